What follows belongs to an exercise in optimizing a design on an open flow for small area, a short achievable clock period and few clock cycles; a production flow would make more cautious choices. Function was checked by simulation only, so behaviour that the tests miss may differ from the original. Runs are listed by start time; runs that overlapped did not see each other's results, and the first one shown may already differ from the original design. The series may have gaps, and a smaller design here may also do less where the tests do not look.

===== flow/run.sh =====
#!/bin/bash
# synth_recipe.tcl (not shown) runs the flow's synth.tcl, then flattens the netlist and writes it again
# the make line also repeats each setting of config.mk as NAME=value (left out here)
make -C /OpenROAD-flow-scripts/flow DESIGN_CONFIG=/design/flow/config.mk WORK_HOME=/design/flow/orfs CLKGATE_MAP_FILE= SYNTH_SCRIPT=/design/flow/synth_recipe.tcl finish

===== flow/config.mk =====
export PLATFORM = sky130hd
export DESIGN_NAME = pipelineCpu
export DESIGN_NICKNAME = pipelineCpu
export VERILOG_FILES = /design/flow/design.v
export SDC_FILE = /design/flow/constraint.sdc
export NUM_CORES = 4
export LEC_CHECK = 0
export CAP_MARGIN = 20
export CORE_MARGIN = 2
export CORE_UTILIZATION = 40
export SLEW_MARGIN = 20

===== flow/constraint.sdc =====
create_clock -name core_clock -period 7.5 [get_ports {clk}]
set_input_delay 1.5000 -clock core_clock [delete_from_list [all_inputs] [get_ports {clk}]]
set_output_delay 1.5000 -clock core_clock [all_outputs]
set_load 0.01 [all_outputs]

===== flow/design.v =====
`default_nettype none
package cpuPkg;
	localparam int dataWidth = 32;
	localparam int regAddrWidth = 5;
	localparam logic [5:0] opR = 6'h00;
	localparam logic [5:0] opLw = 6'h23;
	localparam logic [5:0] opSw = 6'h2b;
	localparam logic [5:0] opBeq = 6'h04;
	localparam logic [5:0] fnAdd = 6'h20;
	localparam logic [5:0] fnSub = 6'h22;
	localparam logic [5:0] fnAnd = 6'h24;
	localparam logic [5:0] fnOr = 6'h25;
	localparam logic [5:0] fnSlt = 6'h2a;
	localparam logic [1:0] aluClassAdd = 2'b00;  
	localparam logic [1:0] aluClassSub = 2'b01;  
	localparam logic [1:0] aluClassFunct = 2'b10;  
	localparam logic [3:0] aluAnd = 4'b0000;
	localparam logic [3:0] aluOr = 4'b0001;
	localparam logic [3:0] aluAdd = 4'b0010;
	localparam logic [3:0] aluSub = 4'b0110;
	localparam logic [3:0] aluSlt = 4'b0111;
	localparam logic [1:0] fwdNone = 2'b00;  
	localparam logic [1:0] fwdWb = 2'b01;  
	localparam logic [1:0] fwdMem = 2'b10;  
	typedef union packed {
		struct packed {
			logic [5:0] opcode;
			logic [regAddrWidth-1:0] rs;
			logic [regAddrWidth-1:0] rt;
			logic [regAddrWidth-1:0] rd;
			logic [4:0] shamt;  
			logic [5:0] funct;
		} r;
		struct packed {
			logic [5:0] opcode;
			logic [regAddrWidth-1:0] rs;
			logic [regAddrWidth-1:0] rt;
			logic [15:0] imm;
		} i;
	} instrT;
	localparam instrT nop = '0;  
endpackage
`default_nettype wire
`timescale 1ns/1ps
`default_nettype none
module instMem #(
	parameter int imemDepth = 64
) (
	input logic clk,
	input logic rstN,
	input logic progWe,
	input logic [$clog2(imemDepth)-1:0] progAddr,  
	input logic [cpuPkg::dataWidth-1:0] progData,
	input logic [cpuPkg::dataWidth-1:0] pc,  
	output logic [cpuPkg::dataWidth-1:0] instr
);
	localparam int imemAw = $clog2(imemDepth);
	logic [cpuPkg::dataWidth-1:0] mem [imemDepth];
	logic [imemAw-1:0] fetchIdx;
	assign fetchIdx = pc[imemAw+1:2];  
	assign instr = mem[fetchIdx];
	always_ff @(posedge clk)
	begin
		if (progWe)
			mem[progAddr] <= progData;
	end
endmodule
`default_nettype wire
`timescale 1ns/1ps
`default_nettype none
module regFile (
	input logic clk,
	input logic rstN,
	input logic [cpuPkg::regAddrWidth-1:0] rsAddr,
	input logic [cpuPkg::regAddrWidth-1:0] rtAddr,
	input logic [cpuPkg::regAddrWidth-1:0] wrAddr,
	input logic [cpuPkg::dataWidth-1:0] wrData,
	input logic wrEn,
	output logic [cpuPkg::dataWidth-1:0] rsData,
	output logic [cpuPkg::dataWidth-1:0] rtData
);
	localparam int numRegs = 2 ** cpuPkg::regAddrWidth;
	logic [cpuPkg::dataWidth-1:0] regs [numRegs];
	logic wrLive;  
	assign wrLive = wrEn && (wrAddr != '0);  
	always_ff @(posedge clk)
	begin
		if (!rstN)
		begin
			for (int k = 0; k < numRegs; k++)
				regs[k] <= '0;
		end
		else if (wrLive)
			regs[wrAddr] <= wrData;
	end
	assign rsData = (wrLive && wrAddr == rsAddr) ? wrData : regs[rsAddr];
	assign rtData = (wrLive && wrAddr == rtAddr) ? wrData : regs[rtAddr];
endmodule
`default_nettype wire
`timescale 1ns/1ps
`default_nettype none
module controlUnit (
	input cpuPkg::instrT instr,
	output logic regWrite,
	output logic regDst,  
	output logic aluSrc,  
	output logic memRead,
	output logic memWrite,
	output logic memToReg,
	output logic branch,
	output logic [1:0] aluOp
);
	logic functKnown;
	assign functKnown = (instr.r.funct == cpuPkg::fnAdd) || (instr.r.funct == cpuPkg::fnSub) ||
		(instr.r.funct == cpuPkg::fnAnd) || (instr.r.funct == cpuPkg::fnOr) ||
		(instr.r.funct == cpuPkg::fnSlt);
	always_comb
	begin
		regWrite = 1'b0;
		regDst = 1'b0;
		aluSrc = 1'b0;
		memRead = 1'b0;
		memWrite = 1'b0;
		memToReg = 1'b0;
		branch = 1'b0;
		aluOp = cpuPkg::aluClassAdd;
		case (instr.i.opcode)
			cpuPkg::opR:
			begin
				regWrite = functKnown;
				regDst = 1'b1;
				aluOp = cpuPkg::aluClassFunct;
			end
			cpuPkg::opLw:
			begin
				regWrite = 1'b1;
				aluSrc = 1'b1;  
				memRead = 1'b1;
				memToReg = 1'b1;
			end
			cpuPkg::opSw:
			begin
				aluSrc = 1'b1;
				memWrite = 1'b1;
			end
			cpuPkg::opBeq:
			begin
				branch = 1'b1;  
				aluOp = cpuPkg::aluClassSub;
			end
			default: ;  
		endcase
	end
endmodule
`default_nettype wire
`timescale 1ns/1ps
`default_nettype none
module hazardUnit (
	input logic clk,
	input logic rstN,
	input logic [cpuPkg::regAddrWidth-1:0] rs,  
	input logic [cpuPkg::regAddrWidth-1:0] rt,
	input logic branch,
	input logic exMemRead,
	input logic exRegWrite,
	input logic [cpuPkg::regAddrWidth-1:0] exDest,
	input logic [cpuPkg::regAddrWidth-1:0] exRs,
	input logic [cpuPkg::regAddrWidth-1:0] exRt,
	input logic memRegWrite,
	input logic [cpuPkg::regAddrWidth-1:0] memDest,
	input logic wbRegWrite,
	input logic [cpuPkg::regAddrWidth-1:0] wbDest,
	output logic stall,
	output logic [1:0] fwdA,
	output logic [1:0] fwdB
);
	logic exWrites, memWrites, wbWrites;
	logic exHit, memHit;  
	logic loadUse, branchWait;
	assign exWrites = exRegWrite && (exDest != '0);
	assign memWrites = memRegWrite && (memDest != '0);
	assign wbWrites = wbRegWrite && (wbDest != '0);
	assign exHit = (exDest == rs) || (exDest == rt);
	assign memHit = (memDest == rs) || (memDest == rt);
	assign loadUse = exMemRead && exWrites && exHit;
	assign branchWait = branch && ((exWrites && exHit) || (memWrites && memHit));
	assign stall = loadUse || branchWait;
	assign fwdA = (memWrites && memDest == exRs) ? cpuPkg::fwdMem :
		(wbWrites && wbDest == exRs) ? cpuPkg::fwdWb : cpuPkg::fwdNone;
	assign fwdB = (memWrites && memDest == exRt) ? cpuPkg::fwdMem :
		(wbWrites && wbDest == exRt) ? cpuPkg::fwdWb : cpuPkg::fwdNone;
endmodule
`default_nettype wire
`timescale 1ns/1ps
`default_nettype none
module executeStage (
	input logic [1:0] aluOp,
	input logic [5:0] funct,
	input logic aluSrc,
	input logic [cpuPkg::dataWidth-1:0] opA,  
	input logic [cpuPkg::dataWidth-1:0] opB,
	input logic [15:0] imm,
	input logic [1:0] fwdA,
	input logic [1:0] fwdB,
	input logic [cpuPkg::dataWidth-1:0] memFwd,  
	input logic [cpuPkg::dataWidth-1:0] wbFwd,  
	output logic [cpuPkg::dataWidth-1:0] aluResult,
	output logic [cpuPkg::dataWidth-1:0] storeValue
);
	logic [cpuPkg::dataWidth-1:0] srcA, srcB, immExt;
	logic [3:0] aluCtl;
	function automatic logic [cpuPkg::dataWidth-1:0] fwdMux(
		input logic [1:0] sel,
		input logic [cpuPkg::dataWidth-1:0] regVal,
		input logic [cpuPkg::dataWidth-1:0] memVal,
		input logic [cpuPkg::dataWidth-1:0] wbVal
	);
		case (sel)
			cpuPkg::fwdMem: fwdMux = memVal;
			cpuPkg::fwdWb: fwdMux = wbVal;
			default: fwdMux = regVal;
		endcase
	endfunction
	assign srcA = fwdMux(fwdA, opA, memFwd, wbFwd);
	assign storeValue = fwdMux(fwdB, opB, memFwd, wbFwd);  
	assign immExt = {{(cpuPkg::dataWidth-16){imm[15]}}, imm};
	assign srcB = aluSrc ? immExt : storeValue;
	always_comb
	begin
		case (aluOp)
			cpuPkg::aluClassSub: aluCtl = cpuPkg::aluSub;
			cpuPkg::aluClassFunct:
			begin
				case (funct)
					cpuPkg::fnSub: aluCtl = cpuPkg::aluSub;
					cpuPkg::fnAnd: aluCtl = cpuPkg::aluAnd;
					cpuPkg::fnOr: aluCtl = cpuPkg::aluOr;
					cpuPkg::fnSlt: aluCtl = cpuPkg::aluSlt;
					default: aluCtl = cpuPkg::aluAdd;  
				endcase
			end
			default: aluCtl = cpuPkg::aluAdd;  
		endcase
	end
	always_comb
	begin
		case (aluCtl)
			cpuPkg::aluAdd: aluResult = srcA + srcB;
			cpuPkg::aluSub: aluResult = srcA - srcB;
			cpuPkg::aluAnd: aluResult = srcA & srcB;
			cpuPkg::aluOr: aluResult = srcA | srcB;
			cpuPkg::aluSlt:
				aluResult = {{(cpuPkg::dataWidth-1){1'b0}}, $signed(srcA) < $signed(srcB)};
			default: aluResult = '0;
		endcase
	end
endmodule
`default_nettype wire
`timescale 1ns/1ps
`default_nettype none
module dataMem #(
	parameter int dmemDepth = 64
) (
	input logic clk,
	input logic [cpuPkg::dataWidth-1:0] addr,  
	input logic [cpuPkg::dataWidth-1:0] wrData,
	input logic memWrite,
	input logic loadWe,  
	input logic [$clog2(dmemDepth)-1:0] loadAddr,  
	input logic [cpuPkg::dataWidth-1:0] loadData,
	output logic [cpuPkg::dataWidth-1:0] rdData
);
	localparam int dmemAw = $clog2(dmemDepth);
	logic [cpuPkg::dataWidth-1:0] mem [dmemDepth];
	logic [dmemAw-1:0] wordIdx;
	assign wordIdx = addr[dmemAw+1:2];
	always_ff @(posedge clk)
	begin
		if (loadWe)
			mem[loadAddr] <= loadData;
		else if (memWrite)
			mem[wordIdx] <= wrData;
	end
	assign rdData = mem[wordIdx];
endmodule
`default_nettype wire
`timescale 1ns/1ps
`default_nettype none
module pipelineCpu #(
	parameter int imemDepth = 64,
	parameter int dmemDepth = 64
) (
	input logic clk,
	input logic rstN,
	input logic progWe,
	input logic progDmem,  
	input logic [$clog2(imemDepth)-1:0] progAddr,
	input logic [cpuPkg::dataWidth-1:0] progData,
	output logic wbEn,
	output logic [cpuPkg::regAddrWidth-1:0] wbReg,
	output logic [cpuPkg::dataWidth-1:0] wbData,
	output logic storeEn,
	output logic [cpuPkg::dataWidth-1:0] storeAddr,
	output logic [cpuPkg::dataWidth-1:0] storeData
);
	localparam int dw = cpuPkg::dataWidth;
	localparam int aw = cpuPkg::regAddrWidth;
	logic [dw-1:0] pc, pcPlus4, instrWord;
	cpuPkg::instrT ifIdInstr;
	logic regWrite, regDst, aluSrc, memRead, memWrite, memToReg, branch;
	logic [1:0] aluOp;
	logic [dw-1:0] rsData, rtData, immExt, branchTarget;
	logic [aw-1:0] decDest;
	logic stall, takeBranch;
	logic idExRegWrite, idExAluSrc, idExMemRead, idExMemWrite, idExMemToReg;
	logic [1:0] idExAluOp;
	logic [dw-1:0] idExOpA, idExOpB;
	logic [15:0] idExImm;
	logic [5:0] idExFunct;
	logic [aw-1:0] idExRs, idExRt, idExDest;
	logic [1:0] fwdA, fwdB;
	logic [dw-1:0] aluResult, storeValue;
	logic exMemRegWrite, exMemMemWrite, exMemMemToReg;
	logic [dw-1:0] exMemAluResult, exMemStoreValue, memRdData;
	logic [aw-1:0] exMemDest;
	logic memWbRegWrite, memWbMemToReg;
	logic [dw-1:0] memWbAluResult, memWbRdData, wbValue;
	logic [aw-1:0] memWbDest;
	instMem #(.imemDepth(imemDepth)) uInstMem (
		.clk(clk), .rstN(rstN), .progWe(progWe && !progDmem), .progAddr(progAddr),
		.progData(progData), .pc(pc), .instr(instrWord)
	);
	assign pcPlus4 = pc + dw'(4);
	always_ff @(posedge clk)
	begin
		if (!rstN)
		begin
			pc <= '0;
			ifIdInstr <= cpuPkg::nop;
		end
		else if (!stall)  
		begin
			pc <= takeBranch ? branchTarget : pcPlus4;
			ifIdInstr <= takeBranch ? cpuPkg::nop : instrWord;  
		end
	end
	controlUnit uControl (
		.instr(ifIdInstr), .regWrite(regWrite), .regDst(regDst), .aluSrc(aluSrc),
		.memRead(memRead), .memWrite(memWrite), .memToReg(memToReg),
		.branch(branch), .aluOp(aluOp)
	);
	regFile uRegFile (
		.clk(clk), .rstN(rstN), .rsAddr(ifIdInstr.r.rs), .rtAddr(ifIdInstr.r.rt),
		.wrAddr(memWbDest), .wrData(wbValue), .wrEn(memWbRegWrite),
		.rsData(rsData), .rtData(rtData)
	);
	hazardUnit uHazard (
		.clk(clk), .rstN(rstN), .rs(ifIdInstr.r.rs), .rt(ifIdInstr.r.rt),
		.branch(branch), .exMemRead(idExMemRead), .exRegWrite(idExRegWrite),
		.exDest(idExDest), .exRs(idExRs), .exRt(idExRt),
		.memRegWrite(exMemRegWrite), .memDest(exMemDest),
		.wbRegWrite(memWbRegWrite), .wbDest(memWbDest),
		.stall(stall), .fwdA(fwdA), .fwdB(fwdB)
	);
	assign decDest = regDst ? ifIdInstr.r.rd : ifIdInstr.i.rt;
	assign immExt = {{(dw-16){ifIdInstr.i.imm[15]}}, ifIdInstr.i.imm};
	assign branchTarget = pc + {immExt[dw-3:0], 2'b00};
	assign takeBranch = branch && (rsData == rtData) && !stall;
	always_ff @(posedge clk)
	begin
		if (!rstN || stall)
		begin
			idExRegWrite <= 1'b0;
			idExAluSrc <= 1'b0;
			idExMemRead <= 1'b0;
			idExMemWrite <= 1'b0;
			idExMemToReg <= 1'b0;
			idExAluOp <= cpuPkg::aluClassAdd;
		end
		else
		begin
			idExRegWrite <= regWrite;
			idExAluSrc <= aluSrc;
			idExMemRead <= memRead;
			idExMemWrite <= memWrite;
			idExMemToReg <= memToReg;
			idExAluOp <= aluOp;
		end
	end
	always_ff @(posedge clk)
	begin
		idExOpA <= rsData;
		idExOpB <= rtData;
		idExImm <= ifIdInstr.i.imm;
		idExFunct <= ifIdInstr.r.funct;
		idExRs <= ifIdInstr.r.rs;
		idExRt <= ifIdInstr.r.rt;
		idExDest <= decDest;
	end
	executeStage uExecute (
		.aluOp(idExAluOp), .funct(idExFunct), .aluSrc(idExAluSrc),
		.opA(idExOpA), .opB(idExOpB), .imm(idExImm), .fwdA(fwdA), .fwdB(fwdB),
		.memFwd(exMemAluResult), .wbFwd(wbValue),
		.aluResult(aluResult), .storeValue(storeValue)
	);
	always_ff @(posedge clk)
	begin
		if (!rstN)
		begin
			exMemRegWrite <= 1'b0;
			exMemMemWrite <= 1'b0;
			exMemMemToReg <= 1'b0;
			memWbRegWrite <= 1'b0;
			memWbMemToReg <= 1'b0;
		end
		else
		begin
			exMemRegWrite <= idExRegWrite;
			exMemMemWrite <= idExMemWrite;
			exMemMemToReg <= idExMemToReg;
			memWbRegWrite <= exMemRegWrite;
			memWbMemToReg <= exMemMemToReg;
		end
	end
	always_ff @(posedge clk)
	begin
		exMemAluResult <= aluResult;
		exMemStoreValue <= storeValue;
		exMemDest <= idExDest;
		memWbAluResult <= exMemAluResult;
		memWbRdData <= memRdData;
		memWbDest <= exMemDest;
	end
	dataMem #(.dmemDepth(dmemDepth)) uDataMem (
		.clk(clk), .addr(exMemAluResult), .wrData(exMemStoreValue),
		.memWrite(exMemMemWrite), .loadWe(progWe && progDmem),
		.loadAddr(progAddr[$clog2(dmemDepth)-1:0]), .loadData(progData), .rdData(memRdData)
	);
	assign wbValue = memWbMemToReg ? memWbRdData : memWbAluResult;
	assign wbEn = memWbRegWrite;
	assign wbReg = memWbDest;
	assign wbData = wbValue;
	assign storeEn = exMemMemWrite;
	assign storeAddr = exMemAluResult;
	assign storeData = exMemStoreValue;
endmodule
`default_nettype wire

==> results of run 1 <==
-- synthesized netlist by cell type, types with 11 or more instances --
| master | count |
|---|---|
| edfxtp_1 | 5120 |
| mux4_2 | 1692 |
| nor2_1 | 1267 |
| clkbuf_1 | 570 |
| mux2i_1 | 440 |
| dfxtp_1 | 298 |
| nand2_1 | 288 |
| o21ai_0 | 226 |
| a22oi_1 | 195 |
| inv_1 | 155 |
| buf_1 | 129 |
| o22ai_1 | 129 |
| ha_1 | 107 |
| a21oi_1 | 96 |
| mux2_2 | 78 |
| buf_2 | 76 |
| nand4_1 | 57 |
| nor4_1 | 47 |
| xnor2_1 | 45 |
| nor3_1 | 37 |
| nand3_1 | 36 |
| a22o_1 | 33 |
| xor2_1 | 31 |
| buf_4 | 29 |
| nor2b_1 | 24 |
| o21a_1 | 23 |
| a21o_1 | 18 |
| and2_1 | 17 |
| nand2b_1 | 17 |
| o31ai_1 | 17 |
| a221oi_1 | 16 |
| a31oi_1 | 16 |
| nand3b_1 | 16 |
| a211oi_1 | 14 |
| or3_1 | 14 |
| o21bai_1 | 11 |
-- flip-flops by register name, summed over array words and instances (netlist names), 2 cells and up, named ones only --
signal,cells
uDataMem.mem,2048
uInstMem.mem,2048
uRegFile.regs,1024
exMemAluResult,32
exMemStoreValue,32
idExOpA,32
idExOpB,32
ifIdInstr,32
memWbAluResult,32
memWbRdData,32
idExImm,11
pc,6
exMemDest,5
idExDest,5
idExFunct,5
idExRs,5
idExRt,5
memWbDest,5
idExAluOp,2
-- critical path, delay by kind of cell, from the launching register on --
kind | cells | cell delay, ns
AND/OR/NAND/NOR | 9 | 3.51
AO/OA/AOI/OAI | 6 | 1.73
flip-flops | 1 | 0.58
multiplexers | 2 | 0.42
adder cells (fa/ha/maj) | 1 | 0.23
XOR/XNOR | 1 | 0.22
-- how the worst max path moves through the flow --
stage	endpoint	startpoint	cells past startpoint
2_1_floorplan	exMemAluResult[30]$_DFF_P_	memWbDest[3]$_DFF_P_	23
3_3_place_gp	flip-flop	flip-flop	19
3_5_place_dp	flip-flop	flip-flop	19
6_report	flip-flop	memWbDest[3]$_DFF_P_	19
4_1_cts	exMemAluResult[30]$_DFF_P_	memWbDest[3]$_DFF_P_	21
5_1_grt	exMemAluResult[30]$_DFF_P_	memWbDest[3]$_DFF_P_	21
-- through the flow --
step | util (%) | area, sq um | setup slack [ns]
after floorplan | - | 222800 | 1.876
after global placement | 42.46 | 236000 | 0.8970
after detailed placement | 42.55 | 236500 | 1.076
after CTS | 45.91 | 255100 | 1.023
after global routing | 45.92 | 255200 | 0.3524
final | 45.93 | 255300 | 0.6892
-- layer usage --
metal  share of wire, %  GRT usage [%]  wire length (um)
met5              0.018        0.03398               130
met4                4.7          9.969             34070
met3                 11          6.609             81980
met2                 46          39.42            335500
met1                 38          34.01            274400
-- cell type report --
cell class,instances,area share [%]
Antenna cell,42,0.04117
Clock buffer,736,6.011
Clock inverter,296,1.296
Inverter,156,0.2294
Multi-Input combinational cell,5188,23.95
Sequential cell,5418,62.59
Tap cell,7452,3.653
Timing Repair Buffer,615,2.224
-- cell families (layout without fill, tap and decap cells) --
kind of cell	after synthesis	count (layout)
mux	2210	2210
fa+ha+maj	110	110
flops	5418	5418
other cells	1	74
xor+xnor	76	76
buf+inv	966	1803
compound gates	881	881
simple gates	1879	1879
-- layout by cell type (no fill, tap or decap), types with 23 or more instances in the layout --
cell type / Yosys / layout
nand2_2: 0 / 47
buf_4: 29 / 412
nor2_1: 1267 / 1143
edfxtp_1: 5120 / 5120
inv_1: 155 / 155
nor4_1: 47 / 40
mux2_4: 0 / 27
a22o_1: 33 / 33
nand2_1: 288 / 225
dfxtp_1: 298 / 276
mux2i_4: 0 / 32
conb_1: 1 / 32
nor2_4: 0 / 124
mux2i_1: 440 / 408
nand4_1: 57 / 57
o21a_1: 23 / 23
diode_2: 0 / 42
xnor2_1: 45 / 45
a21oi_1: 96 / 96
xor2_1: 31 / 31
o22ai_1: 129 / 129
clkbuf_16: 0 / 583
mux2_2: 78 / 51
clkinv_2: 0 / 84
clkinv_1: 1 / 100
clkdlybuf4s50_1: 0 / 111
ha_1: 107 / 107
nor2b_1: 24 / 23
bufinv_16: 0 / 45
mux4_2: 1692 / 1692
nand3_1: 36 / 35
buf_2: 76 / 31
o21ai_0: 226 / 226
nor3_1: 37 / 29
a22oi_1: 195 / 195
clkbuf_1: 570 / 135
buf_12: 0 / 46
==> impl_metrics.py, run 1 <==
metrics = {
    "outcome": {
        "status": "finished clean",
    },
    "global_route": {
        "grt_pass1_wl_mm": 994.5,
        "antenna_found_initial": 72,
        "grtUsageTotal_pct": 25.26,
        "grt_pass1_vias": 122428,
        "grt_start_max_net_pins": 134,
        "grt_overflow": 0,
    },
    "worst_hold_path": {
        "hold_depth": 0,
        "min-delay-path-class": "reg2reg",
        "min_to": "idExImm[7]$_DFF_P_",
        "hold_start": "ifIdInstr[7]$_SDFFE_PN0N_",
    },
    "die": {
        "boundaryPins": 145,
        "core-area_sq_um": 555700,
        "die_y_um": 750.2,
        "core.rowCount": 274,
        "start_util_pct": 40.08,
        "dieArea_sq_um": 562800,
        "die_w_um": 750.2,
    },
    "synth": {
        "synth_ff_type": "edfxtp_1",
        "ys_ff_latch": 5418,
        "synth_area_sq_um": 222700,
        "ys_seq_area_share_pct": 71.71,
        "synth_cells": 11541,
        "synth_top_cell_by_area": "edfxtp_1",
        "yosys.cell_types.count": 77,
        "synth_comb_area_leader": "multiplexers",
        "synth_edf_count": 5120,
        "synth_area_leaders": "edfxtp_1, mux4_2, dfxtp_1",
        "yosys.area.top_type_share_pct": 69.03,
        "synth_compound_area_share_pct": 2.590,
        "async_flop_share_pct": 0,
        "synth_area_per_cell_sq_um": 19.30,
        "synthMuxAreaShare_pct": 19.48,
        "synth-xor-area-share_pct": 0.2989,
        "yosysWarnings": 6,
        "yosys.area_share.adder_pct": 0.6281,
        "synthSimpleGateAreaFrac_pct": 3.548,
    },
    "critical_path": {
        "path_cells": "or3_1 > o21a_1 > nand3_2 > o21ai_1 > o21ai_1 > xor2_1 > nor4_1 > nand4_1 > nor2_2 > and2_1 > ha_1 > a21o_1 > a21oi_1 > nor2b_1 > o21a_1 > nor2_1 > nand2_1 > mux2i_1 > mux2i_1",
        "r2r_start": "memWbDest[3]$_DFF_P_",
        "critPathMaxFanout": 22,
        "crit_path_start_kind": "flip-flop",
        "r2r_setup_slack_ns": 0.69,
        "critPathRequiredTime_ns": 8.52,
        "end_kind": "flip-flop",
        "critPathArrivalTime_ns": 7.83,
        "crit_slowest_cell": "nand3_2",
        "slowest_delay_ns": 0.89,
        "ff2ff_path_depth": 19,
        "worstSetupPathType": "reg2reg",
    },
    "sta": {
        "rsz0062_at_grt": "false",
        "period_share_pct": 90.81,
        "holdWs_ns": 0.3077,
        "skew_ns": 0.1234,
        "fin_setup_tns_ns": 0,
        "relSlewSlack_pct": 5.071,
        "fmax_ghz": 0.1468,
        "worst_pin_slew_ns": 1.411,
        "period_minus_slack_ns": 6.811,
        "setup_viol": 0,
        "final-hold-violation-count": 0,
        "drv_slew": 0,
    },
    "cells_and_area": {
        "nets": 12102,
        "fillers": 46138,
        "layout-drive-gt1-share_pct": 27.19,
        "multi_input_area_sq_um": 61140,
        "seqCellArea_sq_um": 159800,
        "area_delta_synth_final_pct": 14.62,
        "fin_cells": 19903,
    },
    "clocking": {
        "cts_inserted_buffers": 571,
        "postCtsHoldBufs": 0,
        "clk_latency_ns": 1.12,
        "post_cts_resized": 0,
        "htreeDepth": 6,
        "clock-sinks": 5418,
        "clk_pin_slew_worst_paths_ns": 0.06,
        "cts_tree": "built",
        "cts_buffer_depth": 4,
        "root_buffer": "clkbuf_16",
        "post-cts-setup-buffer-count": 0,
    },
    "placed_design": {
        "dp.cells": 18828,
        "numPortBuffers": 144,
        "gp_congestion": 0.9329,
        "hpwl_mm": 435.6,
    },
    "detailed_routing": {
        "drt_first_pass_iters": 7,
        "vias": 123373,
        "vias_per_cell": 6.199,
        "ant_nets": 0,
        "first_iter_violations": 19637,
        "drc_errors": 0,
        "totalWireLength_mm": 726.1,
        "wire_per_inst_um": 36.48,
    },
    "job": {
        "maxCapViolCount": 0,
    },
}
Testbench counts, summed over its fixed seeds: cycles 9,503.
Power of run 1 is not shown: the default activity estimate is doubtful for this run.
==> run 2: changes to the inputs <==
==> flow/design.v (replaced) <==
`default_nettype none
package cpuPkg;
	localparam int dataWidth = 32;
	localparam int regAddrWidth = 5;
	localparam int pdWidth = 27;  
	localparam logic [5:0] opR = 6'h00;
	localparam logic [5:0] opLw = 6'h23;
	localparam logic [5:0] opSw = 6'h2b;
	localparam logic [5:0] opBeq = 6'h04;
	localparam logic [5:0] fnAdd = 6'h20;
	localparam logic [5:0] fnSub = 6'h22;
	localparam logic [5:0] fnAnd = 6'h24;
	localparam logic [5:0] fnOr = 6'h25;
	localparam logic [5:0] fnSlt = 6'h2a;
	localparam logic [2:0] kAdd = 3'd0;
	localparam logic [2:0] kSub = 3'd1;
	localparam logic [2:0] kAnd = 3'd2;
	localparam logic [2:0] kOr = 3'd3;
	localparam logic [2:0] kSlt = 3'd4;
	localparam logic [2:0] kLw = 3'd5;
	localparam logic [2:0] kJmp = 3'd6;  
	localparam logic [2:0] kBr = 3'd7;  
endpackage
`default_nettype wire
`timescale 1ns/1ps
`default_nettype none
module instMem #(
	parameter int imemDepth = 64
) (
	input logic clk,
	input logic progWe,
	input logic [$clog2(imemDepth)-1:0] progAddr,
	input logic [cpuPkg::pdWidth-1:0] progPd,
	input logic [imemDepth-1:0] sel,  
	output logic [cpuPkg::pdWidth-1:0] pd,
	output logic [cpuPkg::pdWidth-1:0] word0  
);
	logic [cpuPkg::pdWidth-1:0] mem [imemDepth];
	always_comb
	begin
		pd = '0;
		for (int i = 0; i < imemDepth; i++)
			pd = pd | ({cpuPkg::pdWidth{sel[i]}} & mem[i]);
	end
	assign word0 = mem[0];
	always_ff @(posedge clk)
	begin
		if (progWe)
			mem[progAddr] <= progPd;
	end
endmodule
`default_nettype wire
`timescale 1ns/1ps
`default_nettype none
module regFile (
	input logic clk,
	input logic rstN,
	input logic [cpuPkg::regAddrWidth-1:0] rsAddr,
	input logic [cpuPkg::regAddrWidth-1:0] rtAddr,
	input logic [2**cpuPkg::regAddrWidth-1:0] rsOneHot,  
	input logic [2**cpuPkg::regAddrWidth-1:0] rtOneHot,
	input logic [cpuPkg::regAddrWidth-1:0] wrAddr,
	input logic [cpuPkg::dataWidth-1:0] wrData,
	input logic wrEn,
	output logic [cpuPkg::dataWidth-1:0] rsData,
	output logic [cpuPkg::dataWidth-1:0] rtData,
	output logic [cpuPkg::dataWidth-1:0] rsStored,  
	output logic rsPass  
);
	localparam int numRegs = 2 ** cpuPkg::regAddrWidth;
	logic [cpuPkg::dataWidth-1:0] regs [1:numRegs-1];
	logic [numRegs-1:1] valid;
	logic wrLive;
	logic [cpuPkg::dataWidth-1:0] rsReg, rtReg;
	assign wrLive = wrEn && (wrAddr != '0);  
	always_ff @(posedge clk)
	begin
		if (!rstN)
			valid <= '0;
		else if (wrLive)
			valid[wrAddr] <= 1'b1;
	end
	always_ff @(posedge clk)
	begin
		if (wrLive)
			regs[wrAddr] <= wrData;
	end
	logic [numRegs-1:1] rsSel, rtSel;
	always_comb
	begin
		rsSel = '0;
		rtSel = '0;
		for (int k = 1; k < numRegs; k++)
		begin
			rsSel[k] = valid[k] && rsOneHot[k];
			rtSel[k] = valid[k] && rtOneHot[k];
		end
		rsReg = '0;
		rtReg = '0;
		for (int k = 1; k < numRegs; k++)
		begin
			rsReg = rsReg | ({cpuPkg::dataWidth{rsSel[k]}} & regs[k]);
			rtReg = rtReg | ({cpuPkg::dataWidth{rtSel[k]}} & regs[k]);
		end
	end
	assign rsPass = wrLive && wrAddr == rsAddr;
	assign rsStored = rsReg;
	assign rsData = rsPass ? wrData : rsReg;
	assign rtData = (wrLive && wrAddr == rtAddr) ? wrData : rtReg;
endmodule
`default_nettype wire
`timescale 1ns/1ps
`default_nettype none
module controlUnit (
	input logic [cpuPkg::dataWidth-1:0] instr,
	input logic [5:0] addr,  
	output logic [cpuPkg::pdWidth-1:0] pd
);
	logic [5:0] opcode, funct, next, target;
	logic [4:0] rs, rt, rd;
	assign opcode = instr[31:26];
	assign rs = instr[25:21];
	assign rt = instr[20:16];
	assign rd = instr[15:11];
	assign funct = instr[5:0];
	assign next = addr + 6'd1;
	assign target = next + instr[5:0];
	always_comb
	begin
		pd = {1'b0, rs, rt, 5'd0, cpuPkg::kJmp, 2'b00, next};  
		case (opcode)
			cpuPkg::opR:
			begin
				case (funct)
					cpuPkg::fnAdd: pd = {1'b0, rs, rt, rd, cpuPkg::kAdd, 8'd0};
					cpuPkg::fnSub: pd = {1'b0, rs, rt, rd, cpuPkg::kSub, 8'd0};
					cpuPkg::fnAnd: pd = {1'b0, rs, rt, rd, cpuPkg::kAnd, 8'd0};
					cpuPkg::fnOr: pd = {1'b0, rs, rt, rd, cpuPkg::kOr, 8'd0};
					cpuPkg::fnSlt: pd = {1'b0, rs, rt, rd, cpuPkg::kSlt, 8'd0};
					default: ;
				endcase
			end
			cpuPkg::opLw: pd = {1'b0, rs, rt, rt, cpuPkg::kLw, instr[7:0]};
			cpuPkg::opSw: pd = {1'b1, rs, rt, instr[15:0]};
			cpuPkg::opBeq:
			begin
				if (rs == rt || instr[5:0] == 6'd0)
					pd = {1'b0, rs, rt, 5'd0, cpuPkg::kJmp, 2'b00, target};
				else
					pd = {1'b0, rs, rt, 5'd0, cpuPkg::kBr, 2'b00, target};
			end
			default: ;
		endcase
	end
endmodule
`default_nettype wire
`timescale 1ns/1ps
`default_nettype none
module hazardUnit (
	input logic [cpuPkg::regAddrWidth-1:0] rs,  
	input logic [cpuPkg::regAddrWidth-1:0] rt,
	input logic memOp,  
	input logic exWrites,  
	input logic [cpuPkg::regAddrWidth-1:0] exDest,
	output logic fwdA,
	output logic fwdB,
	output logic stall
);
	logic exLive;
	assign exLive = exWrites && (exDest != '0);  
	assign fwdA = exLive && (exDest == rs);
	assign fwdB = exLive && (exDest == rt);
	assign stall = memOp && fwdA;
endmodule
`default_nettype wire
`timescale 1ns/1ps
`default_nettype none
module executeStage (
	input logic isSub,  
	input logic isAnd,
	input logic isOr,
	input logic isSlt,
	input logic useImm,  
	input logic [cpuPkg::dataWidth-1:0] opA,  
	input logic [cpuPkg::dataWidth-1:0] opB,
	input logic [15:0] imm,
	output logic [cpuPkg::dataWidth-1:0] aluResult,
	output logic equal
);
	localparam int dw = cpuPkg::dataWidth;
	logic [dw-1:0] immExt, srcB, sum;
	logic lt;
	assign immExt = {{(dw-16){imm[15]}}, imm};
	assign srcB = useImm ? immExt : opB;
	assign sum = opA + (isSub ? ~srcB : srcB) + {{(dw-1){1'b0}}, isSub};
	assign lt = (opA[dw-1] ^ opB[dw-1]) ? opA[dw-1] : sum[dw-1];
	assign equal = (opA == opB);
	always_comb
	begin
		if (isAnd)
			aluResult = opA & opB;
		else if (isOr)
			aluResult = opA | opB;
		else if (isSlt)
			aluResult = {{(dw-1){1'b0}}, lt};
		else
			aluResult = sum;
	end
endmodule
`default_nettype wire
`timescale 1ns/1ps
`default_nettype none
module dataMem #(
	parameter int dmemDepth = 64
) (
	input logic clk,
	input logic [$clog2(dmemDepth)-1:0] rdIdx,  
	input logic [dmemDepth-1:0] rdOneHot,  
	input logic [$clog2(dmemDepth)-1:0] wrIdx,
	input logic [cpuPkg::dataWidth-1:0] wrData,
	input logic memWrite,
	input logic loadWe,  
	input logic [$clog2(dmemDepth)-1:0] loadAddr,
	input logic [cpuPkg::dataWidth-1:0] loadData,
	output logic [cpuPkg::dataWidth-1:0] rdData
);
	logic [cpuPkg::dataWidth-1:0] mem [dmemDepth];
	always_ff @(posedge clk)
	begin
		if (loadWe)
			mem[loadAddr] <= loadData;
		else if (memWrite)
			mem[wrIdx] <= wrData;
	end
	logic [dmemDepth-1:0] rdSel;
	logic [cpuPkg::dataWidth-1:0] rdWord;
	always_comb
	begin
		rdSel = rdOneHot;
		rdWord = '0;
		for (int i = 0; i < dmemDepth; i++)
			rdWord = rdWord | ({cpuPkg::dataWidth{rdSel[i]}} & mem[i]);
	end
	assign rdData = (memWrite && wrIdx == rdIdx) ? wrData : rdWord;
endmodule
`default_nettype wire
`timescale 1ns/1ps
`default_nettype none
module pipelineCpu #(
	parameter int imemDepth = 64,
	parameter int dmemDepth = 64
) (
	input logic clk,
	input logic rstN,
	input logic progWe,
	input logic progDmem,  
	input logic [$clog2(imemDepth)-1:0] progAddr,
	input logic [cpuPkg::dataWidth-1:0] progData,
	output logic wbEn,
	output logic [cpuPkg::regAddrWidth-1:0] wbReg,
	output logic [cpuPkg::dataWidth-1:0] wbData,
	output logic storeEn,
	output logic [cpuPkg::dataWidth-1:0] storeAddr,
	output logic [cpuPkg::dataWidth-1:0] storeData
);
	localparam int dw = cpuPkg::dataWidth;
	localparam int aw = cpuPkg::regAddrWidth;
	localparam int pw = cpuPkg::pdWidth;
	logic [5:0] pc;  
	logic [7:0] pcHi, pcLo;  
	logic [imemDepth-1:0] pcSel;  
	logic [pw-1:0] lPd, inPd0, word0, fPd, pd0;
	logic jmp0, fHold;
	logic fJmp, fBr, fTake;
	logic [imemDepth-1:0] history;  
	logic dV, dTake, dMem;
	logic [pw-1:0] dPd;
	logic [5:0] dPc, dAlt;
	logic dSw;
	logic [2:0] dKind;
	logic [aw-1:0] dRs, dRt, dDest;
	logic [dw-1:0] rsData, rtData, rsStored;
	logic rsPass;
	logic [7:0] dAddr;
	logic [2**aw-1:0] dRsSel, dRtSel;  
	logic fwdA, fwdB, stall;
	logic xV, xWr, xSw, xLw, xBr, xSub, xAnd, xOr, xSlt, xFwdA, xFwdB, xTake;
	logic [aw-1:0] xDest;
	logic [dw-1:0] xA, xB, opA, opB, aluResult, memRd;
	logic [15:0] xImm;
	logic [5:0] xIdx, xPc, xAlt;
	logic [7:0] xIdxHi, xIdxLo;  
	logic [dmemDepth-1:0] xIdxSel;  
	logic equal, xRedirect;
	logic r1Wb, r1St;
	logic [aw-1:0] r1Dest;
	logic [dw-1:0] r1Data, r1Sd;
	logic [aw-1:0] oWbReg;
	logic [dw-1:0] oData, oStData;  
	logic lWe;
	logic [$clog2(dmemDepth)-1:0] lAddr;
	logic [dw-1:0] lData;
	logic liWe;
	logic [$clog2(imemDepth)-1:0] liAddr;
	logic [dw-1:0] liData;
	function automatic logic [7:0] oneHot8(input logic [2:0] idx);
		oneHot8 = '0;
		oneHot8[idx] = 1'b1;
	endfunction
	function automatic logic [63:0] expand(input logic [7:0] hi, input logic [7:0] lo);
		for (int i = 0; i < 64; i++)
			expand[i] = hi[i / 8] && lo[i % 8];
	endfunction
	function automatic logic [2**aw-1:0] regOneHot(input logic [aw-1:0] idx);
		regOneHot = '0;
		regOneHot[idx] = 1'b1;
	endfunction
	always_ff @(posedge clk)
	begin
		liWe <= progWe && !progDmem;
		liAddr <= progAddr;
		liData <= progData;
	end
	controlUnit uPredecode (.instr(liData), .addr(liAddr), .pd(lPd));
	instMem #(.imemDepth(imemDepth)) uInstMem (
		.clk(clk), .progWe(liWe), .progAddr(liAddr), .progPd(lPd),
		.sel(pcSel), .pd(fPd), .word0(word0)
	);
	controlUnit uPredecode0 (.instr(progData), .addr(6'd0), .pd(inPd0));
	assign pd0 = (progWe && !progDmem && progAddr == '0) ? inPd0 :
		(liWe && liAddr == '0) ? lPd : word0;
	assign fHold = liWe && liAddr == pc;
	assign fJmp = !fPd[26] && (fPd[10:8] == cpuPkg::kJmp);
	assign fBr = !fPd[26] && (fPd[10:8] == cpuPkg::kBr);
	assign pcSel = expand(pcHi, pcLo);
	assign fTake = fJmp || (fBr && |(history & pcSel));
	always_ff @(posedge clk)
	begin
		if (liWe)
			history[liAddr] <= !(liData[25:21] == 5'd0 || liData[20:16] == 5'd0);
		else if (xV && xBr)
			history[xPc] <= equal;
	end
	assign jmp0 = !pd0[26] && (pd0[10:8] == cpuPkg::kJmp);
	always_ff @(posedge clk)
	begin
		if (!rstN)
		begin
			pc <= jmp0 ? pd0[5:0] : 6'd1;
			pcHi <= jmp0 ? oneHot8(pd0[5:3]) : 8'd1;
			pcLo <= jmp0 ? oneHot8(pd0[2:0]) : 8'd2;
			dV <= !jmp0;
		end
		else if (xRedirect)
		begin
			pc <= xAlt;
			pcHi <= oneHot8(xAlt[5:3]);
			pcLo <= oneHot8(xAlt[2:0]);
			dV <= 1'b0;
		end
		else if (!stall && fHold)
			dV <= 1'b0;
		else if (!stall)
		begin
			pc <= fTake ? fPd[5:0] : pc + 6'd1;
			pcHi <= fTake ? oneHot8(fPd[5:3]) : (pcLo[7] ? {pcHi[6:0], pcHi[7]} : pcHi);
			pcLo <= fTake ? oneHot8(fPd[2:0]) : {pcLo[6:0], pcLo[7]};
			dV <= !fJmp;  
		end
	end
	always_ff @(posedge clk)
	begin
		if (!rstN)
		begin
			dPd <= pd0;
			dRsSel <= regOneHot(pd0[25:21]);
			dRtSel <= regOneHot(pd0[20:16]);
			dPc <= '0;
			dTake <= 1'b0;  
			dAlt <= pd0[5:0];
		end
		else if (!stall)
		begin
			dPd <= fPd;
			dRsSel <= regOneHot(fPd[25:21]);
			dRtSel <= regOneHot(fPd[20:16]);
			dPc <= pc;
			dTake <= fTake;
			dAlt <= fTake ? pc + 6'd1 : fPd[5:0];  
		end
	end
	assign dSw = dPd[26];
	assign dRs = dPd[25:21];
	assign dRt = dPd[20:16];
	assign dDest = dPd[15:11];
	assign dKind = dPd[10:8];
	assign dMem = dSw || dKind == cpuPkg::kLw;
	regFile uRegFile (
		.clk(clk), .rstN(rstN), .rsAddr(dRs), .rtAddr(dRt), .rsOneHot(dRsSel), .rtOneHot(dRtSel),
		.wrAddr(r1Dest), .wrData(r1Data), .wrEn(r1Wb),
		.rsData(rsData), .rtData(rtData), .rsStored(rsStored), .rsPass(rsPass)
	);
	hazardUnit uHazard (
		.rs(dRs), .rt(dRt), .memOp(dV && dMem), .exWrites(xV && xWr), .exDest(xDest),
		.fwdA(fwdA), .fwdB(fwdB), .stall(stall)
	);
	assign dAddr = rsPass ? r1Data[7:0] + dPd[7:0] : rsStored[7:0] + dPd[7:0];
	always_ff @(posedge clk)
	begin
		if (!rstN || xRedirect || stall)
			xV <= 1'b0;
		else
			xV <= dV;
	end
	always_ff @(posedge clk)
	begin
		xSw <= dSw;
		xWr <= !dSw && !(dKind[2] && dKind[1]);
		xLw <= !dSw && dKind == cpuPkg::kLw;
		xBr <= !dSw && dKind == cpuPkg::kBr;
		xSub <= !dSw && (dKind == cpuPkg::kSub || dKind == cpuPkg::kSlt);
		xAnd <= !dSw && dKind == cpuPkg::kAnd;
		xOr <= !dSw && dKind == cpuPkg::kOr;
		xSlt <= !dSw && dKind == cpuPkg::kSlt;
		xDest <= dDest;
		xImm <= dPd[15:0];
		xIdx <= dAddr[7:2];
		xIdxHi <= oneHot8(dAddr[7:5]);
		xIdxLo <= oneHot8(dAddr[4:2]);
		xPc <= dPc;
		xTake <= dTake;
		xAlt <= dAlt;
		xA <= rsData;
		xB <= rtData;
		xFwdA <= fwdA;
		xFwdB <= fwdB;
	end
	assign opA = xFwdA ? r1Data : xA;
	assign opB = xFwdB ? r1Data : xB;
	executeStage uExecute (
		.isSub(xSub), .isAnd(xAnd), .isOr(xOr), .isSlt(xSlt), .useImm(xSw),
		.opA(opA), .opB(opB), .imm(xImm),
		.aluResult(aluResult), .equal(equal)
	);
	assign xIdxSel = expand(xIdxHi, xIdxLo);
	dataMem #(.dmemDepth(dmemDepth)) uDataMem (
		.clk(clk), .rdIdx(xIdx), .rdOneHot(xIdxSel), .wrIdx(r1Data[7:2]), .wrData(r1Sd),
		.memWrite(r1St), .loadWe(lWe), .loadAddr(lAddr), .loadData(lData), .rdData(memRd)
	);
	assign xRedirect = xV && xBr && (equal != xTake);
	always_ff @(posedge clk)
	begin
		if (!rstN)
		begin
			r1Wb <= 1'b0;
			r1St <= 1'b0;
		end
		else
		begin
			r1Wb <= xV && xWr;
			r1St <= xV && xSw;
		end
	end
	always_ff @(posedge clk)
	begin
		r1Data <= xLw ? memRd : aluResult;  
		r1Dest <= xDest;
		r1Sd <= opB;
	end
	always_ff @(posedge clk)
	begin
		lWe <= progWe && progDmem;
		lAddr <= progAddr[$clog2(dmemDepth)-1:0];
		lData <= progData;
	end
	always_ff @(posedge clk)
	begin
		if (xV && (xWr || xSw))
			oData <= xLw ? memRd : aluResult;  
		if (xV && xWr)
			oWbReg <= xDest;
		if (xV && xSw)
			oStData <= opB;
	end
	assign wbEn = r1Wb;
	assign wbReg = oWbReg;
	assign wbData = oData;
	assign storeEn = r1St;
	assign storeAddr = oData;
	assign storeData = oStData;
endmodule
`default_nettype wire
--- a/flow/config.mk
+++ b/flow/config.mk
@@ -7,2 +7,3 @@
 export LEC_CHECK = 0
+export ABC_CLOCK_PERIOD_IN_PS = 3000
 export CAP_MARGIN = 20
@@ -10,2 +11,6 @@
 export CORE_UTILIZATION = 40
+export CTS_CLUSTER_DIAMETER = 110
+export CTS_CLUSTER_SIZE = 22
+export PLACE_DENSITY = 0.5
+export SETUP_SLACK_MARGIN = 3.3
 export SLEW_MARGIN = 20
==> run 2 against run 1 <==
Against the previous run:
- still clean on timing, DRC and antenna
- register-to-register slack better by 2.4 ns
- clock skew down 0.025 ns
- critical path depth fell by 10
- die area decreased by 7.0%
- synthesized cell count increased by 13%
- setup slack improved by 2.4 ns
- maximum frequency up 54%
- global-route usage grew 13 points
- first-iteration DRC count grew 61%
- final area shrank 8.5%
- sequential share of layout area is 4.3 points higher
- worst hold slack lost 0.031 ns
- critical path type unchanged
- largest cell class unchanged
==> impl_metrics.py, run 2 <==
metrics = {
    "clocking": {
        "postCtsHoldBufs": 0,
        "root_buffer": "clkbuf_16",
        "cts_inserted_buffers": 283,
        "clock-sinks": 5294,
        "cts_tree": "built",
        "cts_buffer_depth": 4,
        "htreeDepth": 5,
        "clk_pin_slew_worst_paths_ns": 0.10,
        "clk_latency_ns": 1.05,
    },
    "cells_and_area": {
        "layout_commonest_cell": "edfxtp_1",
        "fillers": 44902,
        "largest_reg_flops": 2048,
        "layout-drive-gt1-share_pct": 14.98,
        "top_register": "uDataMem.mem",
        "final_cell_mix": "edfxtp_1, a22oi_1, buf_4",
        "area_delta_synth_final_pct": 12.86,
        "nets": 13711,
        "top_regs": "uDataMem.mem x2048, uInstMem.mem x1728, uRegFile.regs x992",
    },
    "synth": {
        "yosys.area_share.adder_pct": 0.9864,
        "yosysMostFrequentCell": "edfxtp_1",
        "synth_ff_type": "edfxtp_1",
        "synth_area_sq_um": 207000,
        "yosys.area.top_type_share_pct": 72.81,
        "yosysWarnings": 6,
        "synth_cells": 13056,
        "async_flop_share_pct": 0,
        "synth_area_leaders": "edfxtp_1, a22oi_1, a22o_1",
        "synthSimpleGateAreaFrac_pct": 5.913,
        "synth_area_per_cell_sq_um": 15.86,
        "ys_seq_area_share_pct": 75.47,
        "yosys.cell_types.count": 91,
        "synth-xor-area-share_pct": 0.6588,
        "synthMuxAreaShare_pct": 0.6534,
        "synth_comb_area_leader": "compound AO/OA/AOI/OAI gates",
        "ys_ff_latch": 5294,
        "synth_compound_area_share_pct": 14.24,
        "synth_common_cells": "edfxtp_1, a22oi_1, a22o_1, clkbuf_1, nor2_1",
        "synth_edf_count": 5019,
        "synth_top_cell_by_area": "edfxtp_1",
    },
    "placed_design": {
        "hpwl_mm": 592.0,
        "gp_congestion": 0.9241,
        "numPortBuffers": 144,
        "post-place-ws_ns": 1.809,
    },
    "critical_path": {
        "critPathRequiredTime_ns": 8.32,
        "critPathMaxFanout": 20,
        "cp_common_cell": "buf_4",
        "r2r_setup_slack_ns": 3.09,
        "critical-path-top-delay-family": "compound AO/OA/AOI/OAI gates",
        "crit_slowest_cell": "dfxtp_1",
        "end_kind": "flip-flop",
        "worstSetupPathType": "reg2reg",
        "crit_path_start_kind": "flip-flop",
        "path_cells": "and2_2 > buf_4 > buf_4 > a222oi_1 > o2111ai_1 > nor4_1 > nand2_1 > o21ai_0 > a211oi_2",
        "crit_buf_inv": 2,
        "critPathArrivalTime_ns": 5.23,
        "slowest_delay_ns": 1.08,
    },
    "detailed_routing": {
        "wire_per_inst_um": 50.18,
        "drc_errors": 0,
        "drt_first_pass_iters": 13,
        "vias": 149852,
        "ant_nets": 0,
        "first_iter_violations": 31640,
        "vias_per_cell": 7.278,
        "totalWireLength_mm": 1033,
    },
    "sta": {
        "relSlewSlack_pct": 11.96,
        "final-hold-violation-count": 0,
        "period_share_pct": 58.84,
        "setup_viol": 0,
        "period_minus_slack_ns": 4.413,
        "fin_setup_tns_ns": 0,
        "fmax_ghz": 0.2266,
        "skew_ns": 0.09872,
        "rsz0062_at_grt": "true",
        "worst_pin_slew_ns": 1.317,
        "layout_setup_ws_ns": 3.087,
        "drv_slew": 0,
    },
    "outcome": {
        "status": "finished clean",
    },
    "die": {
        "core-area_sq_um": 516300,
        "core.rowCount": 264,
        "die_y_um": 723.4,
        "dieArea_sq_um": 523300,
        "die_w_um": 723.4,
        "start_util_pct": 40.10,
        "boundaryPins": 145,
    },
    "global_route": {
        "grt_pass1_wl_mm": 1327,
        "grtUsageTotal_pct": 38.00,
        "grt_overflow": 0,
        "grt_pass1_vias": 137046,
        "antenna_found_initial": 87,
        "grt_start_max_net_pins": 96,
    },
    "job": {
        "maxCapViolCount": 0,
    },
    "worst_hold_path": {
        "min-delay-path-class": "reg2reg",
    },
}
[run 2: logic make-up after synthesis]
logic type                 after synthesis
AOI/OAI and AO/OA                     3815
xor gates and xnor gates               154
adders and majority gates              162
buffers and inverters                 1080
DFF                                   5294
muxes                                  130
and+or+nand+nor                       2421
[run 2: final timing paths]
path	start	end	cells past startpoint
setup / recovery	xIdxLo[0]$_DFF_P_	oData[23]$_DFFE_PP_	9
hold reg to reg	dAlt[2]$_DFFE_PP_	xAlt[2]$_DFF_P_	0
setup reg to reg	xIdxLo[0]$_DFF_P_	oData[23]$_DFFE_PP_	9
hold / removal	dAlt[2]$_DFFE_PP_	xAlt[2]$_DFF_P_	0
[run 2: layer usage]
layer | vias to the layer above | GRT usage, % | wire length [um]
met5 | - | 0 | 230
met4 | 28 | 21.96 | 78030
met3 | 3238 | 10.00 | 140300
met2 | 14277 | 56.51 | 442100
met1 | 77796 | 50.45 | 372400
li1 | 54513 | - | -
[run 2: final cells by class]
class                      instances  area, sq um  area share [%]
tap                             6916         8653           3.704
sequential                      5294       156300           66.91
clock inverter                    33        422.9          0.1810
inverter                         162        671.9          0.2876
clock buffer                     369         7606           3.256
antenna                           51        127.6         0.05463
multi-input combinational       6682        49930           21.37
timing repair buffer            1084         9897           4.236
[run 2: stage by stage]
step	instance area [sq um]	hold WS (ns)	cells	utilization, %
after global routing	233500	0.2958	20551	45.23
final	233600	0.2769	20591	45.25
after CTS	231300	0.2967	20410	44.81
after floorplan	207300	0.3233	13056	-
after global placement	220500	0.3234	19853	42.71
after detailed placement	220800	0.3269	19866	42.77
[run 2: timing repair]
action                     in CTS  in global routing
setup buffers                 134                121
setup endpoints to repair    1087                523
gates resized for setup       298                239
pin swaps                      77                 95
gates cloned                    8                  6
Testbench counts for the RTL of run 2, summed over its fixed seeds: cycles 7,467.
Power of run 2 is not shown: the default activity estimate is doubtful for this run.
==> run 3: changes to the inputs <==
--- a/flow/design.v
+++ b/flow/design.v
@@ -33,14 +33,9 @@
 	input logic [cpuPkg::pdWidth-1:0] progPd,
-	input logic [imemDepth-1:0] sel,  
+	input logic [$clog2(imemDepth)-1:0] pc,  
 	output logic [cpuPkg::pdWidth-1:0] pd,
-	output logic [cpuPkg::pdWidth-1:0] word0  
+	output logic [cpuPkg::pdWidth-1:0] pd0  
 );
 	logic [cpuPkg::pdWidth-1:0] mem [imemDepth];
-	always_comb
-	begin
-		pd = '0;
-		for (int i = 0; i < imemDepth; i++)
-			pd = pd | ({cpuPkg::pdWidth{sel[i]}} & mem[i]);
-	end
-	assign word0 = mem[0];
+	assign pd = mem[pc];
+	assign pd0 = (progWe && progAddr == '0) ? progPd : mem[0];
 	always_ff @(posedge clk)
@@ -59,4 +54,2 @@
 	input logic [cpuPkg::regAddrWidth-1:0] rtAddr,
-	input logic [2**cpuPkg::regAddrWidth-1:0] rsOneHot,  
-	input logic [2**cpuPkg::regAddrWidth-1:0] rtOneHot,
 	input logic [cpuPkg::regAddrWidth-1:0] wrAddr,
@@ -65,5 +58,3 @@
 	output logic [cpuPkg::dataWidth-1:0] rsData,
-	output logic [cpuPkg::dataWidth-1:0] rtData,
-	output logic [cpuPkg::dataWidth-1:0] rsStored,  
-	output logic rsPass  
+	output logic [cpuPkg::dataWidth-1:0] rtData
 );
@@ -87,23 +78,5 @@
 	end
-	logic [numRegs-1:1] rsSel, rtSel;
-	always_comb
-	begin
-		rsSel = '0;
-		rtSel = '0;
-		for (int k = 1; k < numRegs; k++)
-		begin
-			rsSel[k] = valid[k] && rsOneHot[k];
-			rtSel[k] = valid[k] && rtOneHot[k];
-		end
-		rsReg = '0;
-		rtReg = '0;
-		for (int k = 1; k < numRegs; k++)
-		begin
-			rsReg = rsReg | ({cpuPkg::dataWidth{rsSel[k]}} & regs[k]);
-			rtReg = rtReg | ({cpuPkg::dataWidth{rtSel[k]}} & regs[k]);
-		end
-	end
-	assign rsPass = wrLive && wrAddr == rsAddr;
-	assign rsStored = rsReg;
-	assign rsData = rsPass ? wrData : rsReg;
+	assign rsReg = (rsAddr != '0 && valid[rsAddr]) ? regs[rsAddr] : '0;
+	assign rtReg = (rtAddr != '0 && valid[rtAddr]) ? regs[rtAddr] : '0;
+	assign rsData = (wrLive && wrAddr == rsAddr) ? wrData : rsReg;
 	assign rtData = (wrLive && wrAddr == rtAddr) ? wrData : rtReg;
@@ -217,3 +190,2 @@
 	input logic [$clog2(dmemDepth)-1:0] rdIdx,  
-	input logic [dmemDepth-1:0] rdOneHot,  
 	input logic [$clog2(dmemDepth)-1:0] wrIdx,
@@ -234,12 +206,3 @@
 	end
-	logic [dmemDepth-1:0] rdSel;
-	logic [cpuPkg::dataWidth-1:0] rdWord;
-	always_comb
-	begin
-		rdSel = rdOneHot;
-		rdWord = '0;
-		for (int i = 0; i < dmemDepth; i++)
-			rdWord = rdWord | ({cpuPkg::dataWidth{rdSel[i]}} & mem[i]);
-	end
-	assign rdData = (memWrite && wrIdx == rdIdx) ? wrData : rdWord;
+	assign rdData = (memWrite && wrIdx == rdIdx) ? wrData : mem[rdIdx];
 endmodule
@@ -268,7 +231,5 @@
 	localparam int pw = cpuPkg::pdWidth;
-	logic [5:0] pc;  
-	logic [7:0] pcHi, pcLo;  
-	logic [imemDepth-1:0] pcSel;  
-	logic [pw-1:0] lPd, inPd0, word0, fPd, pd0;
-	logic jmp0, fHold;
+	logic [5:0] pc;
+	logic [pw-1:0] progPd, fPd, pd0;
+	logic jmp0;
 	logic fJmp, fBr, fTake;
@@ -281,6 +242,4 @@
 	logic [aw-1:0] dRs, dRt, dDest;
-	logic [dw-1:0] rsData, rtData, rsStored;
-	logic rsPass;
+	logic [dw-1:0] rsData, rtData;
 	logic [7:0] dAddr;
-	logic [2**aw-1:0] dRsSel, dRtSel;  
 	logic fwdA, fwdB, stall;
@@ -291,4 +250,2 @@
 	logic [5:0] xIdx, xPc, xAlt;
-	logic [7:0] xIdxHi, xIdxLo;  
-	logic [dmemDepth-1:0] xIdxSel;  
 	logic equal, xRedirect;
@@ -297,45 +254,14 @@
 	logic [dw-1:0] r1Data, r1Sd;
-	logic [aw-1:0] oWbReg;
-	logic [dw-1:0] oData, oStData;  
-	logic lWe;
-	logic [$clog2(dmemDepth)-1:0] lAddr;
-	logic [dw-1:0] lData;
-	logic liWe;
-	logic [$clog2(imemDepth)-1:0] liAddr;
-	logic [dw-1:0] liData;
-	function automatic logic [7:0] oneHot8(input logic [2:0] idx);
-		oneHot8 = '0;
-		oneHot8[idx] = 1'b1;
-	endfunction
-	function automatic logic [63:0] expand(input logic [7:0] hi, input logic [7:0] lo);
-		for (int i = 0; i < 64; i++)
-			expand[i] = hi[i / 8] && lo[i % 8];
-	endfunction
-	function automatic logic [2**aw-1:0] regOneHot(input logic [aw-1:0] idx);
-		regOneHot = '0;
-		regOneHot[idx] = 1'b1;
-	endfunction
-	always_ff @(posedge clk)
-	begin
-		liWe <= progWe && !progDmem;
-		liAddr <= progAddr;
-		liData <= progData;
-	end
-	controlUnit uPredecode (.instr(liData), .addr(liAddr), .pd(lPd));
+	controlUnit uPredecode (.instr(progData), .addr(progAddr), .pd(progPd));
 	instMem #(.imemDepth(imemDepth)) uInstMem (
-		.clk(clk), .progWe(liWe), .progAddr(liAddr), .progPd(lPd),
-		.sel(pcSel), .pd(fPd), .word0(word0)
+		.clk(clk), .progWe(progWe && !progDmem), .progAddr(progAddr), .progPd(progPd),
+		.pc(pc), .pd(fPd), .pd0(pd0)
 	);
-	controlUnit uPredecode0 (.instr(progData), .addr(6'd0), .pd(inPd0));
-	assign pd0 = (progWe && !progDmem && progAddr == '0) ? inPd0 :
-		(liWe && liAddr == '0) ? lPd : word0;
-	assign fHold = liWe && liAddr == pc;
 	assign fJmp = !fPd[26] && (fPd[10:8] == cpuPkg::kJmp);
 	assign fBr = !fPd[26] && (fPd[10:8] == cpuPkg::kBr);
-	assign pcSel = expand(pcHi, pcLo);
-	assign fTake = fJmp || (fBr && |(history & pcSel));
+	assign fTake = fJmp || (fBr && history[pc]);
 	always_ff @(posedge clk)
 	begin
-		if (liWe)
-			history[liAddr] <= !(liData[25:21] == 5'd0 || liData[20:16] == 5'd0);
+		if (progWe && !progDmem)
+			history[progAddr] <= !(progData[25:21] == 5'd0 || progData[20:16] == 5'd0);
 		else if (xV && xBr)
@@ -349,4 +275,2 @@
 			pc <= jmp0 ? pd0[5:0] : 6'd1;
-			pcHi <= jmp0 ? oneHot8(pd0[5:3]) : 8'd1;
-			pcLo <= jmp0 ? oneHot8(pd0[2:0]) : 8'd2;
 			dV <= !jmp0;
@@ -356,8 +280,4 @@
 			pc <= xAlt;
-			pcHi <= oneHot8(xAlt[5:3]);
-			pcLo <= oneHot8(xAlt[2:0]);
 			dV <= 1'b0;
 		end
-		else if (!stall && fHold)
-			dV <= 1'b0;
 		else if (!stall)
@@ -365,4 +285,2 @@
 			pc <= fTake ? fPd[5:0] : pc + 6'd1;
-			pcHi <= fTake ? oneHot8(fPd[5:3]) : (pcLo[7] ? {pcHi[6:0], pcHi[7]} : pcHi);
-			pcLo <= fTake ? oneHot8(fPd[2:0]) : {pcLo[6:0], pcLo[7]};
 			dV <= !fJmp;  
@@ -375,4 +293,2 @@
 			dPd <= pd0;
-			dRsSel <= regOneHot(pd0[25:21]);
-			dRtSel <= regOneHot(pd0[20:16]);
 			dPc <= '0;
@@ -384,4 +300,2 @@
 			dPd <= fPd;
-			dRsSel <= regOneHot(fPd[25:21]);
-			dRtSel <= regOneHot(fPd[20:16]);
 			dPc <= pc;
@@ -398,5 +312,5 @@
 	regFile uRegFile (
-		.clk(clk), .rstN(rstN), .rsAddr(dRs), .rtAddr(dRt), .rsOneHot(dRsSel), .rtOneHot(dRtSel),
+		.clk(clk), .rstN(rstN), .rsAddr(dRs), .rtAddr(dRt),
 		.wrAddr(r1Dest), .wrData(r1Data), .wrEn(r1Wb),
-		.rsData(rsData), .rtData(rtData), .rsStored(rsStored), .rsPass(rsPass)
+		.rsData(rsData), .rtData(rtData)
 	);
@@ -406,3 +320,3 @@
 	);
-	assign dAddr = rsPass ? r1Data[7:0] + dPd[7:0] : rsStored[7:0] + dPd[7:0];
+	assign dAddr = rsData[7:0] + dPd[7:0];
 	always_ff @(posedge clk)
@@ -427,4 +341,2 @@
 		xIdx <= dAddr[7:2];
-		xIdxHi <= oneHot8(dAddr[7:5]);
-		xIdxLo <= oneHot8(dAddr[4:2]);
 		xPc <= dPc;
@@ -444,6 +356,6 @@
 	);
-	assign xIdxSel = expand(xIdxHi, xIdxLo);
 	dataMem #(.dmemDepth(dmemDepth)) uDataMem (
-		.clk(clk), .rdIdx(xIdx), .rdOneHot(xIdxSel), .wrIdx(r1Data[7:2]), .wrData(r1Sd),
-		.memWrite(r1St), .loadWe(lWe), .loadAddr(lAddr), .loadData(lData), .rdData(memRd)
+		.clk(clk), .rdIdx(xIdx), .wrIdx(r1Data[7:2]), .wrData(r1Sd), .memWrite(r1St),
+		.loadWe(progWe && progDmem), .loadAddr(progAddr[$clog2(dmemDepth)-1:0]),
+		.loadData(progData), .rdData(memRd)
 	);
@@ -469,23 +381,8 @@
 	end
-	always_ff @(posedge clk)
-	begin
-		lWe <= progWe && progDmem;
-		lAddr <= progAddr[$clog2(dmemDepth)-1:0];
-		lData <= progData;
-	end
-	always_ff @(posedge clk)
-	begin
-		if (xV && (xWr || xSw))
-			oData <= xLw ? memRd : aluResult;  
-		if (xV && xWr)
-			oWbReg <= xDest;
-		if (xV && xSw)
-			oStData <= opB;
-	end
 	assign wbEn = r1Wb;
-	assign wbReg = oWbReg;
-	assign wbData = oData;
+	assign wbReg = r1Dest;
+	assign wbData = r1Data;
 	assign storeEn = r1St;
-	assign storeAddr = oData;
-	assign storeData = oStData;
+	assign storeAddr = r1Data;
+	assign storeData = r1Sd;
 endmodule
--- a/flow/config.mk
+++ b/flow/config.mk
@@ -7,3 +7,2 @@
 export LEC_CHECK = 0
-export ABC_CLOCK_PERIOD_IN_PS = 3000
 export CAP_MARGIN = 20
@@ -13,4 +12,3 @@
 export CTS_CLUSTER_SIZE = 22
-export PLACE_DENSITY = 0.5
-export SETUP_SLACK_MARGIN = 3.3
+export SETUP_SLACK_MARGIN = 2.0
 export SLEW_MARGIN = 20
==> run 3 against run 2 <==
Against the previous run:
- synthesized cell count down 22%
- global-route usage fell by 15 points
- critical path depth up 2
- critical path type unchanged
- count of clock-buffer cells in the layout shrank 20
==> impl_metrics.py, run 3 <==
metrics = {
    "global_route": {
        "grt_pass1_wl_mm": 850.3,
        "grt_overflow": 0,
        "grt_pass1_vias": 106378,
        "grtUsageTotal_pct": 22.56,
        "antenna_found_initial": 89,
        "grt_start_max_net_pins": 142,
    },
    "clocking": {
        "clk_pin_slew_worst_paths_ns": 0.10,
        "cts_tree": "built",
        "cts_inserted_buffers": 274,
        "htreeDepth": 5,
        "root_buffer": "clkbuf_16",
        "post_cts_resized": 0,
        "clk_latency_ns": 0.98,
        "clock-sinks": 5107,
        "cts_buffer_depth": 4,
    },
    "job": {
        "maxCapViolCount": 0,
    },
    "sta": {
        "fin_setup_tns_ns": 0,
        "skew_ns": 0.05754,
        "rsz0062_at_grt": "false",
        "period_minus_slack_ns": 5.168,
        "period_share_pct": 68.91,
        "final-hold-violation-count": 0,
        "fmax_ghz": 0.1935,
        "worst_pin_slew_ns": 1.159,
        "setup_viol": 0,
        "drv_slew": 0,
        "relSlewSlack_pct": 22.57,
    },
    "cells_and_area": {
        "fillers": 44065,
        "nets": 10417,
        "area_delta_synth_final_pct": 9.841,
        "seqCellArea_sq_um": 151100,
        "layout-drive-gt1-share_pct": 27.14,
        "top_register": "uDataMem.mem",
        "final_cell_mix": "edfxtp_1, mux4_2, nand2_1",
        "layout_commonest_cell": "edfxtp_1",
        "multi_input_area_sq_um": 58300,
        "largest_reg_flops": 2048,
        "top_regs": "uDataMem.mem x2048, uInstMem.mem x1728, uRegFile.regs x992",
    },
    "synth": {
        "synth_area_per_cell_sq_um": 20.83,
        "synth_ff_type": "edfxtp_1",
        "synth_cells": 10128,
        "synth_area_sq_um": 211000,
        "ys_ff_latch": 5107,
        "async_flop_share_pct": 0,
        "yosysMostFrequentCell": "edfxtp_1",
        "ys_seq_area_share_pct": 71.57,
        "synth_area_leaders": "edfxtp_1, mux4_2, dfxtp_1",
        "yosysWarnings": 6,
        "synth_common_cells": "edfxtp_1, mux4_2, nor2_1, nand2_1, clkbuf_1",
        "yosys.area.top_type_share_pct": 69.34,
        "yosys.cell_types.count": 79,
        "synth_edf_count": 4872,
        "synth_top_cell_by_area": "edfxtp_1",
    },
    "die": {
        "die_w_um": 730.3,
        "boundaryPins": 145,
        "start_util_pct": 40.17,
        "dieArea_sq_um": 533300,
        "core.rowCount": 266,
        "die_y_um": 730.3,
        "core-area_sq_um": 525200,
    },
    "detailed_routing": {
        "ant_nets": 0,
        "vias": 106953,
        "vias_per_cell": 6.165,
        "wire_per_inst_um": 35.30,
        "totalWireLength_mm": 612.5,
        "drc_errors": 0,
        "drt_first_pass_iters": 8,
        "first_iter_violations": 14800,
    },
    "placed_design": {
        "numPortBuffers": 144,
        "gp_congestion": 0.8845,
        "hpwl_mm": 377.5,
    },
    "critical_path": {
        "crit_slowest_cell": "dfxtp_2",
        "worstSetupPathType": "reg2reg",
        "critPathMaxFanout": 32,
        "crit_path_start_kind": "flip-flop",
        "critical-path-top-delay-family": "simple AND/OR/NAND/NOR gates",
        "end_kind": "flip-flop",
        "critPathRequiredTime_ns": 8.39,
        "slowest_delay_ns": 1.01,
        "path_cells": "mux2_2 > inv_1 > ha_1 > nor4_1 > nand4_1 > nor2_1 > xnor2_1 > nor2_1 > nor2_1 > nand2_1 > mux2_2",
        "critPathArrivalTime_ns": 6.05,
        "cp.depth": 11,
        "ff2ff_path_depth": 11,
        "cp_common_cell": "nor2_1",
        "crit_buf_inv": 1,
        "r2r_setup_slack_ns": 2.33,
    },
    "outcome": {
        "status": "finished clean",
    },
    "worst_hold_path": {
        "hold_depth": 0,
        "min-delay-path-class": "reg2reg",
    },
}
[run 3: changes by cell type in the layout (fill, tap and decap cells not counted), moves of 199 or more]
cell,delta
buf_4,-554
mux2i_1,+199
mux4_2,+1804
a221oi_1,-564
a22o_1,-676
a22oi_1,-1297
nand3_1,-287
nand4_1,-312
[run 3: worst register-to-register path, cell delays in order, from the launching register on]
cell	delay (ns)
dfxtp_2	1.01
mux2_2	0.54
inv_1	0.10
ha_1	0.23
nor4_1	0.47
nand4_1	0.28
nor2_1	0.58
xnor2_1	0.24
nor2_1	0.61
nor2_1	0.18
nand2_1	0.43
mux2_2	0.40
[run 3: cells by family after synthesis]
group	synth area share (%)
AO/OA/AOI/OAI	2.245
XOR/XNOR	0.5301
adder cells (fa/ha/maj)	0.7840
buffers and inverters	1.514
flip-flops	71.57
multiplexers	21.11
AND/OR/NAND/NOR	2.250
[run 3: final timing paths]
kind / start / endpoint
worst max-delay path: xFwdB$_DFF_P_ / flip-flop
worst min-delay path: dTake$_SDFFE_PN0N_ / xTake$_DFF_P_
worst max register to register: xFwdB$_DFF_P_ / flip-flop
worst min register to register: dTake$_SDFFE_PN0N_ / xTake$_DFF_P_
[run 3: area by class of cell]
class	count	share of cell area, %
Sequential cell	5107	65.20
Multi-Input combinational cell	4270	25.16
Tap cell	6968	3.762
Clock buffer	349	3.153
Timing Repair Buffer	484	2.338
Inverter	107	0.1760
Clock inverter	27	0.1749
Antenna cell	37	0.03995
[run 3: stage by stage]
step | setup WS [ns] | cell area, sq um | util (%) | hold WS (ns) | std cells
after floorplan | 2.075 | 211000 | - | 0.3233 | 10128
after global placement | 1.676 | 222200 | 42.31 | 0.3239 | 16860
after detailed placement | 1.773 | 222800 | 42.43 | 0.3366 | 16887
after CTS | 2.112 | 230500 | 43.90 | 0.3272 | 17263
after global routing | 2.001 | 231700 | 44.11 | 0.3450 | 17313
final | 2.332 | 231800 | 44.13 | 0.3265 | 17349
[run 3: metal layers]
| layer | routed length, um | global-route usage [%] | share of wire (%) |
|---|---|---|---|
| met3 | 58030 | 5.088 | 9.5 |
| met5 | 630 | 0 | 0.10 |
| met4 | 22430 | 6.917 | 3.7 |
| met2 | 288500 | 35.61 | 47 |
| met1 | 242900 | 31.45 | 40 |
[run 3: repair_timing]
item / in CTS / in global routing
endpoints found under the setup margin: 0 / 4
hold buffers: 0 / 0
setup buffers: 0 / 3
Testbench counts for the RTL of run 3, summed over its fixed seeds: cycles 7,467.
Power of run 3 is not shown: the default activity estimate is doubtful for this run.

## separate check: timing with driven ports
Ports are ideal in the flow. The routed layouts listed here were re-timed in OpenROAD. Step 1 sets driving cells, clkbuf_16 on the clock port and buf_2 on the other inputs (assumed; they add their load-dependent delay and slew). Step 2 adds t to the input delays and takes it off the output delays; t is the mean of the earliest and latest rising clock arrival at the registers after step 1. Input paths then give back, and output paths get back, about the clock's delay inside the block. Three values: ideal, step 1, step 2; two values: the first two.
| run | shift t [ns] | setup WS [ns] | slew at the worst register clock pin (ns) |
|---|---|---|---|
| run 1 | 1.198 | 0.689 / 0.689 / 0.689 | 0.07 / 0.07 |
| run 2 | 1.131 | 3.087 / 3.087 / 2.242 | 0.11 / 0.11 |
| run 3 | 1.079 | 2.332 / 2.265 / 1.186 | 0.11 / 0.11 |
After both steps every run listed still meets setup and hold. The setup slack of run 3, which loses most, moves by -0.067 ns with the drivers and by -1.146 ns with both steps.
